What follows belongs to an exercise in optimizing a design on an open flow for a short achievable clock period and few clock cycles; a production flow would make more cautious choices.
The RTL was checked by simulation tests, not by an equivalence proof against the original design.
The runs stand in the order in which they began. Some may have run side by side, so a run need not build on the results above it, and the first need not be the original design.
Some runs may be left out. An edit can pass the tests and still lose a function that they never use.
Power and IR drop assume default switching activity.

**flow/design.v**
```verilog
package rvPkg;
  localparam int xlen         = 32;
  localparam int regAddrWidth = 5;
  typedef logic [xlen-1:0]         word_t;      
  typedef logic [regAddrWidth-1:0] regAddr_t;
  typedef enum logic [3:0] {
    aluAdd  = 4'd0,
    aluSub  = 4'd1,
    aluSrl  = 4'd2,
    aluSll  = 4'd3,
    aluSlt  = 4'd4,
    aluSltu = 4'd5,
    aluMul  = 4'd6,
    aluNone = 4'd7    
  } aluOp_t;
  typedef enum logic [2:0] {
    brNone = 3'd0,
    brBeq  = 3'd1,
    brBne  = 3'd2,
    brBlt  = 3'd3,
    brBge  = 3'd4,
    brJal  = 3'd5,
    brJalr = 3'd6
  } branchKind_t;
  localparam logic [6:0] opImm    = 7'b0010011;
  localparam logic [6:0] opReg    = 7'b0110011;
  localparam logic [6:0] opLui    = 7'b0110111;
  localparam logic [6:0] opAuipc  = 7'b0010111;
  localparam logic [6:0] opBranch = 7'b1100011;
  localparam logic [6:0] opJal    = 7'b1101111;
  localparam logic [6:0] opJalr   = 7'b1100111;
  localparam logic [6:0] f7Base = 7'b0000000;
  localparam logic [6:0] f7Alt  = 7'b0100000;   
  localparam logic [6:0] f7Mul  = 7'b0000001;   
  localparam word_t nopInstr = 32'h0000_0013;   
  localparam word_t resetPc  = '0;
endpackage
module registerFile (
  input  logic            clock,
  input  logic            reset,
  input  rvPkg::regAddr_t readAddrA,
  input  rvPkg::regAddr_t readAddrB,
  output rvPkg::word_t    readDataA,
  output rvPkg::word_t    readDataB,
  input  logic            writeEnable,
  input  rvPkg::regAddr_t writeAddr,
  input  rvPkg::word_t    writeData
);
  rvPkg::word_t regs [1:31];
  always_ff @(posedge clock or posedge reset) begin
    if (reset) begin
      for (int i = 1; i < 32; i++) begin
        regs[i] <= '0;
      end
    end else if (writeEnable && writeAddr != '0) begin
      regs[writeAddr] <= writeData;
    end
  end
  rvPkg::word_t view [32];
  always_comb begin
    view[0] = '0;
    for (int i = 1; i < 32; i++) begin
      view[i] = regs[i];
    end
  end
  assign readDataA = view[readAddrA];
  assign readDataB = view[readAddrB];
endmodule
module mulStage1 (
  input  rvPkg::word_t a,
  input  rvPkg::word_t b,
  output logic [5*32-1:0] rows
);
  wire [31:0] pp0 = a & {32{b[0]}};
  wire [31:0] pp1 = {a[30:0] & {31{b[1]}}, 1'b0};
  wire [31:0] pp2 = {a[29:0] & {30{b[2]}}, 2'b0};
  wire [31:0] pp3 = {a[28:0] & {29{b[3]}}, 3'b0};
  wire [31:0] pp4 = {a[27:0] & {28{b[4]}}, 4'b0};
  wire [31:0] pp5 = {a[26:0] & {27{b[5]}}, 5'b0};
  wire [31:0] pp6 = {a[25:0] & {26{b[6]}}, 6'b0};
  wire [31:0] pp7 = {a[24:0] & {25{b[7]}}, 7'b0};
  wire [31:0] pp8 = {a[23:0] & {24{b[8]}}, 8'b0};
  wire [31:0] pp9 = {a[22:0] & {23{b[9]}}, 9'b0};
  wire [31:0] pp10 = {a[21:0] & {22{b[10]}}, 10'b0};
  wire [31:0] pp11 = {a[20:0] & {21{b[11]}}, 11'b0};
  wire [31:0] pp12 = {a[19:0] & {20{b[12]}}, 12'b0};
  wire [31:0] pp13 = {a[18:0] & {19{b[13]}}, 13'b0};
  wire [31:0] pp14 = {a[17:0] & {18{b[14]}}, 14'b0};
  wire [31:0] pp15 = {a[16:0] & {17{b[15]}}, 15'b0};
  wire [31:0] pp16 = {a[15:0] & {16{b[16]}}, 16'b0};
  wire [31:0] pp17 = {a[14:0] & {15{b[17]}}, 17'b0};
  wire [31:0] pp18 = {a[13:0] & {14{b[18]}}, 18'b0};
  wire [31:0] pp19 = {a[12:0] & {13{b[19]}}, 19'b0};
  wire [31:0] pp20 = {a[11:0] & {12{b[20]}}, 20'b0};
  wire [31:0] pp21 = {a[10:0] & {11{b[21]}}, 21'b0};
  wire [31:0] pp22 = {a[9:0] & {10{b[22]}}, 22'b0};
  wire [31:0] pp23 = {a[8:0] & {9{b[23]}}, 23'b0};
  wire [31:0] pp24 = {a[7:0] & {8{b[24]}}, 24'b0};
  wire [31:0] pp25 = {a[6:0] & {7{b[25]}}, 25'b0};
  wire [31:0] pp26 = {a[5:0] & {6{b[26]}}, 26'b0};
  wire [31:0] pp27 = {a[4:0] & {5{b[27]}}, 27'b0};
  wire [31:0] pp28 = {a[3:0] & {4{b[28]}}, 28'b0};
  wire [31:0] pp29 = {a[2:0] & {3{b[29]}}, 29'b0};
  wire [31:0] pp30 = {a[1:0] & {2{b[30]}}, 30'b0};
  wire [31:0] pp31 = {a[0:0] & {1{b[31]}}, 31'b0};
  wire [31:0] m1s0_0 = pp0 ^ pp1 ^ pp2;
  wire [31:0] m1c0_0m = (pp0 & pp1) | (pp0 & pp2) | (pp1 & pp2);
  wire [31:0] m1c0_0 = {m1c0_0m[30:0], 1'b0};
  wire [31:0] m1s0_1 = pp3 ^ pp4 ^ pp5;
  wire [31:0] m1c0_1m = (pp3 & pp4) | (pp3 & pp5) | (pp4 & pp5);
  wire [31:0] m1c0_1 = {m1c0_1m[30:0], 1'b0};
  wire [31:0] m1s0_2 = pp6 ^ pp7 ^ pp8;
  wire [31:0] m1c0_2m = (pp6 & pp7) | (pp6 & pp8) | (pp7 & pp8);
  wire [31:0] m1c0_2 = {m1c0_2m[30:0], 1'b0};
  wire [31:0] m1s0_3 = pp9 ^ pp10 ^ pp11;
  wire [31:0] m1c0_3m = (pp9 & pp10) | (pp9 & pp11) | (pp10 & pp11);
  wire [31:0] m1c0_3 = {m1c0_3m[30:0], 1'b0};
  wire [31:0] m1s0_4 = pp12 ^ pp13 ^ pp14;
  wire [31:0] m1c0_4m = (pp12 & pp13) | (pp12 & pp14) | (pp13 & pp14);
  wire [31:0] m1c0_4 = {m1c0_4m[30:0], 1'b0};
  wire [31:0] m1s0_5 = pp15 ^ pp16 ^ pp17;
  wire [31:0] m1c0_5m = (pp15 & pp16) | (pp15 & pp17) | (pp16 & pp17);
  wire [31:0] m1c0_5 = {m1c0_5m[30:0], 1'b0};
  wire [31:0] m1s0_6 = pp18 ^ pp19 ^ pp20;
  wire [31:0] m1c0_6m = (pp18 & pp19) | (pp18 & pp20) | (pp19 & pp20);
  wire [31:0] m1c0_6 = {m1c0_6m[30:0], 1'b0};
  wire [31:0] m1s0_7 = pp21 ^ pp22 ^ pp23;
  wire [31:0] m1c0_7m = (pp21 & pp22) | (pp21 & pp23) | (pp22 & pp23);
  wire [31:0] m1c0_7 = {m1c0_7m[30:0], 1'b0};
  wire [31:0] m1s0_8 = pp24 ^ pp25 ^ pp26;
  wire [31:0] m1c0_8m = (pp24 & pp25) | (pp24 & pp26) | (pp25 & pp26);
  wire [31:0] m1c0_8 = {m1c0_8m[30:0], 1'b0};
  wire [31:0] m1s0_9 = pp27 ^ pp28 ^ pp29;
  wire [31:0] m1c0_9m = (pp27 & pp28) | (pp27 & pp29) | (pp28 & pp29);
  wire [31:0] m1c0_9 = {m1c0_9m[30:0], 1'b0};
  wire [31:0] m1s1_0 = m1s0_0 ^ m1c0_0 ^ m1s0_1;
  wire [31:0] m1c1_0m = (m1s0_0 & m1c0_0) | (m1s0_0 & m1s0_1) | (m1c0_0 & m1s0_1);
  wire [31:0] m1c1_0 = {m1c1_0m[30:0], 1'b0};
  wire [31:0] m1s1_1 = m1c0_1 ^ m1s0_2 ^ m1c0_2;
  wire [31:0] m1c1_1m = (m1c0_1 & m1s0_2) | (m1c0_1 & m1c0_2) | (m1s0_2 & m1c0_2);
  wire [31:0] m1c1_1 = {m1c1_1m[30:0], 1'b0};
  wire [31:0] m1s1_2 = m1s0_3 ^ m1c0_3 ^ m1s0_4;
  wire [31:0] m1c1_2m = (m1s0_3 & m1c0_3) | (m1s0_3 & m1s0_4) | (m1c0_3 & m1s0_4);
  wire [31:0] m1c1_2 = {m1c1_2m[30:0], 1'b0};
  wire [31:0] m1s1_3 = m1c0_4 ^ m1s0_5 ^ m1c0_5;
  wire [31:0] m1c1_3m = (m1c0_4 & m1s0_5) | (m1c0_4 & m1c0_5) | (m1s0_5 & m1c0_5);
  wire [31:0] m1c1_3 = {m1c1_3m[30:0], 1'b0};
  wire [31:0] m1s1_4 = m1s0_6 ^ m1c0_6 ^ m1s0_7;
  wire [31:0] m1c1_4m = (m1s0_6 & m1c0_6) | (m1s0_6 & m1s0_7) | (m1c0_6 & m1s0_7);
  wire [31:0] m1c1_4 = {m1c1_4m[30:0], 1'b0};
  wire [31:0] m1s1_5 = m1c0_7 ^ m1s0_8 ^ m1c0_8;
  wire [31:0] m1c1_5m = (m1c0_7 & m1s0_8) | (m1c0_7 & m1c0_8) | (m1s0_8 & m1c0_8);
  wire [31:0] m1c1_5 = {m1c1_5m[30:0], 1'b0};
  wire [31:0] m1s1_6 = m1s0_9 ^ m1c0_9 ^ pp30;
  wire [31:0] m1c1_6m = (m1s0_9 & m1c0_9) | (m1s0_9 & pp30) | (m1c0_9 & pp30);
  wire [31:0] m1c1_6 = {m1c1_6m[30:0], 1'b0};
  wire [31:0] m1s2_0 = m1s1_0 ^ m1c1_0 ^ m1s1_1;
  wire [31:0] m1c2_0m = (m1s1_0 & m1c1_0) | (m1s1_0 & m1s1_1) | (m1c1_0 & m1s1_1);
  wire [31:0] m1c2_0 = {m1c2_0m[30:0], 1'b0};
  wire [31:0] m1s2_1 = m1c1_1 ^ m1s1_2 ^ m1c1_2;
  wire [31:0] m1c2_1m = (m1c1_1 & m1s1_2) | (m1c1_1 & m1c1_2) | (m1s1_2 & m1c1_2);
  wire [31:0] m1c2_1 = {m1c2_1m[30:0], 1'b0};
  wire [31:0] m1s2_2 = m1s1_3 ^ m1c1_3 ^ m1s1_4;
  wire [31:0] m1c2_2m = (m1s1_3 & m1c1_3) | (m1s1_3 & m1s1_4) | (m1c1_3 & m1s1_4);
  wire [31:0] m1c2_2 = {m1c2_2m[30:0], 1'b0};
  wire [31:0] m1s2_3 = m1c1_4 ^ m1s1_5 ^ m1c1_5;
  wire [31:0] m1c2_3m = (m1c1_4 & m1s1_5) | (m1c1_4 & m1c1_5) | (m1s1_5 & m1c1_5);
  wire [31:0] m1c2_3 = {m1c2_3m[30:0], 1'b0};
  wire [31:0] m1s2_4 = m1s1_6 ^ m1c1_6 ^ pp31;
  wire [31:0] m1c2_4m = (m1s1_6 & m1c1_6) | (m1s1_6 & pp31) | (m1c1_6 & pp31);
  wire [31:0] m1c2_4 = {m1c2_4m[30:0], 1'b0};
  wire [31:0] m1s3_0 = m1s2_0 ^ m1c2_0 ^ m1s2_1;
  wire [31:0] m1c3_0m = (m1s2_0 & m1c2_0) | (m1s2_0 & m1s2_1) | (m1c2_0 & m1s2_1);
  wire [31:0] m1c3_0 = {m1c3_0m[30:0], 1'b0};
  wire [31:0] m1s3_1 = m1c2_1 ^ m1s2_2 ^ m1c2_2;
  wire [31:0] m1c3_1m = (m1c2_1 & m1s2_2) | (m1c2_1 & m1c2_2) | (m1s2_2 & m1c2_2);
  wire [31:0] m1c3_1 = {m1c3_1m[30:0], 1'b0};
  wire [31:0] m1s3_2 = m1s2_3 ^ m1c2_3 ^ m1s2_4;
  wire [31:0] m1c3_2m = (m1s2_3 & m1c2_3) | (m1s2_3 & m1s2_4) | (m1c2_3 & m1s2_4);
  wire [31:0] m1c3_2 = {m1c3_2m[30:0], 1'b0};
  wire [31:0] m1s4_0 = m1s3_0 ^ m1c3_0 ^ m1s3_1;
  wire [31:0] m1c4_0m = (m1s3_0 & m1c3_0) | (m1s3_0 & m1s3_1) | (m1c3_0 & m1s3_1);
  wire [31:0] m1c4_0 = {m1c4_0m[30:0], 1'b0};
  wire [31:0] m1s4_1 = m1c3_1 ^ m1s3_2 ^ m1c3_2;
  wire [31:0] m1c4_1m = (m1c3_1 & m1s3_2) | (m1c3_1 & m1c3_2) | (m1s3_2 & m1c3_2);
  wire [31:0] m1c4_1 = {m1c4_1m[30:0], 1'b0};
  assign rows = {m1c2_4, m1c4_1, m1s4_1, m1c4_0, m1s4_0};
endmodule
module mulStage2 (
  input  logic [5*32-1:0] rows,
  output rvPkg::word_t product
);
  wire [31:0] r0 = rows[31:0];
  wire [31:0] r1 = rows[63:32];
  wire [31:0] r2 = rows[95:64];
  wire [31:0] r3 = rows[127:96];
  wire [31:0] r4 = rows[159:128];
  wire [31:0] m2s0_0 = r0 ^ r1 ^ r2;
  wire [31:0] m2c0_0m = (r0 & r1) | (r0 & r2) | (r1 & r2);
  wire [31:0] m2c0_0 = {m2c0_0m[30:0], 1'b0};
  wire [31:0] m2s1_0 = m2s0_0 ^ m2c0_0 ^ r3;
  wire [31:0] m2c1_0m = (m2s0_0 & m2c0_0) | (m2s0_0 & r3) | (m2c0_0 & r3);
  wire [31:0] m2c1_0 = {m2c1_0m[30:0], 1'b0};
  wire [31:0] m2s2_0 = m2s1_0 ^ m2c1_0 ^ r4;
  wire [31:0] m2c2_0m = (m2s1_0 & m2c1_0) | (m2s1_0 & r4) | (m2c1_0 & r4);
  wire [31:0] m2c2_0 = {m2c2_0m[30:0], 1'b0};
  assign product = m2s2_0 + m2c2_0;
endmodule
module rvPipeline (
  input  logic            clock,
  input  logic            reset,
  output rvPkg::word_t    fetchAddr,
  input  rvPkg::word_t    fetchInstr,
  output logic            wbEnable,
  output rvPkg::regAddr_t wbReg,
  output rvPkg::word_t    wbData
);
  localparam int mulRows = 5;
  rvPkg::word_t    pcF;
  logic            xValid;
  logic            xMulDep;       
  rvPkg::word_t    xPc4;
  rvPkg::word_t    xTarget;       
  rvPkg::word_t    xImm;          
  rvPkg::regAddr_t xRd;
  logic            xWrites;
  logic            xIsMul;
  logic            xIsJalr;
  logic            xIsBr;
  logic            xPredTaken;
  logic            xPredJalr;     
  rvPkg::word_t    xPredBase;     
  logic            xBrEq, xBrNe, xBrLt, xBrGe;
  logic            xUseImm;
  logic            xSelAdd, xSelSub, xSelSlt, xSelSltu, xSelSll, xSelSrl;
  logic            xSelAuipc, xSelLui, xSelLink;
  rvPkg::word_t    xRs1Val, xRs2Val;   
  rvPkg::word_t    xHoldA, xHoldB;     
  logic            fARf, fAX2, fAW, fAHold;
  logic            fBRf, fBX2, fBW, fBHold;
  logic            x2Writes;
  logic            x2IsMul;
  rvPkg::regAddr_t x2Rd;
  rvPkg::word_t    x2Res;
  logic [mulRows*32-1:0] x2Rows;
  rvPkg::word_t opA, opB, opB2;
  rvPkg::word_t addRes, subRes, sllRes, srlRes, aluRes, jalrSum;
  logic         sltRes, sltuRes, brEq, brLt, brTaken;
  logic         xExec, mispredict, redirect, jalrMiss;
  rvPkg::word_t redirectTarget;
  logic [mulRows*32-1:0] mulRowsX;
  assign opA = ({32{fARf}} & xRs1Val) | ({32{fAX2}} & x2Res) |
               ({32{fAW}} & wbData)   | ({32{fAHold}} & xHoldA);
  assign opB = ({32{fBRf}} & xRs2Val) | ({32{fBX2}} & x2Res) |
               ({32{fBW}} & wbData)   | ({32{fBHold}} & xHoldB);
  assign opB2 = xUseImm ? xImm : opB;
  assign addRes  = opA + opB2;
  assign subRes  = opA - opB;
  assign sllRes  = opA << xImm[4:0];
  assign srlRes  = opA >> xImm[4:0];
  assign sltRes  = $signed(opA) < $signed(opB2);
  assign sltuRes = opA < opB2;
  assign jalrSum = opA + xImm;
  assign aluRes = ({32{xSelAdd}}   & addRes)  |
                  ({32{xSelSub}}   & subRes)  |
                  ({32{xSelSll}}   & sllRes)  |
                  ({32{xSelSrl}}   & srlRes)  |
                  ({32{xSelAuipc}} & xTarget) |
                  ({32{xSelLui}}   & xImm)    |
                  ({32{xSelLink}}  & xPc4)    |
                  {31'b0, (xSelSlt & sltRes) | (xSelSltu & sltuRes)};
  mulStage1 mul1 (.a (opA), .b (opB), .rows (mulRowsX));
  assign brEq    = (opA == opB);
  assign brLt    = $signed(opA) < $signed(opB);
  assign brTaken = (xBrEq & brEq) | (xBrNe & !brEq) | (xBrLt & brLt) | (xBrGe & !brLt);
  assign xExec      = xValid && !xMulDep;
  assign mispredict = xExec && xIsBr && (brTaken != xPredTaken);
  assign jalrMiss   = !xPredJalr || (opA != xPredBase);
  assign redirect   = mispredict || (xExec && xIsJalr && jalrMiss);
  assign redirectTarget = xIsJalr ? {jalrSum[31:1], 1'b0} : (brTaken ? xTarget : xPc4);
  rvPkg::word_t mulProduct;
  rvPkg::word_t x2Final;
  mulStage2 mul2 (.rows (x2Rows), .product (mulProduct));
  assign x2Final = x2IsMul ? mulProduct : x2Res;
  logic [6:0]      fOp;
  logic [2:0]      fF3;
  logic [6:0]      fF7;
  rvPkg::regAddr_t fRd, fRs1, fRs2;
  logic            fOpImm, fOpReg, fLui, fAuipc, fBr, fJal, fJalr;
  logic            fF7Zero, fF7Alt, fF7Mul;
  logic            fBrLegal, fJalrLegal, fWritesRd, fLegal;
  logic            fSelAdd, fSelSub, fSelSlt, fSelSltu, fSelSll, fSelSrl, fIsMul;
  logic            fUsesRs1, fUsesRs2, fPredTaken;
  rvPkg::word_t    fImmI, fImmB, fImmJ, fImmU, fImmT, fTarget, fPc4;
  rvPkg::word_t    rfA, rfB;
  assign fOp  = fetchInstr[6:0];
  assign fF3  = fetchInstr[14:12];
  assign fF7  = fetchInstr[31:25];
  assign fRd  = fetchInstr[11:7];
  assign fRs1 = fetchInstr[19:15];
  assign fRs2 = fetchInstr[24:20];
  assign fOpImm = (fOp == rvPkg::opImm);
  assign fOpReg = (fOp == rvPkg::opReg);
  assign fLui   = (fOp == rvPkg::opLui);
  assign fAuipc = (fOp == rvPkg::opAuipc);
  assign fBr    = (fOp == rvPkg::opBranch);
  assign fJal   = (fOp == rvPkg::opJal);
  assign fJalr  = (fOp == rvPkg::opJalr);
  assign fF7Zero = (fF7 == rvPkg::f7Base);
  assign fF7Alt  = (fF7 == rvPkg::f7Alt);
  assign fF7Mul  = (fF7 == rvPkg::f7Mul);
  assign fSelAdd  = (fOpImm && fF3 == 3'b000) || (fOpReg && fF7Zero && fF3 == 3'b000);
  assign fSelSub  = fOpReg && fF7Alt && fF3 == 3'b000;
  assign fSelSlt  = (fOpImm && fF3 == 3'b010) || (fOpReg && fF7Zero && fF3 == 3'b010);
  assign fSelSltu = (fOpImm && fF3 == 3'b011) || (fOpReg && fF7Zero && fF3 == 3'b011);
  assign fSelSll  = fOpImm && fF3 == 3'b001 && fF7Zero;
  assign fSelSrl  = fOpImm && fF3 == 3'b101 && fF7Zero;
  assign fIsMul   = fOpReg && fF7Mul && fF3 == 3'b000;
  assign fBrLegal   = fBr && (fF3 == 3'b000 || fF3 == 3'b001 || fF3 == 3'b100 || fF3 == 3'b101);
  assign fJalrLegal = fJalr && fF3 == 3'b000;
  assign fLegal    = fSelAdd || fSelSub || fSelSlt || fSelSltu || fSelSll || fSelSrl || fIsMul ||
                     fLui || fAuipc || fJal || fJalrLegal;
  assign fWritesRd = fLegal && (fRd != '0);
  assign fUsesRs1  = fOpImm || fOpReg || fBr || fJalr;
  assign fUsesRs2  = fOpReg || fBr;
  assign fImmI = {{20{fetchInstr[31]}}, fetchInstr[31:20]};
  assign fImmB = {{20{fetchInstr[31]}}, fetchInstr[7], fetchInstr[30:25], fetchInstr[11:8], 1'b0};
  assign fImmJ = {{12{fetchInstr[31]}}, fetchInstr[19:12], fetchInstr[20], fetchInstr[30:21], 1'b0};
  assign fImmU = {fetchInstr[31:12], 12'b0};
  assign fImmT = fJal ? fImmJ : (fAuipc ? fImmU : fImmB);
  assign fTarget    = pcF + fImmT;
  assign fPc4       = pcF + 32'd4;
  assign fPredTaken = fJal || (fBrLegal && fetchInstr[31]);
  registerFile regs0 (
    .clock, .reset,
    .readAddrA (fRs1), .readAddrB (fRs2),
    .readDataA (rfA), .readDataB (rfB),
    .writeEnable (x2Writes), .writeAddr (x2Rd), .writeData (x2Final)
  );
  logic nextX2Writes;
  logic hitAX, hitAX2, hitBX, hitBX2;
  assign nextX2Writes = xExec && xWrites;
  assign hitAX  = fUsesRs1 && nextX2Writes && (fRs1 == xRd);
  assign hitBX  = fUsesRs2 && nextX2Writes && (fRs2 == xRd);
  assign hitAX2 = fUsesRs1 && x2Writes && (fRs1 == x2Rd);
  assign hitBX2 = fUsesRs2 && x2Writes && (fRs2 == x2Rd);
  assign fetchAddr = pcF;
  localparam int linkN = 4;
  logic            lkValid [linkN];
  rvPkg::regAddr_t lkTag   [linkN];
  rvPkg::word_t    lkVal   [linkN];
  logic [1:0]      lkNext;
  logic [linkN-1:0] lkHitA, lkHitD;
  rvPkg::word_t    lkTarget, lkBase;
  logic            fPredJalr, fPcValue, accept;
  rvPkg::word_t    fPcValueData;
  always_comb begin
    lkTarget = '0;
    lkBase   = '0;
    for (int i = 0; i < linkN; i++) begin
      lkHitA[i] = lkValid[i] && (lkTag[i] == fRs1);
      lkHitD[i] = lkValid[i] && (lkTag[i] == fRd);
      lkTarget  = lkTarget | ({32{lkHitA[i]}} & (lkVal[i] + fImmI));
      lkBase    = lkBase   | ({32{lkHitA[i]}} & lkVal[i]);
    end
  end
  assign fPredJalr    = fJalrLegal && (|lkHitA);
  assign fPcValue     = fAuipc || fJal || fJalrLegal;
  assign fPcValueData = fAuipc ? fTarget : fPc4;
  assign accept       = !redirect && !(xValid && xMulDep);
  always_ff @(posedge clock or posedge reset) begin
    if (reset) begin
      for (int i = 0; i < linkN; i++) lkValid[i] <= 1'b0;
      lkNext <= '0;
    end else if (accept && fWritesRd) begin
      if (fPcValue) begin
        if (|lkHitD) begin
          for (int i = 0; i < linkN; i++) if (lkHitD[i]) lkValid[i] <= 1'b1;
        end else begin
          lkValid[lkNext] <= 1'b1;
          lkNext <= lkNext + 2'd1;
        end
      end else begin
        for (int i = 0; i < linkN; i++) if (lkHitD[i]) lkValid[i] <= 1'b0;
      end
    end
  end
  always_ff @(posedge clock) begin
    if (accept && fWritesRd && fPcValue) begin
      if (|lkHitD) begin
        for (int i = 0; i < linkN; i++) if (lkHitD[i]) lkVal[i] <= fPcValueData;
      end else begin
        lkTag[lkNext] <= fRd;
        lkVal[lkNext] <= fPcValueData;
      end
    end
  end
  always_ff @(posedge clock or posedge reset) begin
    if (reset) begin
      pcF      <= rvPkg::resetPc;
      xValid   <= 1'b0;
      xMulDep  <= 1'b0;
      xWrites  <= 1'b0;
      xIsMul   <= 1'b0;
      xIsJalr  <= 1'b0;
      xIsBr    <= 1'b0;
      xPredTaken <= 1'b0;
      xPredJalr  <= 1'b0;
      fARf <= 1'b1; fAX2 <= 1'b0; fAW <= 1'b0; fAHold <= 1'b0;
      fBRf <= 1'b1; fBX2 <= 1'b0; fBW <= 1'b0; fBHold <= 1'b0;
      x2Writes <= 1'b0;
      x2IsMul  <= 1'b0;
      x2Rd     <= '0;
      wbEnable <= 1'b0;
      wbReg    <= '0;
    end else begin
      x2Writes <= xExec && xWrites;
      x2IsMul  <= xIsMul;
      x2Rd     <= xRd;
      wbEnable <= x2Writes;
      wbReg    <= x2Rd;
      if (redirect) begin
        pcF    <= redirectTarget;
        xValid <= 1'b0;
        xMulDep <= 1'b0;
      end else if (xValid && xMulDep) begin
        xMulDep <= 1'b0;
        fARf <= 1'b0; fAX2 <= 1'b0; fAW <= fAX2; fAHold <= !fAX2;
        fBRf <= 1'b0; fBX2 <= 1'b0; fBW <= fBX2; fBHold <= !fBX2;
      end else begin
        pcF    <= fPredTaken ? fTarget : (fPredJalr ? {lkTarget[31:1], 1'b0} : fPc4);
        xValid <= 1'b1;
        xMulDep <= (hitAX || hitBX) && xIsMul;
        xWrites <= fWritesRd;
        xIsMul  <= fIsMul;
        xIsJalr <= fJalrLegal;
        xIsBr   <= fBrLegal;
        xPredTaken <= fPredTaken;
        xPredJalr  <= fPredJalr;
        fAX2 <= hitAX; fAW <= !hitAX && hitAX2; fAHold <= 1'b0; fARf <= !hitAX && !hitAX2;
        fBX2 <= hitBX; fBW <= !hitBX && hitBX2; fBHold <= 1'b0; fBRf <= !hitBX && !hitBX2;
      end
    end
  end
  always_ff @(posedge clock) begin
    x2Res  <= aluRes;
    x2Rows <= mulRowsX;
    wbData <= x2Final;
    xHoldA <= opA;
    xHoldB <= opB;
    if (!(xValid && xMulDep)) begin
      xPc4    <= fPc4;
      xTarget <= fTarget;
      xImm    <= fLui ? fImmU : fImmI;
      xRd     <= fRd;
      xPredBase <= lkBase;
      xRs1Val <= rfA;
      xRs2Val <= rfB;
      xUseImm <= fOpImm;
      xBrEq   <= fF3 == 3'b000;
      xBrNe   <= fF3 == 3'b001;
      xBrLt   <= fF3 == 3'b100;
      xBrGe   <= fF3 == 3'b101;
      xSelAdd   <= fSelAdd;
      xSelSub   <= fSelSub;
      xSelSlt   <= fSelSlt;
      xSelSltu  <= fSelSltu;
      xSelSll   <= fSelSll;
      xSelSrl   <= fSelSrl;
      xSelAuipc <= fAuipc;
      xSelLui   <= fLui;
      xSelLink  <= fJal || fJalrLegal;
    end
  end
endmodule
```
**flow/run.sh**
```bash
#!/bin/bash
# synth_recipe.tcl (not shown) runs the flow's synth.tcl, then flattens the netlist and writes it again
# the make line also repeats each setting of config.mk as NAME=value (left out here)
make -C /OpenROAD-flow-scripts/flow DESIGN_CONFIG=/design/flow/config.mk WORK_HOME=/design/flow/orfs CLKGATE_MAP_FILE= SYNTH_SCRIPT=/design/flow/synth_recipe.tcl finish
```
**flow/config.mk**
```make
export PLATFORM = sky130hd
export DESIGN_NAME = rvPipeline
export DESIGN_NICKNAME = rvPipeline
export VERILOG_FILES = /design/flow/design.v
export SDC_FILE = /design/flow/constraint.sdc
export NUM_CORES = 4
export LEC_CHECK = 0
export CAP_MARGIN = 30
export CORE_MARGIN = 2
export CORE_UTILIZATION = 28
export PLACE_DENSITY = 0.45
export SETUP_SLACK_MARGIN = 5
export SLEW_MARGIN = 30
```
**flow/constraint.sdc**
```tcl
create_clock -name core_clock -period 12.0 [get_ports {clock}]
set_input_delay 2.4000 -clock core_clock [delete_from_list [all_inputs] [get_ports {clock}]]
set_output_delay 2.4000 -clock core_clock [all_outputs]
set_load 0.01 [all_outputs]
```
==> PnR_summary.wiki, run 1 <==
{| class="wikitable"
! Metric !! Value
|-
| Number of distinct standard cells referenced by the synthesized netlist || 95
|-
| IO Count || about 100
|-
| Most Crowded Layer GR || met2
|-
| Power density of the placed cells || roughly 130 nW/um2
|-
| Endpoint arrival time on the critical path || 7.36 ns
|-
| Worst path top cell family by delay || simple AND/OR/NAND/NOR gates
|-
| Max-Slew Margin vs Limit || 0.178
|-
| Setup repair after global routing missed its margin || no
|-
| Core Area || approximately 370000 um2
|-
| # hold bufs at CTS || 0
|-
| Routed length per placed instance || 35.1 um
|-
| Hold violation count in the final report || 0
|-
| Routing usage on met1 || 0.364
|-
| RD Place Congestion || approximately 1
|-
| Clock-pin slew of the registers on the worst-case setup and hold paths || ~0.060 ns
|-
| Area added between synthesis and finish || 14.4%
|-
| Initial standard-cell utilization of the core || 0.281
|-
| Yosys top cell by area || dfrtp_1
|-
| Startpoint Class || register
|-
| Top achievable clock speed || around 150 MHz
|-
| Netlist Area Pre-Place || between 100000 and 150000 um2
|-
| TritonCTS clock tree || built
|-
| Die Area || between 300000 and 400000 um2
|-
| Global-route wire length before repair || around 760 mm
|-
| Pins Over Slew Limit || 0
|-
| DRC violation count after routing || 0
|-
| Cells after synthesis || roughly 11000
|-
| GRT met2 Usage || 0.454
|-
| Status || complete, no violations
|-
| Post-synthesis register bit count || roughly 1600
|-
| Routing usage on met3 || 0.0720
|-
| Largest clock skew in the final design || 0.127 ns
|-
| Actual transition at the worst max-transition pin || 1.23 ns
|-
| Cell leakage power || slightly below 50 nW
|-
| Number of H-tree levels || 4
|-
| Antenna violations before repair || between 60 and 70
|-
| Placed insts || approximately 15000
|-
| Avg Synthesized Cell Area || roughly 9.3 um2
|-
| Share of the yosys chip area belonging to registers || 0.405
|-
| Detailed-route via count || around 95000
|-
| Wire length after detailed routing || 558 mm
|-
| Pin count of the biggest net entering global routing || between 150 and 200
|-
| Final worst-path cycle share || 0.569
|-
| Max Cap Violations || 0
|-
| Final worst path period need || around 6.8 ns
|-
| CP max stage delay || just over 0.8 ns
|-
| Final core utilization || 0.322
|-
| Number of buffers between clock root and the deepest sink || 4
|-
| Worst setup path category || register to register
|-
| Fraction of final layout cells sized beyond drive strength 1 || 0.0866
|-
| Total setup violations reported at the end of the flow || 0
|-
| Kind of end point of the critical path || register
|-
| Cells taking the most area after synthesis || dfrtp_1 26%, edfxtp_1 10%, fa_1 8.2%, a22oi_1 5.8%, o21ai_0 5.4%
|-
| Number of enable-type register cells in the synthesized netlist || about 360
|-
| Clock insertion delay at the later pin of the skew report || around 0.96 ns
|-
| Final nets || between 10000 and 15000
|-
| Final HPWL from detailed placement || between 300 and 400 mm
|-
| Slack of the worst reg-to-reg path || about 5.2 ns
|-
| Row Count || ~220
|-
| Main synth FF type || dfrtp_1
|-
| Clock sinks || around 1600
|-
| Die W || ~610 um
|-
| Root cell of the clock tree || clkbuf_16
|-
| Routed via count divided by cell count || roughly 6.0
|-
| Final cell count without fillers || 15900
|-
| GRT Overall Usage || 0.291
|-
| TritonCTS Buffers || 197
|-
| CP max FO || 33
|-
| Share of Yosys cell area claimed by the top area cell type || 0.258
|-
| Path type of the worst min-delay path || register to register
|-
| Peak supply drop || 0.126 mV
|-
| Buffers on Ports || between 100 and 150
|-
| Sequence of cells on the critical path || buf_4, a22oi_1, nand2_1, clkinv_1, ha_1, nand2_1, nor3_1, nand3_1, mux2_2, nor2_4, buf_12, o211ai_4, nor2_2, buf_6, nand2_2, nor2_4, buf_16, buf_8
|-
| Grt ovf || 0
|-
| Die outline height || slightly above 600 um
|-
| Number of global-route vias before repair || 91600
|-
| CP max stage cell || nor3_1
|-
| Required arrival time at the worst endpoint || approximately 13 ns
|-
| Asr flop ratio synth || 0.649
|-
| Count of synthesis-stage warnings from yosys || 5
|-
| CP bufs+invs || 6
|-
| First-iteration detailed-routing DRC count || roughly 14000
|-
| Post-DRT Antenna Nets || 0
|-
| Number of iterations in the first detailed-routing pass || 10
|}
cells in the final DEF, fill, tap and decap left out, types with 39 or more instances in the layout:
cell             synthesis  routed
nand2_1               1371    1340
o21ai_0               1107    1105
dfrtp_1               1057    1053
nor2_1                 919     848
a22oi_1                789     789
inv_1                  583     577
a21oi_1                501     495
fa_1                   422     422
ha_1                   413     413
edfxtp_1               358     358
buf_4                    5     293
xnor2_1                272     266
nand3_1                232     232
dfxtp_1                214     214
clkbuf_16                0     199
a221oi_1               195     186
a22o_1                 174     174
nand4_1                137     137
xor2_1                 135     133
a21o_1                 123     123
clkdlybuf4s50_1          0      99
a222oi_1                97      97
mux2i_1                122      95
nor3_1                  75      71
nor2_4                   0      69
and2_1                  67      66
o211ai_1                60      60
mux2_2                  52      52
nor2b_1                 52      51
or4_1                   50      50
nand2b_1                49      49
o21bai_1                45      45
a211oi_1                42      42
o21a_1                  41      41
clkinv_2                 0      40
and3_1                  43      39
or3_1                   39      39
synthesized netlist by cell type (all sizes together), types with 61 or more instances:
| cell | count |
|---|---|
| nand3 | 232 |
| buf | 98 |
| nand2 | 1371 |
| a21oi | 501 |
| nor2 | 921 |
| edfxtp | 358 |
| a222oi | 97 |
| o21ai | 1107 |
| dfrtp | 1057 |
| xnor2 | 272 |
| nor3 | 76 |
| dfxtp | 214 |
| a221oi | 198 |
| a22o | 174 |
| nand4 | 137 |
| a22oi | 789 |
| xor2 | 135 |
| fa | 422 |
| ha | 413 |
| a21o | 123 |
| o211ai | 61 |
| mux2i | 122 |
| inv | 585 |
| clkbuf | 712 |
| and2 | 70 |
metal layers:
layer / vias up / routed length [um] / part of all wire
met3: 1797 / 53100 / 0.095
met1: 47400 / 217000 / 0.39
met2: 6069 / 248000 / 0.44
li1: 39300 / - / -
met5: - / 159 / 0.00029
met4: 24 / 39100 / 0.070
kinds of logic after synthesis:
kind of cell | Yosys count | share of synthesized area
adders and majority gates | 835 | 0.133
AOI/OAI and AO/OA | 3450 | 0.223
and+or+nand+nor | 3137 | 0.133
xor gates and xnor gates | 407 | 0.0347
DFF | 1631 | 0.405
buffers and inverters | 1405 | 0.0520
muxes | 185 | 0.0199
timing repair:
action                                  in CTS  in global routing
endpoints found under the setup margin     167                141
gates resized for setup                      7                 10
gates cloned                                 0                  0
pin swaps                                    2                  0
setup buffers                                8                  0
path summary, 6_finish.rpt:
kind | startpoint | to | cells past startpoint
worst min-delay path | xIsMul | x2IsMul | 0
min in group asynchronous | reset | regs0.regs[28][30] | 2
worst max-delay path | fBRf | lkVal[1][17] | 18
worst max register to register | fBRf | lkVal[1][17] | 18
max in group asynchronous | reset | regs0.regs[5][9] | 5
worst min register to register | xIsMul | x2IsMul | 0
power breakdown:
group	internal, W	total [W]	switching, W
registers	0.00597	0.00633	0.000362
clock network	0.00363	0.00629	0.00266
logic	0.000692	0.00215	0.00146
total	0.0103	0.0148	0.00448
cell type report:
class | instances | area, um2
Multi-Input combinational cell | 8014 | 57000
Sequential cell | 1631 | 41500
Clock buffer | 262 | 5470
Antenna cell | 21 | 52.6
Fill cell | 37600 | 248000
Timing Repair Buffer | 435 | 3890
Inverter | 595 | 2260
Tap cell | 4816 | 6030
Clock inverter | 99 | 1170
per-stage QoR:
| step | setup TNS [ns] | power (W) | setup WS [ns] | cell area [um2] | hold slack [ns] |
|---|---|---|---|---|---|
| after global routing | 0 | 0.0152 | 5.04 | 117000 | 0.444 |
| after CTS | 0 | 0.0148 | 5.00 | 117000 | 0.428 |
| after global placement | 0 | 0.00852 | 3.69 | 110000 | 0.417 |
| after floorplan | -5288.59 | 0.00745 | -5.00 | 103000 | 0.352 |
| after detailed placement | 0 | 0.00852 | 3.81 | 110000 | 0.416 |
| final | 0 | 0.0148 | 5.17 | 117000 | 0.423 |
worst reg2reg max path: stages (launching register included):
cell and delay [ns]:
dfstp_2 0.51, buf_4 0.37, a22oi_1 0.19, nand2_1 0.40, clkinv_1 0.58, ha_1 0.56
nand2_1 0.09, nor3_1 0.82, nand3_1 0.51, mux2_2 0.45, nor2_4 0.13, buf_12 0.26
o211ai_4 0.24, nor2_2 0.20, buf_6 0.28, nand2_2 0.22, nor2_4 0.28, buf_16 0.21
buf_8 0.20
flip-flops by register name, indices dropped and copies added, names as in the netlist, 2 cells and up:
register,flops
lkNext,2
lkTag,20
lkVal,128
lkValid,4
pcF,32
regs0.regs,992
wbData,32
wbReg,5
x2Rd,5
x2Res,32
x2Rows,86
xHoldA,32
xHoldB,32
xImm,32
xPc4,32
xPredBase,32
xRd,5
xRs1Val,32
xRs2Val,32
xTarget,31
Testbench counts, summed over its fixed seeds: cycles 121,810.
==> run 2: changes to the inputs <==
--- a/flow/design.v
+++ b/flow/design.v
@@ -37,2 +37,25 @@
 endpackage
+module hiIncDec #(
+  parameter int W = 20
+) (
+  input  logic [W-1:0] hi,
+  output logic [W-1:0] hiP1,
+  output logic [W-1:0] hiM1
+);
+  assign hiP1 = hi + 1'b1;
+  assign hiM1 = hi - 1'b1;
+endmodule
+module pcRelAdd #(
+  parameter int LO = 13
+) (
+  input  logic [31:0]    base,
+  input  logic [31-LO:0] hiP1,     
+  input  logic [31-LO:0] hiM1,     
+  input  logic [31:0]    imm,
+  output logic [31:0]    sum
+);
+  logic [LO:0] lo;
+  assign lo  = {1'b0, base[LO-1:0]} + {1'b0, imm[LO-1:0]};
+  assign sum = {(lo[LO] == imm[31]) ? base[31:LO] : (lo[LO] ? hiP1 : hiM1), lo[LO-1:0]};
+endmodule
 module registerFile (
@@ -71,3 +94,3 @@
   input  rvPkg::word_t b,
-  output logic [5*32-1:0] rows
+  output logic [85:0] rows
 );
@@ -186,13 +209,13 @@
   wire [31:0] m1c4_1 = {m1c4_1m[30:0], 1'b0};
-  assign rows = {m1c2_4, m1c4_1, m1s4_1, m1c4_0, m1s4_0};
+  assign rows = {m1c2_4[31], m1c4_1[31], m1c4_1[30], m1c4_1[29], m1c4_1[28], m1c4_1[27], m1c4_1[26], m1c4_1[25], m1c4_1[24], m1c4_1[23], m1c4_1[22], m1s4_1[31], m1s4_1[30], m1s4_1[29], m1s4_1[28], m1s4_1[27], m1s4_1[26], m1s4_1[25], m1s4_1[24], m1s4_1[23], m1s4_1[22], m1s4_1[21], m1s4_1[20], m1s4_1[19], m1s4_1[18], m1s4_1[17], m1s4_1[16], m1s4_1[15], m1c4_0[31], m1c4_0[30], m1c4_0[29], m1c4_0[28], m1c4_0[27], m1c4_0[26], m1c4_0[25], m1c4_0[24], m1c4_0[23], m1c4_0[22], m1c4_0[21], m1c4_0[20], m1c4_0[19], m1c4_0[18], m1c4_0[17], m1c4_0[16], m1c4_0[15], m1c4_0[14], m1c4_0[13], m1c4_0[12], m1c4_0[11], m1c4_0[10], m1c4_0[9], m1c4_0[8], m1c4_0[7], m1c4_0[6], m1s4_0[31], m1s4_0[30], m1s4_0[29], m1s4_0[28], m1s4_0[27], m1s4_0[26], m1s4_0[25], m1s4_0[24], m1s4_0[23], m1s4_0[22], m1s4_0[21], m1s4_0[20], m1s4_0[19], m1s4_0[18], m1s4_0[17], m1s4_0[16], m1s4_0[15], m1s4_0[14], m1s4_0[13], m1s4_0[12], m1s4_0[11], m1s4_0[10], m1s4_0[9], m1s4_0[8], m1s4_0[7], m1s4_0[6], m1s4_0[5], m1s4_0[4], m1s4_0[3], m1s4_0[2], m1s4_0[1], m1s4_0[0]};
 endmodule
 module mulStage2 (
-  input  logic [5*32-1:0] rows,
+  input  logic [85:0] rows,
   output rvPkg::word_t product
 );
-  wire [31:0] r0 = rows[31:0];
-  wire [31:0] r1 = rows[63:32];
-  wire [31:0] r2 = rows[95:64];
-  wire [31:0] r3 = rows[127:96];
-  wire [31:0] r4 = rows[159:128];
+  wire [31:0] r0 = {rows[31], rows[30], rows[29], rows[28], rows[27], rows[26], rows[25], rows[24], rows[23], rows[22], rows[21], rows[20], rows[19], rows[18], rows[17], rows[16], rows[15], rows[14], rows[13], rows[12], rows[11], rows[10], rows[9], rows[8], rows[7], rows[6], rows[5], rows[4], rows[3], rows[2], rows[1], rows[0]};
+  wire [31:0] r1 = {rows[57], rows[56], rows[55], rows[54], rows[53], rows[52], rows[51], rows[50], rows[49], rows[48], rows[47], rows[46], rows[45], rows[44], rows[43], rows[42], rows[41], rows[40], rows[39], rows[38], rows[37], rows[36], rows[35], rows[34], rows[33], rows[32], 1'b0, 1'b0, 1'b0, 1'b0, 1'b0, 1'b0};
+  wire [31:0] r2 = {rows[74], rows[73], rows[72], rows[71], rows[70], rows[69], rows[68], rows[67], rows[66], rows[65], rows[64], rows[63], rows[62], rows[61], rows[60], rows[59], rows[58], 1'b0, 1'b0, 1'b0, 1'b0, 1'b0, 1'b0, 1'b0, 1'b0, 1'b0, 1'b0, 1'b0, 1'b0, 1'b0, 1'b0, 1'b0};
+  wire [31:0] r3 = {rows[84], rows[83], rows[82], rows[81], rows[80], rows[79], rows[78], rows[77], rows[76], rows[75], 1'b0, 1'b0, 1'b0, 1'b0, 1'b0, 1'b0, 1'b0, 1'b0, 1'b0, 1'b0, 1'b0, 1'b0, 1'b0, 1'b0, 1'b0, 1'b0, 1'b0, 1'b0, 1'b0, 1'b0, 1'b0, 1'b0};
+  wire [31:0] r4 = {rows[85], 1'b0, 1'b0, 1'b0, 1'b0, 1'b0, 1'b0, 1'b0, 1'b0, 1'b0, 1'b0, 1'b0, 1'b0, 1'b0, 1'b0, 1'b0, 1'b0, 1'b0, 1'b0, 1'b0, 1'b0, 1'b0, 1'b0, 1'b0, 1'b0, 1'b0, 1'b0, 1'b0, 1'b0, 1'b0, 1'b0, 1'b0};
   wire [31:0] m2s0_0 = r0 ^ r1 ^ r2;
@@ -217,3 +240,4 @@
 );
-  localparam int mulRows = 5;
+  localparam int mulBits = 86;    
+  localparam int linkN   = 4;
   rvPkg::word_t    pcF;
@@ -221,4 +245,5 @@
   logic            xMulDep;       
+  rvPkg::word_t    xPc;
   rvPkg::word_t    xPc4;
-  rvPkg::word_t    xTarget;       
+  rvPkg::word_t    xImmT;         
   rvPkg::word_t    xImm;          
@@ -244,9 +269,9 @@
   rvPkg::word_t    x2Res;
-  logic [mulRows*32-1:0] x2Rows;
+  logic [mulBits-1:0] x2Rows;
   rvPkg::word_t opA, opB, opB2;
-  rvPkg::word_t addRes, subRes, sllRes, srlRes, aluRes, jalrSum;
+  rvPkg::word_t addRes, subRes, sllRes, srlRes, aluRes, jalrSum, xTarget;
   logic         sltRes, sltuRes, brEq, brLt, brTaken;
-  logic         xExec, mispredict, redirect, jalrMiss;
+  logic         xExec, xStall, mispredict, redirect, jalrMiss;
   rvPkg::word_t redirectTarget;
-  logic [mulRows*32-1:0] mulRowsX;
+  logic [mulBits-1:0] mulRowsX;
   assign opA = ({32{fARf}} & xRs1Val) | ({32{fAX2}} & x2Res) |
@@ -263,2 +288,3 @@
   assign jalrSum = opA + xImm;
+  assign xTarget = xPc + xImmT;      
   assign aluRes = ({32{xSelAdd}}   & addRes)  |
@@ -275,2 +301,3 @@
   assign brTaken = (xBrEq & brEq) | (xBrNe & !brEq) | (xBrLt & brLt) | (xBrGe & !brLt);
+  assign xStall     = xValid && xMulDep;
   assign xExec      = xValid && !xMulDep;
@@ -279,3 +306,3 @@
   assign redirect   = mispredict || (xExec && xIsJalr && jalrMiss);
-  assign redirectTarget = xIsJalr ? {jalrSum[31:1], 1'b0} : (brTaken ? xTarget : xPc4);
+  assign redirectTarget = xIsJalr ? {jalrSum[31:1], 1'b0} : (xPredTaken ? xPc4 : xTarget);
   rvPkg::word_t mulProduct;
@@ -293,3 +320,3 @@
   logic            fUsesRs1, fUsesRs2, fPredTaken;
-  rvPkg::word_t    fImmI, fImmB, fImmJ, fImmU, fImmT, fTarget, fPc4;
+  rvPkg::word_t    fImmI, fImmB, fImmJ, fImmU, fTgtB, fTgtJ, fAuipcVal, fPc4;
   rvPkg::word_t    rfA, rfB;
@@ -329,4 +356,9 @@
   assign fImmU = {fetchInstr[31:12], 12'b0};
-  assign fImmT = fJal ? fImmJ : (fAuipc ? fImmU : fImmB);
-  assign fTarget    = pcF + fImmT;
+  logic [18:0] pcHiBP1, pcHiBM1;
+  logic [10:0] pcHiJP1, pcHiJM1;
+  hiIncDec #(.W (19)) pcHiB0 (.hi (pcF[31:13]), .hiP1 (pcHiBP1), .hiM1 (pcHiBM1));
+  hiIncDec #(.W (11)) pcHiJ0 (.hi (pcF[31:21]), .hiP1 (pcHiJP1), .hiM1 (pcHiJM1));
+  pcRelAdd #(.LO (13)) tgtB0 (.base (pcF), .hiP1 (pcHiBP1), .hiM1 (pcHiBM1), .imm (fImmB), .sum (fTgtB));
+  pcRelAdd #(.LO (21)) tgtJ0 (.base (pcF), .hiP1 (pcHiJP1), .hiM1 (pcHiJM1), .imm (fImmJ), .sum (fTgtJ));
+  assign fAuipcVal  = {pcF[31:12] + fImmU[31:12], pcF[11:0]};
   assign fPc4       = pcF + 32'd4;
@@ -347,3 +379,2 @@
   assign fetchAddr = pcF;
-  localparam int linkN = 4;
   logic            lkValid [linkN];
@@ -351,2 +382,5 @@
   rvPkg::word_t    lkVal   [linkN];
+  logic [19:0]     lkHiP1  [linkN];
+  logic [19:0]     lkHiM1  [linkN];
+  rvPkg::word_t    lkSum   [linkN];
   logic [1:0]      lkNext;
@@ -354,4 +388,9 @@
   rvPkg::word_t    lkTarget, lkBase;
-  logic            fPredJalr, fPcValue, accept;
+  logic            fPredJalr, fPcValue;
   rvPkg::word_t    fPcValueData;
+  for (genvar i = 0; i < linkN; i++) begin : gLink
+    hiIncDec #(.W (20)) hi0 (.hi (lkVal[i][31:12]), .hiP1 (lkHiP1[i]), .hiM1 (lkHiM1[i]));
+    pcRelAdd #(.LO (12)) add0 (.base (lkVal[i]), .hiP1 (lkHiP1[i]), .hiM1 (lkHiM1[i]),
+                               .imm (fImmI), .sum (lkSum[i]));
+  end
   always_comb begin
@@ -362,3 +401,3 @@
       lkHitD[i] = lkValid[i] && (lkTag[i] == fRd);
-      lkTarget  = lkTarget | ({32{lkHitA[i]}} & (lkVal[i] + fImmI));
+      lkTarget  = lkTarget | ({32{lkHitA[i]}} & lkSum[i]);
       lkBase    = lkBase   | ({32{lkHitA[i]}} & lkVal[i]);
@@ -368,4 +407,3 @@
   assign fPcValue     = fAuipc || fJal || fJalrLegal;
-  assign fPcValueData = fAuipc ? fTarget : fPc4;
-  assign accept       = !redirect && !(xValid && xMulDep);
+  assign fPcValueData = fAuipc ? fAuipcVal : fPc4;
   always_ff @(posedge clock or posedge reset) begin
@@ -374,3 +412,3 @@
       lkNext <= '0;
-    end else if (accept && fWritesRd) begin
+    end else if (!xStall && fWritesRd) begin
       if (fPcValue) begin
@@ -388,3 +426,3 @@
   always_ff @(posedge clock) begin
-    if (accept && fWritesRd && fPcValue) begin
+    if (!xStall && fWritesRd && fPcValue) begin
       if (|lkHitD) begin
@@ -401,2 +439,12 @@
       xValid   <= 1'b0;
+    end else if (redirect) begin
+      pcF      <= redirectTarget;
+      xValid   <= 1'b0;       
+    end else if (!xStall) begin
+      pcF      <= fPredTaken ? (fJal ? fTgtJ : fTgtB) : (fPredJalr ? {lkTarget[31:1], 1'b0} : fPc4);
+      xValid   <= 1'b1;
+    end
+  end
+  always_ff @(posedge clock or posedge reset) begin
+    if (reset) begin
       xMulDep  <= 1'b0;
@@ -421,7 +469,3 @@
       wbReg    <= x2Rd;
-      if (redirect) begin
-        pcF    <= redirectTarget;
-        xValid <= 1'b0;
-        xMulDep <= 1'b0;
-      end else if (xValid && xMulDep) begin
+      if (xStall) begin
         xMulDep <= 1'b0;
@@ -430,4 +474,2 @@
       end else begin
-        pcF    <= fPredTaken ? fTarget : (fPredJalr ? {lkTarget[31:1], 1'b0} : fPc4);
-        xValid <= 1'b1;
         xMulDep <= (hitAX || hitBX) && xIsMul;
@@ -450,5 +492,6 @@
     xHoldB <= opB;
-    if (!(xValid && xMulDep)) begin
+    if (!xStall) begin
+      xPc     <= pcF;
       xPc4    <= fPc4;
-      xTarget <= fTarget;
+      xImmT   <= fAuipc ? fImmU : fImmB;
       xImm    <= fLui ? fImmU : fImmI;
==> flow/flow/run.sh (new file) <==
#!/bin/bash
# The standard layout (standard.sh: standard synthesis, floorplan,
# placement, CTS, routing, finish) with ORFS's timing repair asked to reach
# more setup slack than the 12 ns constraint needs, so that the achieved
# period shrinks. The SDC, the period and the I/O constraints are unchanged.
set -o pipefail
export SETUP_SLACK_MARGIN=${FLOW_SETUP_MARGIN:-8}
export TNS_END_PERCENT=30
bash standard.sh > standard.log 2>&1
==> flow/standard.sh (new file) <==
#!/bin/bash
# synth_recipe.tcl (not shown) runs the flow's synth.tcl, then flattens the netlist and writes it again
# the make line also repeats each setting of config.mk as NAME=value (left out here)
make -C /OpenROAD-flow-scripts/flow DESIGN_CONFIG=/design/flow/config.mk WORK_HOME=/design/flow/orfs CLKGATE_MAP_FILE= SYNTH_SCRIPT=/design/flow/synth_recipe.tcl "${@:-finish}"
--- a/flow/config.mk
+++ b/flow/config.mk
@@ -11,3 +11,3 @@
 export PLACE_DENSITY = 0.45
-export SETUP_SLACK_MARGIN = 5
 export SLEW_MARGIN = 30
+export SYNTH_HIERARCHICAL = 1
removed: flow/run.sh
==> run 2 against run 1 <==
  * Worst hold slack better by 0.013 ns
  * Clock-buffer cell count is 17 higher
  * Worst setup slack improved by 1.8 ns
  * Highest routed layer unchanged
  * Routed wire length up 22%
  * Sequential share of layout area is 8.2 points lower
  * Area after synthesis up 16%
==> PnR_summary.wiki, run 2 <==
{| class="wikitable"
! Metric !! Value
|-
| Status || complete, no violations
|-
| Leading cell types in the layout, fill and taps excluded || 1035 x mux2_2, 1027 x dfrtp_1, 668 x buf_4, 656 x a22oi_1, 632 x nand2_1
|-
| Endpoint arrival time on the critical path || 5.74 ns
|-
| Fraction of final layout cells sized beyond drive strength 1 || 0.338
|-
| Ranking of synthesized cells by instance count || 1083 x mux2_2, 1057 x dfrtp_1, 793 x a22oi_1
|-
| Number of buffers between clock root and the deepest sink || 4
|-
| Number of flip-flops under the largest register name || just under 1000
|-
| Pins Over Slew Limit || 0
|-
| Initial standard-cell utilization of the core || 0.282
|-
| Final worst path period need || between 5 and 6 ns
|-
| # hold bufs at CTS || 0
|-
| Buffers on Ports || between 100 and 150
|-
| Post-DRT Antenna Nets || 0
|-
| Placed insts || 17000
|-
| Amount of wire on met2 after detailed routing || between 200 and 300 mm
|-
| Total setup violations reported at the end of the flow || 0
|-
| Detailed-route via count || roughly 110k
|-
| Grt ovf || 0
|-
| Setup WS pre-CTS || roughly 4.4 ns
|-
| Antenna violations before repair || about 80
|-
| Number of H-tree levels || 4
|-
| Number of enable-type register cells in the synthesized netlist || ~390
|-
| Cells taking the most area after synthesis || dfrtp_1 22%, mux2_2 10%, edfxtp_1 9.7%, fa_1 7.1%, a22oi_1 5.0%
|-
| Area added between synthesis and finish || 31.0%
|-
| Count of synthesis-stage warnings from yosys || 15
|-
| Row Count || approximately 240
|-
| Number of iterations in the first detailed-routing pass || 8
|-
| Routed metal-1 wire length || approximately 260 mm
|-
| Final nets || roughly 13000
|-
| Core Area || about 420000 um2
|-
| IO Count || between 100 and 150
|-
| Final critical-path setup slack || ~7 ns
|-
| Clock-pin slew of the registers on the worst-case setup and hold paths || 0.06 ns
|-
| Most frequent cell after synthesis || mux2_2
|-
| Top achievable clock speed || around 200 MHz
|-
| First-iteration detailed-routing DRC count || 16600
|-
| Asr flop ratio synth || 0.638
|-
| Clock sinks || about 1700
|-
| Wire length after detailed routing || 683 mm
|-
| Netlist Area Pre-Place || approximately 120000 um2
|-
| Yosys top cell by area || dfrtp_1
|-
| Pin count of the biggest net entering global routing || about 160
|-
| Worst setup path category || input pin to register
|-
| Top routing layer used || met5
|-
| Avg Synthesized Cell Area || around 10 um2
|-
| Most common cell after layout, fill and taps aside || mux2_2
|-
| Power density of the placed cells || 108 nW/um2
|-
| Final HPWL from detailed placement || between 400 and 500 mm
|-
| Area of placed instances || 127000 um2
|-
| Setup_tns || 0 ns
|-
| CP max FO || 5
|-
| Die Area || between 400000 and 500000 um2
|-
| Die outline height || approximately 660 um
|-
| TritonCTS clock tree || built
|-
| RD Place Congestion || a little under 1
|-
| Final worst-path cycle share || 0.419
|-
| Required arrival time at the worst endpoint || approximately 13 ns
|-
| Routed length per placed instance || 37.0 um
|-
| Number of distinct standard cells referenced by the synthesized netlist || 132
|-
| Main synth FF type || dfrtp_1
|-
| Area of combinational cells with multiple inputs || between 70000 and 80000 um2
|-
| Final cell count without fillers || approximately 18000
|-
| GRT Overall Usage || 0.299
|-
| Largest clock skew in the final design || around 0.15 ns
|-
| DRC violation count after routing || 0
|-
| Hold violation count in the final report || 0
|-
| Max Cap Violations || 0
|-
| Die W || between 600 and 700 um
|-
| Post-synthesis register bit count || 1660
|-
| WL met3 || roughly 76 mm
|-
| Actual transition at the worst max-transition pin || between 1 and 1.5 ns
|-
| Kind of end point of the critical path || register
|-
| Startpoint Class || input pin
|-
| Max-Slew Margin vs Limit || 0.0821
|-
| Area occupied by registers || about 43000 um2
|-
| Cell leakage power || 66.1 nW
|-
| Clock insertion delay at the later pin of the skew report || approximately 1.0 ns
|-
| TritonCTS Buffers || a little over 200
|-
| Global-route wire length before repair || approximately 910 mm
|-
| Number of global-route vias before repair || approximately 110k
|-
| Path type of the worst min-delay path || register to register
|-
| Root cell of the clock tree || clkbuf_16
|-
| Share of the yosys chip area belonging to registers || 0.355
|-
| Finished layout cell area || 157000 um2
|-
| Cells after synthesis || between 10000 and 15000
|-
| Setup repair after global routing missed its margin || yes
|-
| Worst-case hold slack || ~0.44 ns
|-
| Peak supply drop || between 0.1 and 0.15 mV
|-
| Share of Yosys cell area claimed by the top area cell type || 0.221
|-
| Routed via count divided by cell count || roughly 6.1
|-
| Top reg by flops || regs0.regs
|-
| Registers with the most flip-flops || regs0.regs (992), lkVal (128), x2Rows (86)
|-
| Count of fill cells added during filler insertion || approximately 42000
|}
run 2: cell types whose count changed in the layout (fill, tap and decap cells not counted), moves of 221 or more:
cell     delta
o21ai_0   -908
mux2_2    +983
nor2_1    -353
buf_4     +375
nand2_1   -708
nand3_1   +362
o221a_1   +221
buf_12    +272
run 2: worst max-delay path, cell delays in order:
cell       delay [ns]
buf_12           0.10
buf_12           0.14
ha_4             0.17
fa_2             0.37
a211oi_4         0.31
nor3_4           0.07
o31ai_4          0.34
buf_12           0.16
nand3_4          0.10
buf_12           0.18
buf_4            0.15
o221a_1          0.25
a22oi_2          0.29
nand3_2          0.19
o21ai_0          0.16
a2111oi_2        0.11
a21oi_1          0.14
o21ai_0          0.10
run 2: cells by family (layout without fill, tap and decap cells):
logic type / Yosys count / in the layout / synth area share
XOR/XNOR: 558 / 558 / 0.0410
AO/OA/AOI/OAI: 2586 / 2586 / 0.165
other: 1 / 37 / 0.0000314
multiplexers: 1372 / 1388 / 0.128
adder cells (fa/ha/maj): 815 / 815 / 0.112
buffers and inverters: 1538 / 2407 / 0.0527
AND/OR/NAND/NOR: 3313 / 3323 / 0.146
flip-flops: 1660 / 1660 / 0.355
run 2: path summary, 6_finish.rpt:
path	from	end	slack, ns	cells after the start
max in group asynchronous	reset	regs0.regs[3][4]	7.79	4
min	xRd[1]	x2Rd[1]	0.44	0
max	fetchInstr[20]	pcF[20]	6.97	18
min in group asynchronous	reset	x2Rd[3]	2.22	2
min reg2reg	xRd[1]	x2Rd[1]	0.44	0
max reg2reg	x2Res[22]	pcF[31]	7.09	16
run 2: power breakdown:
group	internal [W]	switching, W	leakage (nW)
Sequential	0.00599	0.000208	20.5
Combinational	0.00154	0.00263	42.3
Clock	0.00364	0.00288	3.30
run 2: metrics by stage:
step	power, W	utilization
finish	0.0169	0.369
global route	0.0173	0.369
CTS	0.0166	0.357
detailed placement	0.00949	0.299
global placement	0.00951	0.298
floorplan	0.00814	-
run 2: Yosys stat by module (local to each module, per instance), excerpt:
| module | times used | cells | area, um2 |
|---|---|---|---|
| rvPipeline | 1 | 3774 | 38200 |
| mulStage2 | 1 | 279 | 2530 |
| registerFile | 1 | 4437 | 50800 |
| mulStage1 | 1 | 1425 | 13100 |
run 2: per-layer routing:
metal / vias to the layer above / global-route usage
li1: 45300 / -
met1: 57500 / 0.376
met2: 7684 / 0.442
met3: 2201 / 0.0833
met4: 33 / 0.205
met5: - / 0.00399
run 2: final cells by class:
cell class                 count  area share
clock inverter                96     0.00700
clock buffer                 279      0.0365
sequential                  1660       0.272
tap                         5663      0.0453
timing repair buffer        1459       0.124
antenna                       35    0.000559
inverter                     573      0.0140
multi-input combinational   8672       0.501
run 2: timing repair:
item                       4_1_cts  5_1_grt
gates cloned                   115       31
resized for setup             2136      667
setup endpoints to repair     1725     1668
pin swaps                      575      315
setup buffers                  679      214
Testbench counts for the RTL of run 2, summed over its fixed seeds: cycles 121,813.
==> run 3: changes to the inputs <==
--- a/flow/design.v
+++ b/flow/design.v
@@ -57,5 +57,35 @@
   logic [LO:0] lo;
-  assign lo  = {1'b0, base[LO-1:0]} + {1'b0, imm[LO-1:0]};
+  prefixAdd #(.N (LO)) add0 (.a (base[LO-1:0]), .b (imm[LO-1:0]), .sum (lo));
   assign sum = {(lo[LO] == imm[31]) ? base[31:LO] : (lo[LO] ? hiP1 : hiM1), lo[LO-1:0]};
 endmodule
+module prefixAdd #(
+  parameter int N = 12
+) (
+  input  logic [N-1:0] a,
+  input  logic [N-1:0] b,
+  output logic [N:0]   sum
+);
+  localparam int L = (N <= 2) ? 1 : (N <= 4) ? 2 : (N <= 8) ? 3 : (N <= 16) ? 4 : (N <= 32) ? 5 : 6;
+  logic [N-1:0] g [L+1];
+  logic [N-1:0] p [L+1];
+  assign g[0] = a & b;
+  assign p[0] = a ^ b;
+  for (genvar l = 0; l < L; l++) begin : gLevel
+    for (genvar i = 0; i < N; i++) begin : gBit
+      if ((i >> l) & 1) begin : gMerge
+        localparam int src = ((i >> l) << l) - 1;
+        assign g[l+1][i] = g[l][i] | (p[l][i] & g[l][src]);
+        assign p[l+1][i] = p[l][i] & p[l][src];
+      end else begin : gPass
+        assign g[l+1][i] = g[l][i];
+        assign p[l+1][i] = p[l][i];
+      end
+    end
+  end
+  assign sum[0] = p[0][0];
+  for (genvar i = 1; i < N; i++) begin : gSum
+    assign sum[i] = p[0][i] ^ g[L][i-1];
+  end
+  assign sum[N] = g[L][N-1];
+endmodule
 module registerFile (
@@ -231,2 +261,22 @@
 endmodule
+module lateMux2 (
+  input  logic         sel,
+  input  rvPkg::word_t a,
+  input  rvPkg::word_t b,
+  output rvPkg::word_t y
+);
+  assign y = sel ? b : a;
+endmodule
+module onehotMux #(
+  parameter int N = 8
+) (
+  input  logic [N-1:0]    sel,
+  input  logic [N*32-1:0] d,
+  output rvPkg::word_t    y
+);
+  always_comb begin
+    y = '0;
+    for (int k = 0; k < N; k++) y = y | ({32{sel[k]}} & d[k*32 +: 32]);
+  end
+endmodule
 module rvPipeline (
@@ -242,2 +292,3 @@
   localparam int linkN   = 4;
+  localparam int bpBits  = 6;      
   rvPkg::word_t    pcF;
@@ -258,9 +309,6 @@
   logic            xBrEq, xBrNe, xBrLt, xBrGe;
-  logic            xUseImm;
   logic            xSelAdd, xSelSub, xSelSlt, xSelSltu, xSelSll, xSelSrl;
   logic            xSelAuipc, xSelLui, xSelLink;
-  rvPkg::word_t    xRs1Val, xRs2Val;   
-  rvPkg::word_t    xHoldA, xHoldB;     
-  logic            fARf, fAX2, fAW, fAHold;
-  logic            fBRf, fBX2, fBW, fBHold;
+  rvPkg::word_t    opA, opB;           
+  logic            xDepA, xDepB;       
   logic            x2Writes;
@@ -270,4 +318,3 @@
   logic [mulBits-1:0] x2Rows;
-  rvPkg::word_t opA, opB, opB2;
-  rvPkg::word_t addRes, subRes, sllRes, srlRes, aluRes, jalrSum, xTarget;
+  rvPkg::word_t addRes, subRes, sllRes, srlRes, aluRes, xTarget;
   logic         sltRes, sltuRes, brEq, brLt, brTaken;
@@ -276,14 +323,8 @@
   logic [mulBits-1:0] mulRowsX;
-  assign opA = ({32{fARf}} & xRs1Val) | ({32{fAX2}} & x2Res) |
-               ({32{fAW}} & wbData)   | ({32{fAHold}} & xHoldA);
-  assign opB = ({32{fBRf}} & xRs2Val) | ({32{fBX2}} & x2Res) |
-               ({32{fBW}} & wbData)   | ({32{fBHold}} & xHoldB);
-  assign opB2 = xUseImm ? xImm : opB;
-  assign addRes  = opA + opB2;
+  assign addRes  = opA + opB;        
   assign subRes  = opA - opB;
-  assign sllRes  = opA << xImm[4:0];
-  assign srlRes  = opA >> xImm[4:0];
-  assign sltRes  = $signed(opA) < $signed(opB2);
-  assign sltuRes = opA < opB2;
-  assign jalrSum = opA + xImm;
+  assign sllRes  = opA << opB[4:0];
+  assign srlRes  = opA >> opB[4:0];
+  assign sltRes  = $signed(opA) < $signed(opB);
+  assign sltuRes = opA < opB;
   assign xTarget = xPc + xImmT;      
@@ -299,3 +340,3 @@
   assign brEq    = (opA == opB);
-  assign brLt    = $signed(opA) < $signed(opB);
+  assign brLt    = sltRes;
   assign brTaken = (xBrEq & brEq) | (xBrNe & !brEq) | (xBrLt & brLt) | (xBrGe & !brLt);
@@ -306,3 +347,3 @@
   assign redirect   = mispredict || (xExec && xIsJalr && jalrMiss);
-  assign redirectTarget = xIsJalr ? {jalrSum[31:1], 1'b0} : (xPredTaken ? xPc4 : xTarget);
+  assign redirectTarget = xIsJalr ? {addRes[31:1], 1'b0} : (xPredTaken ? xPc4 : xTarget);
   rvPkg::word_t mulProduct;
@@ -319,3 +360,3 @@
   logic            fSelAdd, fSelSub, fSelSlt, fSelSltu, fSelSll, fSelSrl, fIsMul;
-  logic            fUsesRs1, fUsesRs2, fPredTaken;
+  logic            fUsesRs1, fUsesRs2, fPredTaken, fBrTaken;
   rvPkg::word_t    fImmI, fImmB, fImmJ, fImmU, fTgtB, fTgtJ, fAuipcVal, fPc4;
@@ -364,3 +405,3 @@
   assign fPc4       = pcF + 32'd4;
-  assign fPredTaken = fJal || (fBrLegal && fetchInstr[31]);
+  assign fPredTaken = fJal || fBrTaken;
   registerFile regs0 (
@@ -372,8 +413,21 @@
   logic nextX2Writes;
-  logic hitAX, hitAX2, hitBX, hitBX2;
+  logic hitAX, hitAX2, hitBX, hitBX2, mulDepNext;
   assign nextX2Writes = xExec && xWrites;
-  assign hitAX  = fUsesRs1 && nextX2Writes && (fRs1 == xRd);
-  assign hitBX  = fUsesRs2 && nextX2Writes && (fRs2 == xRd);
-  assign hitAX2 = fUsesRs1 && x2Writes && (fRs1 == x2Rd);
-  assign hitBX2 = fUsesRs2 && x2Writes && (fRs2 == x2Rd);
+  assign hitAX  = nextX2Writes && (fRs1 == xRd);
+  assign hitBX  = nextX2Writes && (fRs2 == xRd);
+  assign hitAX2 = x2Writes && (fRs1 == x2Rd);
+  assign hitBX2 = x2Writes && (fRs2 == x2Rd);
+  assign mulDepNext = xIsMul && ((fUsesRs1 && hitAX) || (fUsesRs2 && hitBX));
+  logic         fImmAsB;
+  rvPkg::word_t opANext, opBNext;
+  assign fImmAsB = fOpImm || fJalr;
+  always_comb begin
+    if (xStall) begin
+      opANext = xDepA ? x2Final : opA;
+      opBNext = xDepB ? x2Final : opB;
+    end else begin
+      opANext = hitAX ? aluRes : (hitAX2 ? x2Final : rfA);
+      opBNext = fImmAsB ? fImmI : (hitBX ? aluRes : (hitBX2 ? x2Final : rfB));
+    end
+  end
   assign fetchAddr = pcF;
@@ -387,3 +441,3 @@
   logic [linkN-1:0] lkHitA, lkHitD;
-  rvPkg::word_t    lkTarget, lkBase;
+  rvPkg::word_t    lkBase;
   logic            fPredJalr, fPcValue;
@@ -396,3 +450,2 @@
   always_comb begin
-    lkTarget = '0;
     lkBase   = '0;
@@ -401,3 +454,2 @@
       lkHitD[i] = lkValid[i] && (lkTag[i] == fRd);
-      lkTarget  = lkTarget | ({32{lkHitA[i]}} & lkSum[i]);
       lkBase    = lkBase   | ({32{lkHitA[i]}} & lkVal[i]);
@@ -435,2 +487,41 @@
   end
+  logic       bpValid [2**bpBits];
+  logic [1:0] bpCtr   [2**bpBits];
+  logic       bpUpd, bpUpdTaken;
+  logic [bpBits-1:0] bpUpdIdx;
+  always_ff @(posedge clock or posedge reset) begin
+    if (reset) begin
+      for (int i = 0; i < 2**bpBits; i++) bpValid[i] <= 1'b0;
+      bpUpd <= 1'b0;
+    end else begin
+      bpUpd <= xExec && xIsBr;
+      if (bpUpd) bpValid[bpUpdIdx] <= 1'b1;
+    end
+  end
+  always_ff @(posedge clock) begin
+    bpUpdIdx   <= xPc[bpBits+1:2];
+    bpUpdTaken <= brTaken;
+    if (bpUpd) begin
+      if (!bpValid[bpUpdIdx]) bpCtr[bpUpdIdx] <= bpUpdTaken ? 2'd2 : 2'd1;
+      else if (bpUpdTaken && bpCtr[bpUpdIdx] != 2'd3) bpCtr[bpUpdIdx] <= bpCtr[bpUpdIdx] + 2'd1;
+      else if (!bpUpdTaken && bpCtr[bpUpdIdx] != 2'd0) bpCtr[bpUpdIdx] <= bpCtr[bpUpdIdx] - 2'd1;
+    end
+  end
+  rvPkg::word_t fPredNext, pcNext;
+  logic [7:0]   fPredSel;
+  assign fBrTaken = fBrLegal && (bpValid[pcF[bpBits+1:2]] ? bpCtr[pcF[bpBits+1:2]][1] : fetchInstr[31]);
+  assign fPredSel[0] = xStall;
+  assign fPredSel[1] = !xStall && fJal;
+  assign fPredSel[2] = !xStall && fBrTaken;
+  for (genvar i = 0; i < linkN; i++) begin : gLinkSel
+    assign fPredSel[3+i] = !xStall && fJalrLegal && lkHitA[i];
+  end
+  assign fPredSel[7] = !xStall && !fJal && !fBrTaken && !fPredJalr;
+  onehotMux #(.N (8)) predMux0 (
+    .sel (fPredSel),
+    .d   ({fPc4, {lkSum[3][31:1], 1'b0}, {lkSum[2][31:1], 1'b0}, {lkSum[1][31:1], 1'b0},
+           {lkSum[0][31:1], 1'b0}, fTgtB, fTgtJ, pcF}),
+    .y   (fPredNext)
+  );
+  lateMux2 pcMux0 (.sel (redirect), .a (fPredNext), .b (redirectTarget), .y (pcNext));
   always_ff @(posedge clock or posedge reset) begin
@@ -439,8 +530,5 @@
       xValid   <= 1'b0;
-    end else if (redirect) begin
-      pcF      <= redirectTarget;
-      xValid   <= 1'b0;       
-    end else if (!xStall) begin
-      pcF      <= fPredTaken ? (fJal ? fTgtJ : fTgtB) : (fPredJalr ? {lkTarget[31:1], 1'b0} : fPc4);
-      xValid   <= 1'b1;
+    end else begin
+      pcF      <= pcNext;
+      xValid   <= !redirect;    
     end
@@ -456,4 +544,4 @@
       xPredJalr  <= 1'b0;
-      fARf <= 1'b1; fAX2 <= 1'b0; fAW <= 1'b0; fAHold <= 1'b0;
-      fBRf <= 1'b1; fBX2 <= 1'b0; fBW <= 1'b0; fBHold <= 1'b0;
+      xDepA    <= 1'b0;
+      xDepB    <= 1'b0;
       x2Writes <= 1'b0;
@@ -471,6 +559,6 @@
         xMulDep <= 1'b0;
-        fARf <= 1'b0; fAX2 <= 1'b0; fAW <= fAX2; fAHold <= !fAX2;
-        fBRf <= 1'b0; fBX2 <= 1'b0; fBW <= fBX2; fBHold <= !fBX2;
+        xDepA   <= 1'b0;
+        xDepB   <= 1'b0;
       end else begin
-        xMulDep <= (hitAX || hitBX) && xIsMul;
+        xMulDep <= mulDepNext;
         xWrites <= fWritesRd;
@@ -481,4 +569,4 @@
         xPredJalr  <= fPredJalr;
-        fAX2 <= hitAX; fAW <= !hitAX && hitAX2; fAHold <= 1'b0; fARf <= !hitAX && !hitAX2;
-        fBX2 <= hitBX; fBW <= !hitBX && hitBX2; fBHold <= 1'b0; fBRf <= !hitBX && !hitBX2;
+        xDepA   <= hitAX;
+        xDepB   <= hitBX && !fImmAsB;    
       end
@@ -490,4 +578,4 @@
     wbData <= x2Final;
-    xHoldA <= opA;
-    xHoldB <= opB;
+    opA    <= opANext;
+    opB    <= opBNext;
     if (!xStall) begin
@@ -496,8 +584,5 @@
       xImmT   <= fAuipc ? fImmU : fImmB;
-      xImm    <= fLui ? fImmU : fImmI;
+      xImm    <= fImmU;
       xRd     <= fRd;
       xPredBase <= lkBase;
-      xRs1Val <= rfA;
-      xRs2Val <= rfB;
-      xUseImm <= fOpImm;
       xBrEq   <= fF3 == 3'b000;
==> run 3 against run 2 <==
  * Total power increased by 15%
  * Flip-flop and latch count is 117 higher
  * Global-route usage decreased by 2.6 points
  * Critical path depth shrank 3
  * Synthesized cell count is 2.0% lower
  * Non-clock buffer count down 296
  * Worst hold slack got worse by 0.020 ns
  * Sequential share of layout area up 3.0 points
  * Critical path type unchanged
  * Critical endpoint is now pcF[21]
==> PnR_summary.wiki, run 3 <==
{| class="wikitable"
! Metric !! Value
|-
| Die W || 665 um
|-
| Number of global-route vias before repair || about 100k
|-
| Detailed-route via count || between 100k and 150k
|-
| Final nets || 12900
|-
| Top reg by flops || regs0.regs
|-
| Final worst path period need || 4.64 ns
|-
| Post-DRT Antenna Nets || 0
|-
| Power density of the placed cells || approximately 130 nW/um2
|-
| Max Cap Violations || 0
|-
| Number of buffers between clock root and the deepest sink || 4
|-
| Antenna violations before repair || between 40 and 50
|-
| TritonCTS Buffers || around 210
|-
| CP max FO || 5
|-
| Endpoint arrival time on the critical path || 5.51 ns
|-
| Buffers on Ports || between 100 and 150
|-
| # hold bufs at CTS || 0
|-
| Cells after synthesis || between 10000 and 15000
|-
| Netlist Area Pre-Place || roughly 120000 um2
|-
| Final cell count without fillers || around 18000
|-
| Core Area || 435000 um2
|-
| Die Area || between 400000 and 500000 um2
|-
| Global-route wire length before repair || 857 mm
|-
| Setup repair after global routing missed its margin || yes
|-
| Status || complete, no violations
|-
| Number of iterations in the first detailed-routing pass || 10
|-
| GRT Overall Usage || 0.272
|-
| Total setup violations reported at the end of the flow || 0
|-
| Worst-case hold slack || 0.416 ns
|-
| Hold violation count in the final report || 0
|-
| Placed insts || roughly 17000
|-
| Worst hold path depth || 0
|-
| Routed via count divided by cell count || about 6.0
|-
| IO Count || 104
|-
| RD Place Congestion || a little under 1
|-
| Fraction of final layout cells sized beyond drive strength 1 || 0.293
|-
| Top achievable clock speed || 216 MHz
|-
| Routed length per placed instance || between 30 and 40 um
|-
| Grt ovf || 0
|-
| Slack of the worst reg-to-reg path || ~7.6 ns
|-
| Wire length after detailed routing || roughly 630 mm
|-
| Most common cell after layout, fill and taps aside || dfrtp_1
|-
| Clock insertion delay at the later pin of the skew report || between 1 and 1.5 ns
|-
| Count of synthesis-stage warnings from yosys || 27
|-
| Worst Hold End || x2IsMul
|-
| Startpoint Class || input pin
|-
| Area added between synthesis and finish || 25.2%
|-
| Largest clock skew in the final design || around 0.13 ns
|-
| Final worst-path cycle share || 0.387
|-
| Kind of end point of the critical path || register
|-
| Peak supply drop || around 0.12 mV
|-
| TritonCTS clock tree || built
|-
| Overall Power || roughly 0.019 W
|-
| Number of cells on the worst reg-to-reg path || 17
|-
| Root cell of the clock tree || clkbuf_16
|-
| Worst setup path category || input pin to register
|-
| Die outline height || between 600 and 700 um
|-
| Pin count of the biggest net entering global routing || approximately 140
|-
| Path type of the worst min-delay path || register to register
|-
| Capture instance of the worst register-to-register path || opB[31]
|-
| Startpoint of the lowest-slack hold path || xIsMul
|-
| Clock-pin slew of the registers on the worst-case setup and hold paths || 0.07 ns
|-
| Leading cell types in the layout, fill and taps excluded || 1097 x dfrtp_1, 1002 x mux2_2, 685 x nand2_1, 668 x a22oi_1, 614 x nand3_1
|-
| Required arrival time at the worst endpoint || 12.87 ns
|-
| Registers with the most flip-flops || regs0.regs (992), bpCtr (128), lkVal (128)
|-
| Max-Slew Margin vs Limit || 0.234
|-
| Cell leakage power || 65.5 nW
|-
| Row Count || 242
|-
| Number of H-tree levels || 4
|-
| Number of flip-flops under the largest register name || between 900 and 1000
|-
| Clock sinks || between 1500 and 2000
|-
| First-iteration detailed-routing DRC count || ~14000
|-
| Pins Over Slew Limit || 0
|-
| Worst r2r src || x2Rows[34]
|-
| Avg Synthesized Cell Area || 10.5 um2
|-
| Initial standard-cell utilization of the core || 0.282
|-
| Actual transition at the worst max-transition pin || ~1.1 ns
|-
| DRC violation count after routing || 0
|-
| Final HPWL from detailed placement || approximately 370 mm
|}
## run 3: repair_timing
item	CTS	global route
endpoints found under the setup margin	1580	1265
gates cloned	139	17
gates resized for setup	1589	316
setup buffers	475	101
pin swaps	381	189
## run 3: critical path, stage by stage
cell and delay, ns:
buf_12 0.10, buf_16 0.15, buf_4 0.18, ha_4 0.28, o211ai_1 0.11, o211a_1 0.32, o31ai_4 0.35, a21o_4 0.23
buf_12 0.14, clkbuf_16 0.16, mux2i_1 0.18, mux2i_1 0.10, a22oi_2 0.36, nand4_1 0.13, mux2_4 0.29
## run 3: worst max path at each step
stage / cells after the start / to / start
floorplan: 1 / regs0.regs[10][0] / reset
global placement: 13 / opB[6] / fetchInstr[24]
detailed placement: 13 / opB[6] / fetchInstr[24]
CTS: 15 / pcF[30] / fetchInstr[20]
global route: 16 / pcF[29] / fetchInstr[20]
finish: 15 / pcF[21] / fetchInstr[23]
## run 3: power by group
part / internal, W / switching (W)
logic: 0.00237 / 0.00346
registers: 0.00656 / 0.000213
clock network: 0.00387 / 0.00296
## run 3: layer usage
metal | global-route usage | up-vias | wire, um
met4 | 0.164 | 30 | 47200
met2 | 0.418 | 6496 | 272000
met5 | 0.00217 | - | 319
met3 | 0.0623 | 1922 | 59800
met1 | 0.349 | 55300 | 248000
li1 | - | 43600 | -
## run 3: final cells by class
type | instances | area (um2)
clock buffer | 278 | 5900
inverter | 604 | 2310
timing repair buffer | 1163 | 15500
tap | 5734 | 7170
timing repair inverter | 1 | 7.51
sequential | 1777 | 46300
multi-input combinational | 8309 | 74800
clock inverter | 113 | 1260
fill | 43400 | 282000
antenna | 23 | 57.6
## run 3: through the flow
| stage | area [um2] | TNS [ns] | util | setup WS [ns] |
|---|---|---|---|---|
| floorplan | 122000 | -4033.81 | - | -4.07 |
| global placement | 129000 | 0 | 0.297 | 4.94 |
| detailed placement | 130000 | 0 | 0.298 | 4.91 |
| CTS | 151000 | 0 | 0.346 | 7.36 |
| global route | 153000 | 0 | 0.352 | 7.32 |
| finish | 153000 | 0 | 0.352 | 7.36 |
Testbench counts for the RTL of run 3, summed over its fixed seeds: cycles 118,573.
==> run 4: changes to the inputs <==
==> flow/flow/run.sh (replaced) <==
#!/bin/bash
set -o pipefail
export SETUP_SLACK_MARGIN=${FLOW_SETUP_MARGIN:-8}
export TNS_END_PERCENT=30
bash standard.sh MATCH_CELL_FOOTPRINT=0 "BUFFER_PORTS_ARGS=-buffer_cell sky130_fd_sc_hd__buf_4" finish > standard.log 2>&1
--- a/flow/config.mk
+++ b/flow/config.mk
@@ -10,3 +10,3 @@
 export CORE_UTILIZATION = 28
-export PLACE_DENSITY = 0.45
+export PLACE_DENSITY = 0.6
 export SLEW_MARGIN = 30
==> run 4 against run 3 <==
  * Global-route usage shrank 1.2 points
  * Combinational power shrank about 10%
  * Fmax grew 1.4%
  * Die area is the same
  * Via count grew 2.8%
  * Sequential power grew 0.7%
  * Sequential share of layout area grew 0.56 points
  * Area after synthesis is the same
  * Largest cell class unchanged
  * Largest power group is now sequential cells
  * Highest routed layer unchanged
==> PnR_summary.wiki, run 4 <==
{| class="wikitable"
! Metric !! Value
|-
| Status || complete, no violations
|-
| Final worst-path cycle share || 0.381
|-
| Die Area || ~440000 um2
|-
| Clock insertion delay at the later pin of the skew report || a little under 1 ns
|-
| Number of iterations in the first detailed-routing pass || 10
|-
| Worst-case hold slack || roughly 0.42 ns
|-
| Required arrival time at the worst endpoint || roughly 13 ns
|-
| Count of synthesis-stage warnings from yosys || 27
|-
| Max Cap Violations || 0
|-
| Worst r2r src || x2Rows[22]
|-
| Area added between synthesis and finish || 22.7%
|-
| CP max FO || 25
|-
| Path type of the worst min-delay path || register to register
|-
| Count of fill cells added during filler insertion || 43100
|-
| Area occupied by registers || about 46000 um2
|-
| Routed via count divided by cell count || between 6 and 7
|-
| Row Count || roughly 240
|-
| Buffers on Ports || just over 100
|-
| RD Place Congestion || around 1
|-
| Worst hold path depth || 0
|-
| Worst setup path category || input pin to register
|-
| Startpoint Class || input pin
|-
| DRC violation count after routing || 0
|-
| Cells after synthesis || 11600
|-
| First-iteration detailed-routing DRC count || between 15000 and 20000
|-
| Die outline height || 665 um
|-
| Largest clock skew in the final design || 0.143 ns
|-
| Number of buffers between clock root and the deepest sink || 4
|-
| Power density of the placed cells || 123 nW/um2
|-
| Most common cell after layout, fill and taps aside || dfrtp_1
|-
| GRT Overall Usage || 0.260
|-
| Global-route wire length before repair || just over 800 mm
|-
| Registers with the most flip-flops || regs0.regs (992), bpCtr (128), lkVal (128)
|-
| Detailed-route via count || ~110k
|-
| Total setup violations reported at the end of the flow || 0
|-
| Top reg by flops || regs0.regs
|-
| Avg Synthesized Cell Area || approximately 11 um2
|-
| Setup_tns || 0 ns
|-
| Leading cell types in the layout, fill and taps excluded || 1109 x dfrtp_1, 1004 x mux2_2, 682 x nand2_1, 675 x a22oi_1, 602 x nand3_1
|-
| Fraction of final layout cells sized beyond drive strength 1 || 0.283
|-
| TritonCTS clock tree || built
|-
| Actual transition at the worst max-transition pin || 1.18 ns
|-
| Clock-pin slew of the registers on the worst-case setup and hold paths || 0.07 ns
|-
| Grt ovf || 0
|-
| Initial standard-cell utilization of the core || 0.282
|-
| Number of flip-flops under the largest register name || roughly 990
|-
| Slack of the worst reg-to-reg path || 7.53 ns
|-
| Area of combinational cells with multiple inputs || around 74000 um2
|-
| IO Count || 104
|-
| Cell leakage power || 64.0 nW
|-
| Root cell of the clock tree || clkbuf_16
|-
| Pins Over Slew Limit || 0
|-
| Capture instance of the worst register-to-register path || opB[31]
|-
| Final core utilization || 0.346
|-
| Area of placed instances || around 130000 um2
|-
| Clock sinks || between 1500 and 2000
|-
| Core Area || 435000 um2
|-
| Worst Hold End || x2IsMul
|-
| Wire length after detailed routing || ~600 mm
|-
| Peak supply drop || ~0.12 mV
|-
| Finished layout cell area || about 150000 um2
|-
| Max-Slew Margin vs Limit || 0.216
|-
| Final nets || between 10000 and 15000
|-
| Startpoint of the lowest-slack hold path || xIsMul
|-
| Final HPWL from detailed placement || around 350 mm
|-
| Kind of end point of the critical path || register
|-
| Die W || around 670 um
|-
| Number of global-route vias before repair || around 110k
|-
| Post-DRT Antenna Nets || 0
|-
| Routed length per placed instance || between 30 and 40 um
|-
| Final worst path period need || 4.57 ns
|-
| Netlist Area Pre-Place || approximately 120000 um2
|-
| TritonCTS Buffers || around 200
|-
| Number of H-tree levels || 4
|-
| Number of cells on the worst reg-to-reg path || 15
|-
| Hold violation count in the final report || 0
|-
| Setup repair after global routing missed its margin || yes
|-
| Top achievable clock speed || approximately 220 MHz
|-
| Endpoint arrival time on the critical path || a little over 5 ns
|-
| Antenna violations before repair || 65
|-
| Pin count of the biggest net entering global routing || 163
|}
run 4: metrics by stage:
stage | std cells | setup slack [ns] | power, W
floorplan | 11600 | -4.07 | 0.00975
CTS | 17700 | 7.54 | 0.0182
global route | 17800 | 7.44 | 0.0190
detailed placement | 16800 | 5.08 | 0.0112
global placement | 16800 | 5.13 | 0.0112
finish | 17900 | 7.43 | 0.0185
run 4: worst max path at each step:
| stage | from | to | depth (start not counted) |
|---|---|---|---|
| finish | fetchInstr[23] | opB[27] | 9 |
| global route | fetchInstr[22] | opB[6] | 13 |
| CTS | pcF[14] | fetchAddr[14] | 1 |
| detailed placement | fetchInstr[22] | opB[27] | 12 |
| global placement | fetchInstr[22] | opB[27] | 12 |
| floorplan | reset | regs0.regs[10][0] | 1 |
run 4: critical path, stage by stage:
cell       delay (ns)
buf_16           0.14
buf_4            0.17
clkbuf_16        0.21
xor2_1           0.16
nor4_1           0.32
and3_1           0.26
buf_4            0.39
nand2_1          0.59
o31a_1           0.45
run 4: final cells by class:
cell class	count	area share
antenna	56	0.000932
clock buffer	255	0.0363
clock inverter	94	0.00808
inverter	604	0.0156
multi-input combinational	8297	0.496
sequential	1777	0.308
tap	5734	0.0477
timing repair buffer	1046	0.0882
timing repair inverter	1	0.0000500
run 4: where the power goes:
group | leakage (nW) | switching (W) | internal, W
Clock | 3.25 | 0.00277 | 0.00374
Sequential | 22.0 | 0.000268 | 0.00655
Combinational | 38.8 | 0.00320 | 0.00202
Total | 64.0 | 0.00624 | 0.0123
run 4: what timing repair did:
item,4_1_cts,5_1_grt
cloned,135,12
pin swaps,451,143
setup endpoints to repair,1163,1181
setup buffers,395,90
resized for setup,1373,218
hold buffers,0,0
run 4: layer usage:
metal,vias to the layer above,track usage,wire length (um)
met2,8907,0.379,248000
li1,43300,-,-
met1,55000,0.308,214000
met3,3056,0.0991,77300
met5,-,0.0142,804
met4,46,0.198,59000
==> run 5: changes to the inputs <==
--- a/flow/design.v
+++ b/flow/design.v
@@ -410,6 +410,6 @@
     .readDataA (rfA), .readDataB (rfB),
-    .writeEnable (x2Writes), .writeAddr (x2Rd), .writeData (x2Final)
+    .writeEnable (wbEnable), .writeAddr (wbReg), .writeData (wbData)
   );
   logic nextX2Writes;
-  logic hitAX, hitAX2, hitBX, hitBX2, mulDepNext;
+  logic hitAX, hitAX2, hitAW, hitBX, hitBX2, hitBW, mulDepNext;
   assign nextX2Writes = xExec && xWrites;
@@ -419,2 +419,4 @@
   assign hitBX2 = x2Writes && (fRs2 == x2Rd);
+  assign hitAW  = wbEnable && (fRs1 == wbReg);
+  assign hitBW  = wbEnable && (fRs2 == wbReg);
   assign mulDepNext = xIsMul && ((fUsesRs1 && hitAX) || (fUsesRs2 && hitBX));
@@ -423,12 +425,24 @@
   assign fImmAsB = fOpImm || fJalr;
-  always_comb begin
-    if (xStall) begin
-      opANext = xDepA ? x2Final : opA;
-      opBNext = xDepB ? x2Final : opB;
-    end else begin
-      opANext = hitAX ? aluRes : (hitAX2 ? x2Final : rfA);
-      opBNext = fImmAsB ? fImmI : (hitBX ? aluRes : (hitBX2 ? x2Final : rfB));
-    end
-  end
-  assign fetchAddr = pcF;
+  logic [6:0] selA;
+  logic [7:0] selB;
+  assign selA[0] = xStall && !xDepA;                               
+  assign selA[1] = xStall && xDepA;                                
+  assign selA[2] = !xStall && hitAX;                               
+  assign selA[3] = !xStall && !hitAX && hitAX2 && x2IsMul;         
+  assign selA[4] = !xStall && !hitAX && hitAX2 && !x2IsMul;        
+  assign selA[5] = !xStall && !hitAX && !hitAX2 && hitAW;          
+  assign selA[6] = !xStall && !hitAX && !hitAX2 && !hitAW;         
+  assign selB[0] = xStall && !xDepB;
+  assign selB[1] = xStall && xDepB;
+  assign selB[2] = !xStall && !fImmAsB && hitBX;
+  assign selB[3] = !xStall && !fImmAsB && !hitBX && hitBX2 && x2IsMul;
+  assign selB[4] = !xStall && !fImmAsB && !hitBX && hitBX2 && !x2IsMul;
+  assign selB[5] = !xStall && !fImmAsB && !hitBX && !hitBX2 && hitBW;
+  assign selB[6] = !xStall && !fImmAsB && !hitBX && !hitBX2 && !hitBW;
+  assign selB[7] = !xStall && fImmAsB;                             
+  onehotMux #(.N (7)) opAMux0 (
+    .sel (selA), .d ({rfA, wbData, x2Res, mulProduct, aluRes, mulProduct, opA}), .y (opANext));
+  onehotMux #(.N (8)) opBMux0 (
+    .sel (selB), .d ({fImmI, rfB, wbData, x2Res, mulProduct, aluRes, mulProduct, opB}), .y (opBNext));
+  assign fetchAddr = pcOut;
   logic            lkValid [linkN];
@@ -526,2 +540,8 @@
   lateMux2 pcMux0 (.sel (redirect), .a (fPredNext), .b (redirectTarget), .y (pcNext));
+  rvPkg::word_t pcOut, pcOutNext;
+  lateMux2 pcMux1 (.sel (redirect), .a (fPredNext), .b (redirectTarget), .y (pcOutNext));
+  always_ff @(posedge clock or posedge reset) begin
+    if (reset) pcOut <= rvPkg::resetPc;
+    else       pcOut <= pcOutNext;
+  end
   always_ff @(posedge clock or posedge reset) begin
--- a/flow/config.mk
+++ b/flow/config.mk
@@ -10,3 +10,3 @@
 export CORE_UTILIZATION = 28
-export PLACE_DENSITY = 0.6
+export PLACE_DENSITY = 0.45
 export SLEW_MARGIN = 30
==> run 5 against run 4 <==
  * Routed wire length is 11% higher
  * Fmax down 0.67%
  * Clock skew is 0.026 ns higher
  * Clock power rose by about 10%
  * Worst hold slack got worse by 0.0025 ns
  * Flip-flop and latch count is 32 higher
  * Core utilization rose by 1.0 points
  * Highest routed layer unchanged
==> PnR_summary.wiki, run 5 <==
{| class="wikitable"
! Metric !! Value
|-
| Cells after synthesis || 11600
|-
| Total setup violations reported at the end of the flow || 0
|-
| Most common cell after layout, fill and taps aside || dfrtp_1
|-
| Initial standard-cell utilization of the core || 0.281
|-
| Buffers on Ports || 103
|-
| Leading cell types in the layout, fill and taps excluded || 1139 x dfrtp_1, 1040 x mux2_2, 791 x a22oi_1, 707 x buf_4, 665 x nand2_1
|-
| Power density of the placed cells || 125 nW/um2
|-
| Status || complete, no violations
|-
| Worst setup path category || input pin to register
|-
| Hold violation count in the final report || 0
|-
| Cell leakage power || roughly 66 nW
|-
| Post-DRT Antenna Nets || 0
|-
| Peak supply drop || between 0.1 and 0.15 mV
|-
| Die outline height || ~670 um
|-
| Number of buffers between clock root and the deepest sink || 4
|-
| Wire length after detailed routing || 668 mm
|-
| Clock-pin slew of the registers on the worst-case setup and hold paths || approximately 0.060 ns
|-
| GRT Overall Usage || 0.282
|-
| Count of fill cells added during filler insertion || 43400
|-
| Pins Over Slew Limit || 0
|-
| Endpoint arrival time on the critical path || 5.37 ns
|-
| Number of cells on the worst reg-to-reg path || 11
|-
| Actual transition at the worst max-transition pin || between 1 and 1.5 ns
|-
| Final nets || 13100
|-
| Detailed-route via count || roughly 110k
|-
| Area occupied by registers || between 40000 and 50000 um2
|-
| Final HPWL from detailed placement || between 300 and 400 mm
|-
| Final worst-path cycle share || 0.384
|-
| Overall Power || 0.0195 W
|-
| Count of synthesis-stage warnings from yosys || 28
|-
| Final worst path period need || between 4 and 5 ns
|-
| First-iteration detailed-routing DRC count || 16600
|-
| Max-Slew Margin vs Limit || 0.251
|-
| Grt ovf || 0
|-
| Clock sinks || approximately 1800
|-
| Core Area || between 400000 and 500000 um2
|-
| Path type of the worst min-delay path || register to register
|-
| DRC violation count after routing || 0
|-
| Number of flip-flops under the largest register name || 992
|-
| Routed via count divided by cell count || 6.08
|-
| Routed length per placed instance || ~37 um
|-
| Number of H-tree levels || 4
|-
| Area added between synthesis and finish || 26.7%
|-
| Fraction of final layout cells sized beyond drive strength 1 || 0.306
|-
| Finished layout cell area || between 150000 and 200000 um2
|-
| TritonCTS Buffers || between 200 and 250
|-
| Area of combinational cells with multiple inputs || 74600 um2
|-
| Registers with the most flip-flops || regs0.regs (992), bpCtr (128), lkVal (128)
|-
| Kind of end point of the critical path || register
|-
| Clock insertion delay at the later pin of the skew report || 1.04 ns
|-
| Row Count || 243
|-
| Final cell count without fillers || about 18000
|-
| Die Area || roughly 440000 um2
|-
| Top reg by flops || regs0.regs
|-
| TritonCTS clock tree || built
|-
| # hold bufs at CTS || 0
|-
| Startpoint Class || input pin
|-
| RD Place Congestion || 0.948
|-
| Number of global-route vias before repair || ~100k
|-
| Setup repair after global routing missed its margin || yes
|-
| Top achievable clock speed || approximately 220 MHz
|-
| Antenna violations before repair || 54
|-
| Area of placed instances || between 100000 and 150000 um2
|-
| Number of iterations in the first detailed-routing pass || 11
|-
| Netlist Area Pre-Place || roughly 120000 um2
|-
| Largest clock skew in the final design || ~0.17 ns
|-
| Global-route wire length before repair || between 800 and 900 mm
|-
| Placed insts || about 17000
|-
| Worst hold path depth || 0
|-
| CP max FO || 8
|-
| IO Count || 104
|-
| Avg Synthesized Cell Area || between 10 and 15 um2
|-
| Root cell of the clock tree || clkbuf_16
|-
| Worst-case hold slack || about 0.42 ns
|-
| Pin count of the biggest net entering global routing || around 160
|-
| Die W || approximately 670 um
|-
| Max Cap Violations || 0
|-
| Required arrival time at the worst endpoint || about 13 ns
|}
==> run 5: layer usage <==
metal,up-vias,global-route usage,part of all wire
met5,-,0.00781,0.00077
met2,7625,0.411,0.41
met3,2279,0.0893,0.12
met4,20,0.166,0.079
li1,44200,-,-
met1,56900,0.362,0.39
==> run 5: power by group <==
part | switching (W) | internal, W | leakage [nW] | total, W
Sequential | 0.000373 | 0.00665 | 22.1 | 0.00702
Clock | 0.00301 | 0.00415 | 3.64 | 0.00716
Combinational | 0.00322 | 0.00206 | 40.6 | 0.00529
==> run 5: worst paths after layout <==
check	from	slack [ns]	endpoint
max in group asynchronous	reset	8.10	regs0.regs[23][24]
setup reg to reg	opA[4]	7.76	pcOut[26]
hold / removal	xIsMul	0.42	x2IsMul
setup / recovery	fetchInstr[21]	7.40	pcOut[25]
hold reg to reg	xIsMul	0.42	x2IsMul
min in group asynchronous	reset	1.51	bpValid[58]
==> run 5: stage by stage <==
step / util / worst slack (ns) / setup TNS [ns]
floorplan: - / -4.07 / -4033.81
global placement: 0.296 / 5.09 / 0
detailed placement: 0.297 / 5.04 / 0
CTS: 0.342 / 7.48 / 0
global route: 0.356 / 7.39 / 0
finish: 0.356 / 7.40 / 0
==> run 5: area by class of cell <==
cell class                 instances  share of cell area
tap                             5757              0.0463
clock inverter                    90             0.00690
sequential                      1809               0.299
clock buffer                     310              0.0409
multi-input combinational       8336               0.479
inverter                         555              0.0138
antenna                           43            0.000691
timing repair buffer            1346               0.113
==> run 5: what timing repair did <==
item	in CTS	in global routing
cloned	110	65
setup buffers	423	274
setup endpoints to repair	898	1054
pin swaps	413	229
gates resized for setup	1352	511
==> run 5: worst max-delay path, stage by stage <==
cell and delay (ns):
buf_16 0.14, buf_12 0.15, buf_16 0.15, fa_2 0.38
a211oi_4 0.29, o211a_4 0.26, o31ai_4 0.09, a21o_4 0.32
buf_12 0.19, mux2i_1 0.14, mux2i_1 0.09, a22oi_1 0.18
nand4_1 0.23, mux2_4 0.32
Testbench counts for the RTL of run 5, summed over its fixed seeds: cycles 118,573.
==> run 6: changes to the inputs <==
--- a/flow/config.mk
+++ b/flow/config.mk
@@ -10,3 +10,3 @@
 export CORE_UTILIZATION = 28
-export PLACE_DENSITY = 0.45
+export PLACE_DENSITY = 0.6
 export SLEW_MARGIN = 30
==> run 6 against run 5 <==
  * Highest routed layer unchanged
  * Still clean
  * Final cell count shrank 1.7%
  * Via count grew 1.0%
  * Sequential power grew 0.9%
  * Largest power group is now sequential cells
  * Critical endpoint is now opB[27]
  * Fmax grew 0.99%
==> PnR_summary.wiki, run 6 <==
{| class="wikitable"
! Metric !! Value
|-
| Avg Synthesized Cell Area || 10.6 um2
|-
| Power density of the placed cells || ~130 nW/um2
|-
| CP max FO || 13
|-
| Post-DRT Antenna Nets || 0
|-
| Final HPWL from detailed placement || 353 mm
|-
| Detailed-route via count || 112000
|-
| Status || complete, no violations
|-
| DRC violation count after routing || 0
|-
| TritonCTS Buffers || approximately 200
|-
| Endpoint arrival time on the critical path || approximately 5.4 ns
|-
| Largest clock skew in the final design || 0.149 ns
|-
| Top achievable clock speed || 219 MHz
|-
| Clock-pin slew of the registers on the worst-case setup and hold paths || approximately 0.060 ns
|-
| Required arrival time at the worst endpoint || between 10 and 15 ns
|-
| Worst setup path category || input pin to register
|-
| Pin count of the biggest net entering global routing || about 170
|-
| Row Count || between 200 and 250
|-
| Clock insertion delay at the later pin of the skew report || approximately 1.0 ns
|-
| Path type of the worst min-delay path || register to register
|-
| Netlist Area Pre-Place || between 100000 and 150000 um2
|-
| Number of global-route vias before repair || about 110k
|-
| Clock sinks || 1809
|-
| Kind of end point of the critical path || register
|-
| Die Area || between 400000 and 500000 um2
|-
| GRT Overall Usage || 0.264
|-
| Startpoint of the lowest-slack hold path || xIsMul
|-
| Startpoint Class || input pin
|-
| RD Place Congestion || 0.993
|-
| Max Cap Violations || 0
|-
| Core Area || approximately 440000 um2
|-
| Slack of the worst reg-to-reg path || approximately 7.6 ns
|-
| Buffers on Ports || 103
|-
| Antenna violations before repair || 52
|-
| Area added between synthesis and finish || 22.9%
|-
| Total setup violations reported at the end of the flow || 0
|-
| Fraction of final layout cells sized beyond drive strength 1 || 0.279
|-
| Routed via count divided by cell count || 6.25
|-
| First-iteration detailed-routing DRC count || ~19000
|-
| Cells after synthesis || 11600
|-
| TritonCTS clock tree || built
|-
| Grt ovf || 0
|-
| Number of buffers between clock root and the deepest sink || 4
|-
| Root cell of the clock tree || clkbuf_16
|-
| Leading cell types in the layout, fill and taps excluded || 1142 x dfrtp_1, 1039 x mux2_2, 791 x a22oi_1, 671 x nand2_1, 614 x nand3_1
|-
| Registers with the most flip-flops || regs0.regs (992), bpCtr (128), lkVal (128)
|-
| Max-Slew Margin vs Limit || 0.210
|-
| Cell leakage power || around 64 nW
|-
| Setup repair after global routing missed its margin || yes
|-
| Top reg by flops || regs0.regs
|-
| Final core utilization || 0.345
|-
| Peak supply drop || roughly 0.15 mV
|-
| Number of H-tree levels || 4
|-
| Number of iterations in the first detailed-routing pass || 13
|-
| Pins Over Slew Limit || 0
|-
| Wire length after detailed routing || 615 mm
|-
| Initial standard-cell utilization of the core || 0.281
|-
| Die outline height || around 670 um
|-
| Crit path launch || fetchInstr[23]
|-
| Global-route wire length before repair || 837 mm
|-
| Number of flip-flops under the largest register name || approximately 1000
|-
| Overall Power || 0.0191 W
|-
| Final worst path period need || between 4 and 5 ns
|-
| Die W || approximately 670 um
|-
| Routed length per placed instance || roughly 34 um
|-
| IO Count || 104
|-
| Hold violation count in the final report || 0
|-
| Most common cell after layout, fill and taps aside || dfrtp_1
|-
| Final nets || 12800
|-
| Final worst-path cycle share || 0.380
|-
| Actual transition at the worst max-transition pin || 1.18 ns
|-
| Count of synthesis-stage warnings from yosys || 28
|-
| Worst r2r src || xPc[1]
|}
## run 6: through the flow
| step | std cells | TNS (ns) | hold WS [ns] | setup WS [ns] | cell area, um2 |
|---|---|---|---|---|---|
| 3_3_place_gp | 16900 | 0 | 0.386 | 5.20 | 129000 |
| 2_1_floorplan | 11600 | -4033.81 | 0.355 | -4.07 | 123000 |
| 4_1_cts | 17700 | 0 | 0.398 | 7.46 | 148000 |
| 6_report | 17900 | 0 | 0.399 | 7.44 | 151000 |
| 5_1_grt | 17900 | 0 | 0.408 | 7.40 | 151000 |
| 3_5_place_dp | 16900 | 0 | 0.386 | 5.30 | 130000 |
## run 6: per-layer routing
layer / vias to the layer above / GRT usage / wire length, um
met5: - / 0.0123 / 1040
met4: 39 / 0.193 / 61300
met2: 9624 / 0.374 / 245000
li1: 43500 / - / -
met3: 3189 / 0.112 / 88700
met1: 55700 / 0.317 / 219000
## run 6: worst max-delay path, cell delays in order
cell,delay [ns]
buf_16,0.13
buf_16,0.16
buf_4,0.14
clkbuf_16,0.18
and2_4,0.20
buf_12,0.13
buf_4,0.16
and2_4,0.17
buf_12,0.18
a22oi_2,0.19
nand4_1,0.12
or4_4,0.56
a22oi_2,0.44
nand4_1,0.13
## run 6: path summary, 6_finish.rpt
kind                       depth (start not counted)                 end
setup / recovery                                  14             opB[27]
hold / removal                                     0             x2IsMul
setup reg to reg                                  14           pcOut[27]
hold reg to reg                                    0             x2IsMul
max in group asynchronous                          5  regs0.regs[14][20]
min in group asynchronous                          2               xDepA
## run 6: timing repair
action	in CTS	in global routing
gates cloned	119	27
setup buffers	346	124
setup endpoints to repair	798	659
resized for setup	1254	221
hold buffers	0	0
pin swaps	441	136
## run 6: report_power, final
| group | internal [W] | total, W | leakage, nW | switching [W] |
|---|---|---|---|---|
| clock network | 0.00410 | 0.00701 | 3.57 | 0.00290 |
| logic | 0.00201 | 0.00505 | 38.6 | 0.00304 |
| registers | 0.00665 | 0.00708 | 22.1 | 0.000429 |
## run 6: final cells by class
| cell class | instances | area (um2) |
|---|---|---|
| inverter | 555 | 2130 |
| tap | 5757 | 7200 |
| clock inverter | 80 | 1240 |
| antenna | 58 | 145 |
| sequential | 1809 | 46400 |
| clock buffer | 302 | 6080 |
| timing repair buffer | 1037 | 13600 |
| fill | 43100 | 286000 |
| multi-input combinational | 8343 | 74200 |

afterwards: timing with drivers on the ports:
Ports are ideal in the flow. The routed layouts listed here were re-timed in OpenROAD. Step 1 sets driving cells, clkbuf_16 on the clock port and buf_2 on the other inputs (assumed; they add their load-dependent delay and slew). Step 2, shift: input delay + t, output delay - t, t = (earliest + latest rising clock arrival at the registers) / 2. This alone moves slack from input paths to output paths. Three values: no drivers, after step 1, after step 2; two values: the first two.
| run | shift t [ns] | setup WS [ns] | worst data-port slew with drivers (ns) |
|---|---|---|---|
| run 1 | 0.997 | 5.171 / 5.171 / 4.396 | 0.08 |
| run 2 | 1.077 | 6.969 / 7.038 / 5.961 | 0.43 |
| run 3 | 1.075 | 7.361 / 7.302 / 6.227 | 0.28 |
| run 4 | 0.993 | 7.427 / 7.243 / 6.250 | 0.47 |
| run 5 | 1.087 | 7.396 / 7.162 / 6.075 | 0.61 |
| run 6 | 1.077 | 7.441 / 7.495 / 6.418 | 0.41 |
After both steps setup and hold are still met in every run listed. The setup slack of run 5, which loses most, moves by -0.234 ns with the drivers and by -1.321 ns with both steps.
